Context: an optimization exercise on an open-source flow, tuned for a short achievable clock period and few clock cycles. The choices shown serve that exercise and are no tape-out recipe.
RTL that was checked went through simulation tests only; none was proved equivalent to the original.
The runs stand in the order in which they began. Some may have run side by side, so a run need not build on the results above it, and the first need not be the original design.
The series may have gaps, and a smaller design here may also do less where the tests do not look.
No functional check of the RTL was part of runs 1, 2 and 4.
No activity file was given, so power comes from the tool's default toggle rates.

==> design/flow/design.v <==
module dcache_ctrl #(
    parameter int INDEX_W = 4
) (
    input  logic          clk_i,
    input  logic          rst_i,
    input  logic          cpu_req_i,
    input  logic          cpu_we_i,
    input  logic [31:0]   cpu_addr_i,
    input  logic [31:0]   cpu_data_i,
    output logic [31:0]   cpu_data_o,
    output logic          cpu_stall_o,
    output logic          mem_req_o,
    output logic          mem_we_o,
    output logic [31:0]   mem_addr_o,
    output logic [127:0]  mem_data_o,
    input  logic [127:0]  mem_data_i,
    input  logic          mem_ack_i
);
    localparam int LINES = 1 << INDEX_W;
    localparam int TAG_W = 28 - INDEX_W;
    typedef enum logic [1:0] {IDLE, WRITEBACK, ALLOCATE} state_t;
    state_t               state_q, state_d;
    logic [LINES-1:0]     valid_q, dirty_q;
    logic [TAG_W-1:0]     tag_q [LINES];
    logic [127:0]         data_q [LINES];
    logic [TAG_W-1:0]     req_tag;
    logic [INDEX_W-1:0]   idx;
    logic [1:0]           off;
    logic                 hit, refill, store_hit;
    logic                 unused_byte_bits;
    assign req_tag          = cpu_addr_i[31:4+INDEX_W];
    assign idx              = cpu_addr_i[3+INDEX_W:4];
    assign off              = cpu_addr_i[3:2];
    assign unused_byte_bits = ^cpu_addr_i[1:0];
    assign hit         = (state_q == IDLE) & valid_q[idx] & (tag_q[idx] == req_tag);
    assign refill      = (state_q == ALLOCATE) & mem_ack_i & ~rst_i;
    assign store_hit   = cpu_req_i & cpu_we_i & hit;
    assign cpu_stall_o = cpu_req_i & ~hit;
    assign cpu_data_o  = (cpu_req_i & hit & ~cpu_we_i) ? data_q[idx][{off, 5'b0} +: 32] : '0;
    assign mem_data_o  = data_q[idx];
    always_comb begin
        state_d    = state_q;
        mem_req_o  = 1'b0;
        mem_we_o   = 1'b0;
        mem_addr_o = {req_tag, idx, 4'b0};
        case (state_q)
            IDLE: begin
                if (cpu_req_i && !hit)
                    state_d = (valid_q[idx] && dirty_q[idx]) ? WRITEBACK : ALLOCATE;
            end
            WRITEBACK: begin
                mem_req_o  = 1'b1;
                mem_we_o   = 1'b1;
                mem_addr_o = {tag_q[idx], idx, 4'b0};
                if (mem_ack_i)
                    state_d = ALLOCATE;
            end
            ALLOCATE: begin
                mem_req_o = 1'b1;
                if (mem_ack_i)
                    state_d = IDLE;
            end
            default: state_d = IDLE;
        endcase
    end
    always_ff @(posedge clk_i) begin
        if (rst_i)
            state_q <= IDLE;
        else
            state_q <= state_d;
    end
    always_ff @(posedge clk_i) begin
        if (rst_i) begin
            valid_q <= '0;
            dirty_q <= '0;
        end else if (refill) begin
            valid_q[idx] <= 1'b1;
            dirty_q[idx] <= 1'b0;
        end else if (store_hit) begin
            dirty_q[idx] <= 1'b1;
        end
    end
    always_ff @(posedge clk_i) begin
        if (refill) begin
            data_q[idx] <= mem_data_i;
            tag_q[idx]  <= req_tag;
        end else if (store_hit) begin
            data_q[idx][{off, 5'b0} +: 32] <= cpu_data_i;
        end
    end
endmodule
==> design/flow/run.sh <==
#!/bin/bash
# synth_recipe.tcl (not shown) runs the flow's synth.tcl, then flattens the netlist and writes it again
# the make line also repeats each setting of config.mk as NAME=value (left out here)
make -C /OpenROAD-flow-scripts/flow DESIGN_CONFIG=/design/flow/config.mk WORK_HOME=/design/flow/orfs CLKGATE_MAP_FILE= SYNTH_SCRIPT=/design/flow/synth_recipe.tcl finish
==> design/flow/config.mk <==
export PLATFORM = sky130hd
export DESIGN_NAME = dcache_ctrl
export DESIGN_NICKNAME = dcache_ctrl
export VERILOG_FILES = /design/flow/design.v
export SDC_FILE = /design/flow/constraint.sdc
export NUM_CORES = 4
export LEC_CHECK = 0
export CAP_MARGIN = 20
export CORE_MARGIN = 2
export CORE_UTILIZATION = 40
export SLEW_MARGIN = 20
==> design/flow/constraint.sdc <==
create_clock -name core_clock -period 7.0 [get_ports {clk_i}]
set_input_delay 1.4000 -clock core_clock [delete_from_list [all_inputs] [get_ports {clk_i}]]
set_output_delay 1.4000 -clock core_clock [all_outputs]
set_load 0.01 [all_outputs]
==> impl_metrics.env, run 1 <==
export IMPL_synth_cell_types=70
export IMPL_cts_sinks=2466
export IMPL_timing_final_ws_setup_ns=0.153
export IMPL_setup_viol=0
export IMPL_multi_input_area_um2=23300
export IMPL_use_met2_pct=36.7
export IMPL_worst_slew_margin_rel_pct=21.0
export IMPL_r2r_cells=11
export IMPL_synth_area_leaders="edfxtp_1 75%, mux4_2 17%, mux2_4 1.4%"
export IMPL_crit_path_max_incr_delay_ns=0.57
export IMPL_vias=48900
export IMPL_worstPathRequired_ns=5.60
export IMPL_viasPerCell=5.90
export IMPL_clk_latency_ns=0.90
export IMPL_p_per_area_nw_per_um2=272
export IMPL_place_ws_ns=0.0703
export IMPL_ant_nets=0
export IMPL_nNetsFinal=5058
export IMPL_die_h_um=499
export IMPL_finalSetupTns_ns=0
export IMPL_cap_viol_max_count=0
export IMPL_regToRegStartpoint="tag_q[13][13]$_DFFE_PP_"
export IMPL_worstSetupEndpointType="primary output"
export IMPL_cts_made_buffers=241
export IMPL_ys_seq_elements=2466
export IMPL_grt_setup_unrepaired="no"
export IMPL_start_util_pct=40.2
export IMPL_antenna_found_initial=29
export IMPL_ys_seq_area_share_pct=75.4
export IMPL_crit_fanout=40
export IMPL_syn_cell_area_um2=97800
export IMPL_yosysTopAreaCellShare_pct=74.7
export IMPL_post_cts_buffers=0
export IMPL_path_buf_inv=6
export IMPL_grt_pass1_vias=48300
export IMPL_min_from="valid_q[9]$_SDFFE_PP0P_"
export IMPL_status="complete, no violations"
export IMPL_wl_per_cell_um=34.8
export IMPL_first_pass_iters=6
export IMPL_async_flop_share_pct=0
export IMPL_num_io_pins=392
export IMPL_cp_top_family="buffers and inverters"
export IMPL_clock_fmax_mhz=146
export IMPL_finalHoldViolations=0
export IMPL_arrival_ns=5.45
export IMPL_dp_cells=7812
export IMPL_htreeDepth=4
export IMPL_grt_use_met3_pct=4.30
export IMPL_worstPathCellList="buf_12 -> buf_12 -> buf_12 -> mux4_2 -> a32oi_1 -> nand4_1 -> a211oi_2 -> nand4_1 -> or3_2 -> buf_12 -> buf_4 -> nor2b_1 -> clkdlybuf4s50_1"
export IMPL_hp_class="reg2reg"
export IMPL_drc=0
export IMPL_regArea_um2=73700
export IMPL_hold_buffers=0
export IMPL_synth_common_cells="2,432 x edfxtp_1, 731 x mux4_2, 117 x nor2_1, 116 x mux2i_1, 112 x clkbuf_1"
export IMPL_cts_resized=0
export IMPL_num_fill_cells=19900
export IMPL_ctsRootBufferMaster="clkbuf_16"
export IMPL_clock_path_buffers=3
export IMPL_p_total_mw=31.4
export IMPL_gp_congestion=0.810
export IMPL_grt_use_met1_pct=31.3
export IMPL_layout_min_cycle_time_ns=6.85
export IMPL_grt_usage_pct=22.9
export IMPL_r2r_end="data_q[0][11]$_DFFE_PP_"
export IMPL_core_area_um2=243000
export IMPL_area_growth_pct=18.1
export IMPL_gr_total_overflow=0
export IMPL_portBuffers=385
export IMPL_grt_pass1_wl_mm=394
export IMPL_synth_edf_count=2432
export IMPL_worstMarginPinSlew_ns=1.18
export IMPL_drt_iter0_markers=5751
export IMPL_slew_violations=0
export IMPL_rows=181
export IMPL_critPathLaunchType="primary input"
export IMPL_skew_ns=0.0641
export IMPL_critPathKind="in2out"
export IMPL_final_cells=8282
export IMPL_power_leakage_nw=36.0
export IMPL_synthCells=4227
export IMPL_rrSetupSlack_ns=2.43
export IMPL_ys_flop_type="edfxtp_1"
export IMPL_cp_common_cell="buf_12"
export IMPL_synth_top_cell_by_area="edfxtp_1"
export IMPL_hold_depth=1
export IMPL_ir_worst_vdd_mv=0.232
export IMPL_synth_most_common_cell="edfxtp_1"
export IMPL_grt_max_degree=125
export IMPL_critical_path_slowest_cell="mux4_2"
export IMPL_min_period_over_period_pct=97.8
export IMPL_wirelength_mm=288
export IMPL_drive_gt1_share_pct=30.2
export IMPL_dieArea_um2=249000
export IMPL_synth_avg_cell_area_um2=23.1
export IMPL_dieWidth_um=499
export IMPL_cts_tree="done"
export IMPL_busiest_layer="met2"
export IMPL_clk_pin_slew_worst_paths_ns=0.06
export IMPL_yosys_warnings=1
export IMPL_dp_hpwl_mm=176
export IMPL_hold_end="valid_q[9]$_SDFFE_PP0P_"
## per-layer routing
layer,share of wire [%],vias to the layer above
li1,-,19400
met1,40,26900
met2,48,2190
met3,7.6,384
met4,3.9,16
met5,0.039,-
## power by group
part | switching (mW) | internal [mW]
sequential | 0.0210 | 16.3
combinational | 1.39 | 0.953
clock | 5.61 | 7.14
## cell families after synthesis
group | after synthesis | synth area share, %
xor+xnor | 32 | 0.287
fa+ha+maj | 8 | 0.102
mux | 992 | 20.1
simple gates | 279 | 1.35
flops | 2466 | 75.4
other cells | 1 | 0.00383
buf+inv | 274 | 1.54
compound gates | 175 | 1.31
## state kept, by name, summed over array words and instances (netlist names), named ones only
register  cells
valid_q      16
tag_q       384
state_q       2
data_q     2048
## worst max path at each step
stage	depth (start not counted)	to	start
floorplan	10	cpu_data_o[0]	cpu_addr_i[4]
global placement	13	cpu_data_o[27]	cpu_addr_i[4]
detailed placement	13	cpu_data_o[22]	cpu_addr_i[4]
CTS	13	cpu_data_o[22]	cpu_addr_i[4]
global route	13	cpu_data_o[22]	cpu_addr_i[4]
finish	13	cpu_data_o[22]	cpu_addr_i[4]
## cell usage in the layout (no fill, tap or decap), types with 25 or more instances in the layout
master,count
a22oi_1,35
clkbuf_1,51
nor2_1,35
o21ai_0,28
nor2b_1,45
dfxtp_1,34
diode_2,25
nand2_1,56
edfxtp_1,2432
mux2i_1,116
clkinv_1,63
buf_12,79
mux2_4,90
clkdlybuf4s50_1,377
clkinv_2,45
mux4_2,731
buf_4,167
clkbuf_16,243
mux2_1,36
nor2_4,80
## layout make-up
type | instances | share of cell area (%)
diodes | 25 | 0.0541
clock buffers | 294 | 5.43
clock inverters | 151 | 1.29
inverters | 26 | 0.0844
multi-input cells | 1490 | 20.1
flip-flops and latches | 2466 | 63.8
well taps | 3202 | 3.47
repair buffers | 628 | 5.77
## stage by stage
stage,utilization [%],hold WS (ns),cell area [um2]
floorplan,-,0.432,97800
global placement,44.3,0.445,108000
detailed placement,44.3,0.454,108000
CTS,47.5,0.469,115000
global route,47.5,0.490,116000
finish,47.5,0.468,116000
==> inputs of run 2 (changes only) <==
==> design/flow/design.v (replaced) <==
module dcache_ctrl #(
    parameter int INDEX_W = 4
) (
    input  logic          clk_i,
    input  logic          rst_i,
    input  logic          cpu_req_i,
    input  logic          cpu_we_i,
    input  logic [31:0]   cpu_addr_i,
    input  logic [31:0]   cpu_data_i,
    output logic [31:0]   cpu_data_o,
    output logic          cpu_stall_o,
    output logic          mem_req_o,
    output logic          mem_we_o,
    output logic [31:0]   mem_addr_o,
    output logic [127:0]  mem_data_o,
    input  logic [127:0]  mem_data_i,
    input  logic          mem_ack_i
);
    localparam int LINES = 1 << INDEX_W;
    localparam int TAG_W = 28 - INDEX_W;
    logic [LINES-1:0]     valid_q, dirty_q;
    logic [TAG_W-1:0]     tag_q [LINES];
    logic [127:0]         data_q [LINES];
    logic [TAG_W-1:0]     req_tag;
    logic [INDEX_W-1:0]   idx;
    logic [1:0]           off;
    logic [LINES-1:0]     line_sel, line_hit;
    logic [4*LINES-1:0]   word_sel;
    logic                 hit, victim_dirty, wb_done, fill, store_hit;
    logic [TAG_W-1:0]     victim_tag;
    logic [127:0]         line_rd, fill_line;
    logic [31:0]          word_rd;
    assign req_tag = cpu_addr_i[31:4+INDEX_W];
    assign idx     = cpu_addr_i[3+INDEX_W:4];
    assign off     = cpu_addr_i[3:2];
    always_comb begin
        line_hit     = '0;
        hit          = 1'b0;
        victim_dirty = 1'b0;
        victim_tag   = '0;
        line_rd      = '0;
        word_rd      = '0;
        for (int i = 0; i < LINES; i++) begin
            line_sel[i] = (idx == INDEX_W'(i));
            line_hit[i] = valid_q[i] & (tag_q[i] == req_tag);
            hit          = hit | (line_sel[i] & line_hit[i]);
            victim_dirty = victim_dirty | (line_sel[i] & valid_q[i] & dirty_q[i]);
            victim_tag   = victim_tag | ({TAG_W{line_sel[i]}} & tag_q[i]);
            line_rd      = line_rd | ({128{line_sel[i]}} & data_q[i]);
            for (int w = 0; w < 4; w++) begin
                word_sel[4*i+w] = line_sel[i] & (off == 2'(w));
                word_rd = word_rd | ({32{word_sel[4*i+w]}} & data_q[i][32*w +: 32]);
            end
        end
    end
    assign mem_req_o  = cpu_req_i & ~hit;
    assign mem_we_o   = victim_dirty;
    assign mem_addr_o = {victim_dirty ? victim_tag : req_tag, idx, 4'b0};
    assign mem_data_o = line_rd;
    assign wb_done   = mem_req_o & victim_dirty & mem_ack_i;
    assign fill      = mem_req_o & ~victim_dirty & mem_ack_i;
    assign store_hit = cpu_req_i & cpu_we_i & hit;
    assign cpu_stall_o = ~(hit | (mem_ack_i & ~victim_dirty));
    assign cpu_data_o  = mem_ack_i ? mem_data_i[{off, 5'b0} +: 32] : word_rd;
    always_comb begin
        fill_line = mem_data_i;
        if (cpu_we_i)
            fill_line[{off, 5'b0} +: 32] = cpu_data_i;
    end
    always_ff @(posedge clk_i) begin
        if (rst_i) begin
            valid_q <= '0;
            dirty_q <= '0;
        end else if (fill) begin
            valid_q[idx] <= 1'b1;
            dirty_q[idx] <= cpu_we_i;
        end else if (wb_done) begin
            dirty_q[idx] <= 1'b0;
        end else if (store_hit) begin
            dirty_q[idx] <= 1'b1;
        end
    end
    always_ff @(posedge clk_i) begin
        if (fill) begin
            data_q[idx] <= fill_line;
            tag_q[idx]  <= req_tag;
        end else if (store_hit) begin
            data_q[idx][{off, 5'b0} +: 32] <= cpu_data_i;
        end
    end
endmodule
--- a/design/flow/config.mk
+++ b/design/flow/config.mk
@@ -6,6 +6,9 @@
 export NUM_CORES = 4
 export LEC_CHECK = 0
+export ABC_CLOCK_PERIOD_IN_PS = 3500
 export CAP_MARGIN = 20
 export CORE_MARGIN = 2
 export CORE_UTILIZATION = 40
+export SETUP_SLACK_MARGIN = 3.0
 export SLEW_MARGIN = 20
+export TNS_END_PERCENT = 5
==> impl_metrics.env, run 2 <==
export IMPL_status="complete, no violations"
export IMPL_crit_path_max_incr_delay_ns=0.28
export IMPL_layout_common_cells="2,432 x edfxtp_1, 641 x buf_4, 460 x a22o_1"
export IMPL_synth_cell_types=71
export IMPL_grt_use_met1_pct=43.5
export IMPL_area_growth_pct=35.2
export IMPL_ys_seq_area_share_pct=74.8
export IMPL_cp_top_family="buffers and inverters"
export IMPL_first_pass_iters=8
export IMPL_setup_viol=0
export IMPL_drt_iter0_markers=12600
export IMPL_clock_power_share_pct=40.2
export IMPL_top_regs="data_q (2048), tag_q (384)"
export IMPL_drc=0
export IMPL_gr_total_overflow=0
export IMPL_power_leakage_nw=44.8
export IMPL_num_io_pins=392
export IMPL_dp_hpwl_mm=272
export IMPL_async_flop_share_pct=0
export IMPL_viasPerCell=6.67
export IMPL_wirelength_mm=445
export IMPL_worstSetupStartpoint="cpu_addr_i[5]"
export IMPL_arrival_ns=4.26
export IMPL_cp_depth=18
export IMPL_min_period_over_period_pct=80.9
export IMPL_final_cells=11000
export IMPL_vias=73100
export IMPL_hold_buffers=0
export IMPL_clock_path_buffers=4
export IMPL_worstMarginPinSlew_ns=1.24
export IMPL_yosys_warnings=1
export IMPL_p_comb_share_pct=11.2
export IMPL_busiest_layer="met2"
export IMPL_slew_violations=0
export IMPL_largest_register_ffs=2048
export IMPL_worst_slew_margin_rel_pct=17.6
export IMPL_min_from="dirty_q[14]$_SDFFE_PP0P_"
export IMPL_ir_worst_vdd_mv=0.183
export IMPL_grt_use_met3_pct=10.2
export IMPL_cap_viol_max_count=0
export IMPL_ys_seq_elements=2464
export IMPL_clock_fmax_mhz=177
export IMPL_core_area_um2=245000
export IMPL_grt_max_degree=66
export IMPL_synth_top_cell_by_area="edfxtp_1"
export IMPL_use_met2_pct=52.0
export IMPL_worstPathRequired_ns=5.60
export IMPL_power_internal_mw=25.9
export IMPL_worstPathCellList="buf_6 -> buf_12 -> inv_12 -> ha_4 -> buf_6 -> and3b_4 -> buf_12 -> buf_16 -> buf_12 -> buf_12 -> buf_6 -> a22o_1 -> a221oi_2 -> nand4_1 -> buf_4 -> a22oi_2 -> a31oi_4 -> buf_2"
export IMPL_htreeDepth=5
export IMPL_synth_common_cells="2,432 x edfxtp_1, 461 x a22o_1, 443 x a221oi_1, 385 x xor2_1, 297 x clkbuf_1"
export IMPL_grt_usage_pct=34.4
export IMPL_gp_congestion=0.948
export IMPL_crit_fanout=6
export IMPL_clk_latency_ns=0.96
export IMPL_critPathLaunchType="primary input"
export IMPL_grt_pass1_vias=67800
export IMPL_dieWidth_um=500
export IMPL_hold_depth=2
export IMPL_cts_made_buffers=274
export IMPL_path_buf_inv=11
export IMPL_drive_gt1_share_pct=32.8
export IMPL_yosysTopAreaCellShare_pct=74.1
export IMPL_clk_pin_slew_worst_paths_ns=0.06
export IMPL_ant_nets=0
export IMPL_skew_ns=0.0843
export IMPL_synth_area_leaders="edfxtp_1 74%, a22o_1 4.1%, a221oi_1 3.9%"
export IMPL_wl_per_cell_um=40.6
export IMPL_critical_path_slowest_cell="a22oi_2"
export IMPL_layout_min_cycle_time_ns=5.66
export IMPL_dieArea_um2=250000
export IMPL_finalHoldViolations=0
export IMPL_ys_flop_type="edfxtp_1"
export IMPL_cts_sinks=2464
export IMPL_grt_pass1_wl_mm=588
export IMPL_layout_commonest_cell="edfxtp_1"
export IMPL_grt_setup_unrepaired="yes"
export IMPL_critPathKind="in2out"
export IMPL_synth_most_common_cell="edfxtp_1"
export IMPL_syn_cell_area_um2=98500
export IMPL_switching_power_mw=8.22
export IMPL_cp_common_cell="buf_12"
export IMPL_antenna_found_initial=25
export IMPL_ctsRootBufferMaster="clkbuf_16"
export IMPL_p_per_area_nw_per_um2=256
export IMPL_hp_class="reg2reg"
export IMPL_holdWs_ns=0.481
export IMPL_rows=182
export IMPL_portBuffers=385
export IMPL_cts_tree="done"
export IMPL_regMostFlops="data_q"
export IMPL_swShare_pct=24.1
export IMPL_synthCells=6059
export IMPL_die_h_um=500
export IMPL_finalSetupTns_ns=0
export IMPL_synth_avg_cell_area_um2=16.3
export IMPL_worstSetupEndpointType="primary output"
export IMPL_regToRegStartpoint="tag_q[1][19]$_DFFE_PP_"
export IMPL_seq_power_share_pct=48.6
export IMPL_nNetsFinal=7764
export IMPL_p_total_mw=34.1
export IMPL_r2r_cells=12
export IMPL_synth_edf_count=2432
export IMPL_start_util_pct=40.1
export IMPL_dp_cells=9898
run 2: changes by cell type after synthesis, sizes merged, moves of 56 or more:
cell    change
xor2      +378
mux2      -139
clkbuf    +184
a221oi    +440
nand4     +199
a22o      +458
mux2i     -108
nand3      +56
nor4      +119
nand2     +234
a22oi     +251
mux4      -699
nor2       +89
o21ai     +149
run 2: worst register-to-register path: cells and delay by family (launching register included):
| kind | cells | cell delay [ns] |
|---|---|---|
| simple gates | 6 | 2.17 |
| buf+inv | 3 | 0.58 |
| xor+xnor | 1 | 0.49 |
| flops | 1 | 0.40 |
| compound gates | 2 | 0.40 |
run 2: cell type report:
type	instances	area (um2)
repair buffers	1667	19700
clock buffers	334	7230
well taps	3220	4030
inverters	38	180
clock inverters	124	1030
multi-input cells	3109	27300
diodes	8	20.0
flip-flops and latches	2464	73700
fillers	19300	112000
run 2: cells by family after synthesis:
group | count (synthesis) | share of synthesized area [%]
buf+inv | 489 | 2.23
fa+ha+maj | 13 | 0.165
mux | 46 | 0.879
compound gates | 1647 | 13.3
simple gates | 1012 | 5.22
xor+xnor | 387 | 3.45
flops | 2464 | 74.8
other cells | 1 | 0.00381
run 2: path summary, 6_finish.rpt:
kind	to	slack, ns
worst min register to register	dirty_q[14]$_SDFFE_PP0P_	0.48
worst max register to register	data_q[12][106]$_DFFE_PP_	2.55
worst min-delay path	dirty_q[14]$_SDFFE_PP0P_	0.48
worst max-delay path	cpu_data_o[12]	1.34
run 2: repair_timing:
action	CTS	global route
gates cloned	60	4
pin swaps	302	207
setup endpoints to repair	4702	4684
gates resized for setup	1622	346
setup buffers	407	128
run 2: layer usage:
layer	part of all wire (%)	routed length (um)
met5	0.018	79
met4	7.5	33500
met3	14	62500
met2	44	196000
met1	34	152000
run 2: stage by stage:
step	setup slack, ns	utilization, %	instance area [um2]
2_1_floorplan	2.17	-	99400
3_3_place_gp	0.166	45.8	112000
3_5_place_dp	0.180	45.8	112000
4_1_cts	1.44	53.2	131000
5_1_grt	1.31	54.2	133000
6_report	1.34	54.2	133000
run 2: power groups by stage:
| stage | clock network, mW | registers [mW] | logic, mW |
|---|---|---|---|
| detailed placement | 0 | 16.9 | 2.96 |
| CTS | 13.7 | 16.6 | 3.54 |
| global route | 14.3 | 16.6 | 3.87 |
| global placement | 0 | 16.8 | 2.94 |
| floorplan | 0 | 16.8 | 1.13 |
| finish | 13.7 | 16.6 | 3.83 |
==> inputs of run 3 (changes only) <==
--- a/design/flow/design.v
+++ b/design/flow/design.v
@@ -25,42 +25,24 @@
     logic [INDEX_W-1:0]   idx;
     logic [1:0]           off;
-    logic [LINES-1:0]     line_sel, line_hit;
-    logic [4*LINES-1:0]   word_sel;
+    logic [LINES-1:0]     line_hit;
     logic                 hit, victim_dirty, wb_done, fill, store_hit;
-    logic [TAG_W-1:0]     victim_tag;
-    logic [127:0]         line_rd, fill_line;
-    logic [31:0]          word_rd;
+    logic [127:0]         fill_line;
     assign req_tag = cpu_addr_i[31:4+INDEX_W];
     assign idx     = cpu_addr_i[3+INDEX_W:4];
     assign off     = cpu_addr_i[3:2];
-    always_comb begin
-        line_hit     = '0;
-        hit          = 1'b0;
-        victim_dirty = 1'b0;
-        victim_tag   = '0;
-        line_rd      = '0;
-        word_rd      = '0;
-        for (int i = 0; i < LINES; i++) begin
-            line_sel[i] = (idx == INDEX_W'(i));
+    always_comb
+        for (int i = 0; i < LINES; i++)
             line_hit[i] = valid_q[i] & (tag_q[i] == req_tag);
-            hit          = hit | (line_sel[i] & line_hit[i]);
-            victim_dirty = victim_dirty | (line_sel[i] & valid_q[i] & dirty_q[i]);
-            victim_tag   = victim_tag | ({TAG_W{line_sel[i]}} & tag_q[i]);
-            line_rd      = line_rd | ({128{line_sel[i]}} & data_q[i]);
-            for (int w = 0; w < 4; w++) begin
-                word_sel[4*i+w] = line_sel[i] & (off == 2'(w));
-                word_rd = word_rd | ({32{word_sel[4*i+w]}} & data_q[i][32*w +: 32]);
-            end
-        end
-    end
+    assign hit          = line_hit[idx];
+    assign victim_dirty = valid_q[idx] & dirty_q[idx];
     assign mem_req_o  = cpu_req_i & ~hit;
     assign mem_we_o   = victim_dirty;
-    assign mem_addr_o = {victim_dirty ? victim_tag : req_tag, idx, 4'b0};
-    assign mem_data_o = line_rd;
+    assign mem_addr_o = {victim_dirty ? tag_q[idx] : req_tag, idx, 4'b0};
+    assign mem_data_o = data_q[idx];
     assign wb_done   = mem_req_o & victim_dirty & mem_ack_i;
     assign fill      = mem_req_o & ~victim_dirty & mem_ack_i;
     assign store_hit = cpu_req_i & cpu_we_i & hit;
     assign cpu_stall_o = ~(hit | (mem_ack_i & ~victim_dirty));
-    assign cpu_data_o  = mem_ack_i ? mem_data_i[{off, 5'b0} +: 32] : word_rd;
+    assign cpu_data_o  = mem_ack_i ? mem_data_i[{off, 5'b0} +: 32] : data_q[idx][{off, 5'b0} +: 32];
     always_comb begin
         fill_line = mem_data_i;
==> impl_metrics.env, run 3 <==
export IMPL_synth_area_leaders="edfxtp_1 71%, mux4_2 18%, xnor2_1 1.7%"
export IMPL_path_buf_inv=5
export IMPL_clk_pin_slew_worst_paths_ns=0.06
export IMPL_worst_slew_margin_rel_pct=19.8
export IMPL_grt_setup_unrepaired="yes"
export IMPL_core_area_um2=254000
export IMPL_grt_pass1_wl_mm=466
export IMPL_cp_top_family="multiplexers"
export IMPL_wl_per_cell_um=36.7
export IMPL_p_per_area_nw_per_um2=263
export IMPL_synth_avg_cell_area_um2=20.9
export IMPL_first_pass_iters=6
export IMPL_grt_usage_pct=26.3
export IMPL_status="complete, no violations"
export IMPL_clock_path_buffers=4
export IMPL_clock_fmax_mhz=178
export IMPL_critPathLaunchType="primary input"
export IMPL_grt_pass1_vias=56100
export IMPL_ys_seq_area_share_pct=71.9
export IMPL_gr_total_overflow=0
export IMPL_ctsRootBufferMaster="clkbuf_16"
export IMPL_top_regs="data_q (2048), tag_q (384)"
export IMPL_nNetsFinal=6126
export IMPL_crit_path_max_incr_delay_ns=0.65
export IMPL_synth_comb_area_leader="multiplexers"
export IMPL_synthCells=4892
export IMPL_synth_cell_types=56
export IMPL_synth_xor_area_share_pct=3.28
export IMPL_yosys_warnings=1
export IMPL_antenna_found_initial=26
export IMPL_htreeDepth=5
export IMPL_synth_common_cells="2,432 x edfxtp_1, 825 x mux4_2, 242 x nand2_1, 200 x xnor2_1, 184 x xor2_1"
export IMPL_final_cells=9486
export IMPL_gp_congestion=0.961
export IMPL_dp_cells=8617
export IMPL_async_flop_share_pct=0
export IMPL_viasPerCell=6.11
export IMPL_layout_commonest_cell="edfxtp_1"
export IMPL_worstMarginPinSlew_ns=1.20
export IMPL_drt_iter0_markers=8055
export IMPL_vias=57900
export IMPL_setup_viol=0
export IMPL_largest_register_ffs=2048
export IMPL_hold_buffers=0
export IMPL_ant_nets=0
export IMPL_num_io_pins=392
export IMPL_finalSetupTns_ns=0
export IMPL_cts_made_buffers=277
export IMPL_yosysTopAreaCellShare_pct=71.3
export IMPL_finalHoldViolations=0
export IMPL_synth_edf_count=2432
export IMPL_rows=185
export IMPL_wirelength_mm=348
export IMPL_regMostFlops="data_q"
export IMPL_layout_common_cells="2,432 x edfxtp_1, 825 x mux4_2, 289 x clkbuf_16"
export IMPL_arrival_ns=4.21
export IMPL_power_leakage_nw=42.0
export IMPL_layout_min_cycle_time_ns=5.61
export IMPL_slew_violations=0
export IMPL_synth_mux_area_share_pct=18.5
export IMPL_synth_compound_area_share_pct=2.03
export IMPL_dieArea_um2=260000
export IMPL_dp_hpwl_mm=213
export IMPL_hp_class="reg2reg"
export IMPL_ys_seq_elements=2464
export IMPL_drive_gt1_share_pct=37.9
export IMPL_cts_tree="done"
export IMPL_grt_max_degree=73
export IMPL_cts_sinks=2464
export IMPL_synth_adder_area_share_pct=0.134
export IMPL_synth_simple_area_share_pct=2.35
export IMPL_critical_path_slowest_cell="mux4_2"
export IMPL_clk_latency_ns=0.94
export IMPL_drc=0
export IMPL_worstPathCellList="buf_16 -> buf_16 -> buf_12 -> buf_16 -> mux4_2 -> mux4_2 -> mux4_2 -> nand2_4 -> nand2_4 -> buf_6"
export IMPL_worstPathRequired_ns=5.60
export IMPL_synth_top_cell_by_area="edfxtp_1"
export IMPL_cap_viol_max_count=0
export IMPL_syn_cell_area_um2=102000
export IMPL_crit_fanout=8
export IMPL_worstSetupEndpointType="primary output"
export IMPL_skew_ns=0.0848
export IMPL_ys_flop_type="edfxtp_1"
export IMPL_start_util_pct=40.3
export IMPL_ir_worst_vdd_mv=0.245
export IMPL_critPathKind="in2out"
export IMPL_dieWidth_um=510
export IMPL_synth_most_common_cell="edfxtp_1"
export IMPL_area_growth_pct=26.3
export IMPL_die_h_um=510
export IMPL_portBuffers=385
export IMPL_min_period_over_period_pct=80.2
-- run 3: cell count changes in the layout (fill, tap and decap cells not counted), sizes merged, moves of 123 or more --
cell    previous run  this run
mux4              32       825
buf             1431       773
a22o             461         4
a221oi           443         0
a22oi            286         0
xor2             386       184
xnor2              1       200
nand4            203        59
o21ai            178        55
-- run 3: worst paths after layout --
check	endpoint	startpoint	slack, ns	cells past startpoint
worst min register to register	dirty_q[8]$_SDFFE_PP0P_	dirty_q[8]$_SDFFE_PP0P_	0.48	2
worst max register to register	data_q[14][92]$_DFFE_PP_	tag_q[14][11]$_DFFE_PP_	2.73	12
worst min-delay path	dirty_q[8]$_SDFFE_PP0P_	dirty_q[8]$_SDFFE_PP0P_	0.48	2
worst max-delay path	cpu_data_o[16]	cpu_addr_i[4]	1.39	10
-- run 3: where the power goes --
group / internal [mW] / switching, mW / total (mW)
registers: 16.4 / 0.0236 / 16.4
clock network: 8.24 / 5.73 / 14.0
logic: 1.58 / 2.07 / 3.65
-- run 3: area by class of cell --
class / count / area (um2)
multi-input cells: 2083 / 28800
inverters: 11 / 48.8
clock inverters: 135 / 1240
diodes: 11 / 27.5
repair buffers: 1081 / 14100
clock buffers: 335 / 7310
flip-flops and latches: 2464 / 73700
well taps: 3366 / 4210
fillers: 20000 / 125000
-- run 3: what timing repair did --
item                                    4_1_cts  5_1_grt
setup buffers                               229       74
endpoints found under the setup margin     4699     4699
pin swaps                                    56       21
gates resized for setup                     817      266
cloned                                       74        9
-- run 3: per-stage QoR --
step | total power, mW | util (%) | hold slack [ns] | instance area [um2] | setup WS, ns
5_1_grt | 34.8 | 50.9 | 0.504 | 129000 | 1.40
6_report | 34.1 | 50.9 | 0.482 | 129000 | 1.39
2_1_floorplan | 18.2 | - | 0.450 | 103000 | 2.03
3_5_place_dp | 19.7 | 44.4 | 0.469 | 113000 | 0.226
4_1_cts | 34.0 | 50.2 | 0.478 | 128000 | 1.45
3_3_place_gp | 19.6 | 44.4 | 0.475 | 113000 | 0.431
-- run 3: cell families (layout without fill, tap and decap cells) --
logic type,Yosys count,after routing
compound gates,305,305
xor+xnor,384,384
fa+ha+maj,11,11
buf+inv,348,1562
flops,2464,2464
mux,855,855
other cells,1,15
simple gates,524,524
-- run 3: per-layer routing --
layer | wire length, um | track usage (%) | vias to the layer above
met4 | 23700 | 14.9 | 6
li1 | - | - | 22700
met1 | 128000 | 34.6 | 31100
met3 | 31700 | 4.87 | 698
met5 | 34 | 0 | -
met2 | 164000 | 41.3 | 3495
-- run 3: worst min-delay path, stage by stage (launching register included) --
cell and delay [ns]:
dfxtp_1 0.31, inv_1 0.05, o32ai_1 0.07
Testbench counts for the RTL of run 3, summed over its fixed seeds: cycles 52,226.
==> inputs of run 4 (changes only) <==
==> design/flow/design.v (replaced) <==
module dcache_ctrl #(
    parameter int INDEX_W = 4
) (
    input  logic          clk_i,
    input  logic          rst_i,
    input  logic          cpu_req_i,
    input  logic          cpu_we_i,
    input  logic [31:0]   cpu_addr_i,
    input  logic [31:0]   cpu_data_i,
    output logic [31:0]   cpu_data_o,
    output logic          cpu_stall_o,
    output logic          mem_req_o,
    output logic          mem_we_o,
    output logic [31:0]   mem_addr_o,
    output logic [127:0]  mem_data_o,
    input  logic [127:0]  mem_data_i,
    input  logic          mem_ack_i
);
    localparam int LINES = 1 << INDEX_W;
    localparam int TAG_W = 28 - INDEX_W;
    logic [LINES-1:0]     valid_q, dirty_q;
    logic [TAG_W-1:0]     tag_q [LINES];
    logic [127:0]         data_q [LINES];
    logic                 done_q, mreq_q, mwe_q, fetch_q;
    logic [27:0]          maddr_q;
    logic [127:0]         mdata_q;
    logic [31:0]          dout_q;
    logic [LINES-1:0]     fline_q;
    logic [3:0]           fsel_q;
    logic [3:0]           stsel_q [LINES];
    logic [TAG_W-1:0]     req_tag;
    logic [INDEX_W-1:0]   idx;
    logic [1:0]           off;
    logic [LINES-1:0]     line_sel;
    logic [3:0]           word_sel;
    logic                 idle, hit, victim_dirty, wb_ack, lookup_hit, lookup_miss;
    logic [127:0]         line_rd, wdata;
    logic [31:0]          word_rd;
    assign req_tag = cpu_addr_i[31:4+INDEX_W];
    assign idx     = cpu_addr_i[3+INDEX_W:4];
    assign off     = cpu_addr_i[3:2];
    always_comb begin
        for (int i = 0; i < LINES; i++)
            line_sel[i] = (idx == INDEX_W'(i));
        for (int w = 0; w < 4; w++)
            word_sel[w] = (off == 2'(w));
    end
    assign line_rd      = data_q[idx];
    assign word_rd      = line_rd[{off, 5'b0} +: 32];
    assign hit          = valid_q[idx] & (tag_q[idx] == req_tag);
    assign victim_dirty = valid_q[idx] & dirty_q[idx];
    assign idle        = ~done_q & ~mreq_q;
    assign lookup_hit  = idle & cpu_req_i & hit;
    assign lookup_miss = idle & cpu_req_i & ~hit;
    assign wb_ack      = mreq_q & mwe_q & mem_ack_i;
    assign cpu_stall_o = ~(done_q | (fetch_q & mem_ack_i));
    always_comb begin
        cpu_data_o = dout_q;
        for (int w = 0; w < 4; w++)
            cpu_data_o = cpu_data_o | ({32{fsel_q[w]}} & mem_data_i[32*w +: 32]);
    end
    assign mem_req_o  = mreq_q;
    assign mem_we_o   = mwe_q;
    assign mem_addr_o = {maddr_q, 4'b0};
    assign mem_data_o = mdata_q;
    always_ff @(posedge clk_i) begin
        if (rst_i) begin
            done_q  <= 1'b0;
            mreq_q  <= 1'b0;
            fetch_q <= 1'b0;
            fline_q <= '0;
            fsel_q  <= '0;
            for (int i = 0; i < LINES; i++)
                stsel_q[i] <= '0;
        end else begin
            done_q <= lookup_hit;
            for (int i = 0; i < LINES; i++)
                stsel_q[i] <= {4{lookup_hit & cpu_we_i & line_sel[i]}} & word_sel;
            if (idle) begin
                mreq_q  <= lookup_miss;
                fetch_q <= lookup_miss & ~victim_dirty;
                fline_q <= {LINES{lookup_miss & ~victim_dirty}} & line_sel;
                fsel_q  <= {4{lookup_miss & ~victim_dirty}} & word_sel;
            end else if (wb_ack) begin
                fetch_q <= 1'b1;
                fline_q <= line_sel;
                fsel_q  <= word_sel;
            end else if (fetch_q & mem_ack_i) begin
                mreq_q  <= 1'b0;
                fetch_q <= 1'b0;
                fline_q <= '0;
                fsel_q  <= '0;
            end
        end
    end
    always_ff @(posedge clk_i) begin
        if (idle) begin
            mwe_q   <= victim_dirty;
            maddr_q <= {victim_dirty ? tag_q[idx] : req_tag, idx};
            mdata_q <= line_rd;
        end else if (wb_ack) begin
            mwe_q   <= 1'b0;
            maddr_q <= {req_tag, idx};
        end
    end
    always_ff @(posedge clk_i) begin
        if (idle)
            dout_q <= {32{hit}} & word_rd;
        else
            dout_q <= '0;
    end
    always_comb
        for (int w = 0; w < 4; w++)
            wdata[32*w +: 32] = (fetch_q & ~(fsel_q[w] & cpu_we_i)) ? mem_data_i[32*w +: 32] : cpu_data_i;
    always_ff @(posedge clk_i) begin
        if (rst_i) begin
            valid_q <= '0;
            dirty_q <= '0;
        end else begin
            for (int i = 0; i < LINES; i++) begin
                if (fline_q[i] & mem_ack_i) begin
                    valid_q[i] <= 1'b1;
                    dirty_q[i] <= cpu_we_i;
                end else if (|stsel_q[i]) begin
                    dirty_q[i] <= 1'b1;
                end
            end
        end
    end
    always_ff @(posedge clk_i) begin
        for (int i = 0; i < LINES; i++) begin
            if (fline_q[i] & mem_ack_i)
                tag_q[i] <= req_tag;
            for (int w = 0; w < 4; w++)
                if ((fline_q[i] & mem_ack_i) | stsel_q[i][w])
                    data_q[i][32*w +: 32] <= wdata[32*w +: 32];
        end
    end
endmodule
==> design/flow/flow/run.sh (new file) <==
#!/bin/bash
# Standard layout, with the port buffers inserted as buf_4 (a plain buffer the resizer sizes
# further) instead of the delay-buffer cell buffer_ports otherwise picks on sky130hd.
set -euo pipefail
bash standard.sh 'BUFFER_PORTS_ARGS=-buffer_cell sky130_fd_sc_hd__buf_4' finish > standard_make.log 2>&1
==> design/flow/standard.sh (new file) <==
#!/bin/bash
# synth_recipe.tcl (not shown) runs the flow's synth.tcl, then flattens the netlist and writes it again
# the make line also repeats each setting of config.mk as NAME=value (left out here)
make -C /OpenROAD-flow-scripts/flow DESIGN_CONFIG=/design/flow/config.mk WORK_HOME=/design/flow/orfs CLKGATE_MAP_FILE= SYNTH_SCRIPT=/design/flow/synth_recipe.tcl "${@:-finish}"
--- a/design/flow/config.mk
+++ b/design/flow/config.mk
@@ -6,9 +6,9 @@
 export NUM_CORES = 4
 export LEC_CHECK = 0
-export ABC_CLOCK_PERIOD_IN_PS = 3500
+export ABC_CLOCK_PERIOD_IN_PS = 2500
 export CAP_MARGIN = 20
 export CORE_MARGIN = 2
 export CORE_UTILIZATION = 40
-export SETUP_SLACK_MARGIN = 3.0
+export SETUP_SLACK_MARGIN = 3.7
 export SLEW_MARGIN = 20
-export TNS_END_PERCENT = 5
+export TNS_END_PERCENT = 20
removed: design/flow/run.sh
==> impl_metrics.env, run 4 <==
export IMPL_min_period_over_period_pct=54.5
export IMPL_vias=64700
export IMPL_synth_top_cell_by_area="edfxtp_1"
export IMPL_htreeDepth=5
export IMPL_ant_nets=0
export IMPL_ys_seq_area_share_pct=79.0
export IMPL_worstSetupStartpoint="cpu_addr_i[5]"
export IMPL_critPathKind="in2reg"
export IMPL_rows=185
export IMPL_synth_common_cells="2,589 x edfxtp_1, 455 x a22oi_1, 278 x clkbuf_1, 267 x a221oi_1, 262 x a22o_1"
export IMPL_synth_avg_cell_area_um2=17.6
export IMPL_gr_total_overflow=0
export IMPL_timing_final_ws_setup_ns=3.18
export IMPL_layout_commonest_cell="edfxtp_1"
export IMPL_synth_compound_area_share_pct=11.9
export IMPL_place_area_um2=110000
export IMPL_min_from="valid_q[6]$_SDFFE_PP0P_"
export IMPL_grt_setup_unrepaired="yes"
export IMPL_drc=0
export IMPL_skew_ns=0.0544
export IMPL_clk_pin_slew_worst_paths_ns=0.06
export IMPL_place_ws_ns=0.975
export IMPL_layout_common_cells="2,589 x edfxtp_1, 620 x buf_4, 453 x a22oi_1"
export IMPL_grt_usage_pct=28.3
export IMPL_dieWidth_um=510
export IMPL_synth_comb_area_leader="compound AO/OA/AOI/OAI gates"
export IMPL_status="complete, no violations"
export IMPL_use_met2_pct=44.2
export IMPL_syn_cell_area_um2=102000
export IMPL_worstSetupEndpointType="flop"
export IMPL_clock_path_buffers=4
export IMPL_synth_cell_types=88
export IMPL_synth_area_leaders="edfxtp_1 76%, a22oi_1 3.3%, dfxtp_1 3.0%"
export IMPL_num_io_pins=392
export IMPL_endpoint="dout_q[4]$_SDFF_PN0_"
export IMPL_viasPerCell=6.42
export IMPL_yosys_warnings=4
export IMPL_wl_per_cell_um=37.7
export IMPL_regToRegStartpoint="mreq_q$_SDFFE_PP0P_"
export IMPL_power_leakage_nw=40.3
export IMPL_wirelength_mm=380
export IMPL_num_fill_cells=21000
export IMPL_crit_fanout=93
export IMPL_cap_viol_max_count=0
export IMPL_slew_violations=0
export IMPL_core_area_um2=254000
export IMPL_design_area_um2=123000
export IMPL_regMostFlops="data_q"
export IMPL_gp_congestion=0.882
export IMPL_worstMarginPinSlew_ns=1.01
export IMPL_busiest_layer="met2"
export IMPL_dp_hpwl_mm=197
export IMPL_dieArea_um2=260000
export IMPL_regArea_um2=80800
export IMPL_drive_gt1_share_pct=23.8
export IMPL_grt_use_met1_pct=37.5
export IMPL_clk_latency_ns=0.96
export IMPL_drt_iter0_markers=10600
export IMPL_synth_simple_area_share_pct=4.52
export IMPL_arrival_ns=4.63
export IMPL_cts_sinks=2740
export IMPL_largest_register_ffs=2048
export IMPL_synth_xor_area_share_pct=0.0942
export IMPL_finalHoldViolations=0
export IMPL_cts_made_buffers=297
export IMPL_ys_flop_type="edfxtp_1"
export IMPL_async_flop_share_pct=0
export IMPL_synthCells=5823
export IMPL_layout_min_cycle_time_ns=3.82
export IMPL_area_growth_pct=19.8
export IMPL_grt_pass1_wl_mm=506
export IMPL_first_pass_iters=6
export IMPL_hold_buffers=0
export IMPL_r2r_end="stsel_q[4][3]$_SDFF_PP0_"
export IMPL_grt_use_met3_pct=6.86
export IMPL_critPathLaunchType="primary input"
export IMPL_ctsRootBufferMaster="clkbuf_16"
export IMPL_worst_slew_margin_rel_pct=32.5
export IMPL_synth_edf_count=2589
export IMPL_antenna_found_initial=42
export IMPL_post_route_util_pct=48.2
export IMPL_final_cells=10100
export IMPL_start_util_pct=40.2
export IMPL_synth_most_common_cell="edfxtp_1"
export IMPL_hp_class="reg2reg"
export IMPL_ir_worst_vdd_mv=0.214
export IMPL_top_regs="data_q (2048), tag_q (384), mdata_q (128)"
export IMPL_multi_input_area_um2=21100
export IMPL_worstPathRequired_ns=7.81
export IMPL_grt_max_degree=97
export IMPL_synth_mux_area_share_pct=2.86
export IMPL_yosysTopAreaCellShare_pct=76.0
export IMPL_nNetsFinal=6683
export IMPL_finalSetupTns_ns=0
export IMPL_synth_adder_area_share_pct=0
export IMPL_p_per_area_nw_per_um2=295
export IMPL_portBuffers=385
export IMPL_setup_viol=0
export IMPL_dp_cells=9370
export IMPL_clock_fmax_mhz=262
export IMPL_r2r_cells=6
export IMPL_die_h_um=510
export IMPL_grt_pass1_vias=61500
export IMPL_ys_seq_elements=2740
export IMPL_cts_tree="done"
export IMPL_rrSetupSlack_ns=3.62
run 4: cell count changes in the layout (fill, tap and decap cells not counted), sizes merged, moves of 125 or more:
cell	change
o22a	+129
nand3	+231
mux2	+125
a22o	+258
a21oi	+204
clkdlybuf4s50	-222
nand2	-136
a22oi	+456
mux4	-784
xnor2	-191
xor2	-182
edfxtp	+157
a221oi	+267
run 4: cell type report:
| cell class | count | area share [%] |
|---|---|---|
| clock inverter | 136 | 0.818 |
| multi-input combinational | 2667 | 17.2 |
| sequential | 2740 | 65.9 |
| antenna | 18 | 0.0367 |
| clock buffer | 378 | 6.52 |
| tap | 3366 | 3.44 |
| timing repair buffer | 746 | 5.92 |
| inverter | 34 | 0.121 |
run 4: worst min path at each step:
stage                          endpoint  slack (ns)  cells after the start
2_1_floorplan  valid_q[10]$_SDFFE_PP0P_        0.43                      2
3_3_place_gp    valid_q[6]$_SDFFE_PP0P_        0.44                      2
3_5_place_dp    valid_q[3]$_SDFFE_PP0P_        0.46                      2
4_1_cts         valid_q[6]$_SDFFE_PP0P_        0.47                      2
5_1_grt         valid_q[4]$_SDFFE_PP0P_        0.49                      2
6_report        valid_q[6]$_SDFFE_PP0P_        0.47                      2
run 4: power breakdown:
group	switching [mW]	internal, mW
clock network	6.32	8.53
logic	1.87	0.912
registers	0.172	18.4
total	8.36	27.8
run 4: critical path: stages:
cell and delay, ns:
buf_16 0.14, buf_12 0.14, or4_4 0.64, buf_12 0.18
buf_12 0.22, buf_6 0.48, o22a_1 0.51, mux4_2 0.51
nor2b_1 0.14
run 4: layer usage:
metal	wire, um	share of wire, %
met4	19900	5.2
met5	152	0.040
met3	49100	13
met1	137000	36
met2	174000	46
run 4: what timing repair did:
| item | 4_1_cts | 5_1_grt |
|---|---|---|
| gates cloned | 23 | 14 |
| gates resized for setup | 184 | 156 |
| endpoints found under the setup margin | 305 | 222 |
| pin swaps | 27 | 46 |
| setup buffers | 73 | 73 |
run 4: per-stage QoR:
stage	hold WS, ns	power, mW
after global placement	0.443	21.3
after floorplan	0.435	19.9
after CTS	0.473	36.1
after detailed placement	0.459	21.3
after global routing	0.493	36.9
final	0.467	36.2
run 4: cells by family after synthesis:
group,Yosys count
compound gates,1563
flops,2740
other cells,1
buf+inv,420
mux,222
simple gates,866
xor+xnor,11
==> inputs of run 5 (changes only) <==
--- a/design/flow/design.v
+++ b/design/flow/design.v
@@ -36,4 +36,5 @@
     logic                 idle, hit, victim_dirty, wb_ack, lookup_hit, lookup_miss;
     logic [127:0]         line_rd, wdata;
+    logic [TAG_W-1:0]     victim_tag;
     logic [31:0]          word_rd;
     assign req_tag = cpu_addr_i[31:4+INDEX_W];
@@ -46,17 +47,37 @@
             word_sel[w] = (off == 2'(w));
     end
-    assign line_rd      = data_q[idx];
-    assign word_rd      = line_rd[{off, 5'b0} +: 32];
-    assign hit          = valid_q[idx] & (tag_q[idx] == req_tag);
-    assign victim_dirty = valid_q[idx] & dirty_q[idx];
+    always_comb begin
+        hit          = 1'b0;
+        victim_dirty = 1'b0;
+        victim_tag   = '0;
+        line_rd      = '0;
+        word_rd      = '0;
+        for (int i = 0; i < LINES; i++) begin
+            hit          = hit | (line_sel[i] & valid_q[i] & (tag_q[i] == req_tag));
+            victim_dirty = victim_dirty | (line_sel[i] & valid_q[i] & dirty_q[i]);
+            victim_tag   = victim_tag | ({TAG_W{line_sel[i]}} & tag_q[i]);
+            line_rd      = line_rd | ({128{line_sel[i]}} & data_q[i]);
+            for (int w = 0; w < 4; w++)
+                word_rd = word_rd | ({32{line_sel[i] & word_sel[w]}} & data_q[i][32*w +: 32]);
+        end
+    end
     assign idle        = ~done_q & ~mreq_q;
     assign lookup_hit  = idle & cpu_req_i & hit;
     assign lookup_miss = idle & cpu_req_i & ~hit;
     assign wb_ack      = mreq_q & mwe_q & mem_ack_i;
-    assign cpu_stall_o = ~(done_q | (fetch_q & mem_ack_i));
-    always_comb begin
-        cpu_data_o = dout_q;
-        for (int w = 0; w < 4; w++)
-            cpu_data_o = cpu_data_o | ({32{fsel_q[w]}} & mem_data_i[32*w +: 32]);
+    dcache_ctrl_aoi21 u_stall (
+        .a1(fetch_q), .a2(mem_ack_i), .b(done_q), .y(cpu_stall_o)
+    );
+    for (genvar j = 0; j < 32; j++) begin : g_dout
+        logic lo_n, hi_n;
+        dcache_ctrl_aoi22 u_lo (
+            .a1(fsel_q[0]), .a2(mem_data_i[j]), .b1(fsel_q[1]), .b2(mem_data_i[32+j]), .y(lo_n)
+        );
+        dcache_ctrl_aoi22 u_hi (
+            .a1(fsel_q[2]), .a2(mem_data_i[64+j]), .b1(fsel_q[3]), .b2(mem_data_i[96+j]), .y(hi_n)
+        );
+        dcache_ctrl_nand3 u_or (
+            .a(lo_n), .b(hi_n), .c(~(done_q & dout_q[j])), .y(cpu_data_o[j])
+        );
     end
     assign mem_req_o  = mreq_q;
@@ -75,39 +96,30 @@
         end else begin
             done_q <= lookup_hit;
-            for (int i = 0; i < LINES; i++)
-                stsel_q[i] <= {4{lookup_hit & cpu_we_i & line_sel[i]}} & word_sel;
             if (idle) begin
+                for (int i = 0; i < LINES; i++)
+                    stsel_q[i] <= {4{cpu_req_i & cpu_we_i & line_sel[i]}} & word_sel;
+                fline_q <= line_sel;
                 mreq_q  <= lookup_miss;
                 fetch_q <= lookup_miss & ~victim_dirty;
-                fline_q <= {LINES{lookup_miss & ~victim_dirty}} & line_sel;
                 fsel_q  <= {4{lookup_miss & ~victim_dirty}} & word_sel;
             end else if (wb_ack) begin
                 fetch_q <= 1'b1;
-                fline_q <= line_sel;
                 fsel_q  <= word_sel;
             end else if (fetch_q & mem_ack_i) begin
                 mreq_q  <= 1'b0;
                 fetch_q <= 1'b0;
-                fline_q <= '0;
                 fsel_q  <= '0;
             end
         end
     end
+    logic wb_next;
+    assign wb_next = idle ? victim_dirty : (mwe_q & ~mem_ack_i);
     always_ff @(posedge clk_i) begin
-        if (idle) begin
-            mwe_q   <= victim_dirty;
-            maddr_q <= {victim_dirty ? tag_q[idx] : req_tag, idx};
-            mdata_q <= line_rd;
-        end else if (wb_ack) begin
-            mwe_q   <= 1'b0;
-            maddr_q <= {req_tag, idx};
-        end
+        mwe_q   <= wb_next;
+        maddr_q <= {wb_next ? victim_tag : req_tag, idx};
+        mdata_q <= line_rd;
     end
-    always_ff @(posedge clk_i) begin
-        if (idle)
-            dout_q <= {32{hit}} & word_rd;
-        else
-            dout_q <= '0;
-    end
+    always_ff @(posedge clk_i)
+        dout_q <= word_rd;
     always_comb
         for (int w = 0; w < 4; w++)
@@ -119,8 +131,8 @@
         end else begin
             for (int i = 0; i < LINES; i++) begin
-                if (fline_q[i] & mem_ack_i) begin
+                if (fline_q[i] & fetch_q & mem_ack_i) begin
                     valid_q[i] <= 1'b1;
                     dirty_q[i] <= cpu_we_i;
-                end else if (|stsel_q[i]) begin
+                end else if (done_q & |stsel_q[i]) begin
                     dirty_q[i] <= 1'b1;
                 end
@@ -130,10 +142,28 @@
     always_ff @(posedge clk_i) begin
         for (int i = 0; i < LINES; i++) begin
-            if (fline_q[i] & mem_ack_i)
+            if (fline_q[i] & fetch_q & mem_ack_i)
                 tag_q[i] <= req_tag;
             for (int w = 0; w < 4; w++)
-                if ((fline_q[i] & mem_ack_i) | stsel_q[i][w])
+                if ((fline_q[i] & fetch_q & mem_ack_i) | (done_q & stsel_q[i][w]))
                     data_q[i][32*w +: 32] <= wdata[32*w +: 32];
         end
     end
 endmodule
+module dcache_ctrl_aoi21 (
+    input  logic a1, a2, b,
+    output logic y
+);
+    assign y = ~((a1 & a2) | b);
+endmodule
+module dcache_ctrl_aoi22 (
+    input  logic a1, a2, b1, b2,
+    output logic y
+);
+    assign y = ~((a1 & a2) | (b1 & b2));
+endmodule
+module dcache_ctrl_nand3 (
+    input  logic a, b, c,
+    output logic y
+);
+    assign y = ~(a & b & c);
+endmodule
--- a/design/flow/config.mk
+++ b/design/flow/config.mk
@@ -12,3 +12,5 @@
 export SETUP_SLACK_MARGIN = 3.7
 export SLEW_MARGIN = 20
+export SYNTH_HIERARCHICAL = 1
+export SYNTH_MINIMUM_KEEP_SIZE = 0
 export TNS_END_PERCENT = 20
==> impl_metrics.env, run 5 <==
export IMPL_status="complete, no violations"
export IMPL_top_regs="data_q (2048), tag_q (384), mdata_q (128)"
export IMPL_design_area_um2=123000
export IMPL_htreeDepth=5
export IMPL_slew_violations=0
export IMPL_place_ws_ns=2.17
export IMPL_worstSetupEndpointType="primary output"
export IMPL_synth_top_cell_by_area="edfxtp_1"
export IMPL_num_io_pins=392
export IMPL_vias=66600
export IMPL_yosysTopAreaCellShare_pct=70.0
export IMPL_grt_max_degree=109
export IMPL_finalSetupTns_ns=0
export IMPL_synth_common_cells="2,432 x edfxtp_1, 535 x a22o_1, 504 x a221oi_1, 384 x xnor2_1, 365 x nand2_1"
export IMPL_syn_cell_area_um2=104000
export IMPL_num_fill_cells=21800
export IMPL_wl_per_cell_um=38.4
export IMPL_worst_slew_margin_rel_pct=24.1
export IMPL_ant_nets=0
export IMPL_die_h_um=515
export IMPL_dieArea_um2=265000
export IMPL_dp_hpwl_mm=233
export IMPL_regArea_um2=79200
export IMPL_arrival_ns=2.17
export IMPL_layout_commonest_cell="edfxtp_1"
export IMPL_multi_input_area_um2=23700
export IMPL_critPathKind="in2out"
export IMPL_start_util_pct=40.2
export IMPL_clk_pin_slew_worst_paths_ns=0.06
export IMPL_grt_usage_pct=29.1
export IMPL_ys_seq_area_share_pct=75.9
export IMPL_worstPathRequired_ns=5.60
export IMPL_antenna_found_initial=19
export IMPL_grt_pass1_vias=62100
export IMPL_ir_worst_vdd_mv=0.269
export IMPL_crit_fanout=2
export IMPL_synth_avg_cell_area_um2=16.9
export IMPL_worstMarginPinSlew_ns=1.14
export IMPL_synth_most_common_cell="edfxtp_1"
export IMPL_ys_flop_type="edfxtp_1"
export IMPL_clk_latency_ns=0.95
export IMPL_wirelength_mm=396
export IMPL_gr_total_overflow=0
export IMPL_finalHoldViolations=0
export IMPL_timing_final_ws_setup_ns=3.43
export IMPL_gp_congestion=0.936
export IMPL_layout_min_cycle_time_ns=3.57
export IMPL_hold_buffers=0
export IMPL_holdWs_ns=0.453
export IMPL_ctsRootBufferMaster="clkbuf_16"
export IMPL_cts_made_buffers=297
export IMPL_layout_common_cells="2,432 x edfxtp_1, 536 x buf_4, 535 x a22o_1"
export IMPL_drt_iter0_markers=10100
export IMPL_nNetsFinal=6902
export IMPL_yosys_warnings=10
export IMPL_clock_fmax_mhz=280
export IMPL_min_period_over_period_pct=51.0
export IMPL_drc=0
export IMPL_area_growth_pct=17.7
export IMPL_drive_gt1_share_pct=20.8
export IMPL_regMostFlops="data_q"
export IMPL_critPathLaunchType="primary input"
export IMPL_place_area_um2=111000
export IMPL_setup_viol=0
export IMPL_power_leakage_nw=39.3
export IMPL_largest_register_ffs=2048
export IMPL_async_flop_share_pct=0
export IMPL_core_area_um2=259000
export IMPL_viasPerCell=6.44
export IMPL_skew_ns=0.0802
export IMPL_p_per_area_nw_per_um2=295
export IMPL_grt_pass1_wl_mm=530
export IMPL_rows=187
export IMPL_clock_path_buffers=4
export IMPL_p_total_mw=36.3
export IMPL_cts_sinks=2740
export IMPL_dieWidth_um=515
export IMPL_cap_viol_max_count=0
export IMPL_post_route_util_pct=47.3
export IMPL_grt_setup_unrepaired="yes"
export IMPL_synth_cell_types=50
export IMPL_portBuffers=385
export IMPL_synth_edf_count=2432
export IMPL_dp_cells=9688
export IMPL_first_pass_iters=6
export IMPL_cts_tree="done"
export IMPL_synthCells=6172
export IMPL_ys_seq_elements=2740
export IMPL_synth_area_leaders="edfxtp_1 70%, dfxtp_1 5.9%, a22o_1 4.5%"
export IMPL_hp_class="reg2reg"
export IMPL_final_cells=10300
## run 5: worst paths after layout
| check | endpoint | start | slack (ns) | cells past startpoint |
|---|---|---|---|---|
| worst max register to register | data_q[7][118]$_DFFE_PP_ | fetch_q$_SDFFE_PP0P_ | 3.70 | 4 |
| worst min register to register | stsel_q[3][1]$_SDFFE_PP0P_ | stsel_q[3][1]$_SDFFE_PP0P_ | 0.45 | 2 |
| worst min-delay path | stsel_q[3][1]$_SDFFE_PP0P_ | stsel_q[3][1]$_SDFFE_PP0P_ | 0.45 | 2 |
| worst max-delay path | cpu_data_o[28] | mem_data_i[60] | 3.43 | 4 |
## run 5: logic make-up after synthesis
logic type,count (synthesis),share of synthesized area (%)
other,1,0.00359
flip-flops,2740,75.9
AO/OA/AOI/OAI,1452,12.0
XOR/XNOR,384,3.22
AND/OR/NAND/NOR,996,4.89
buffers and inverters,437,1.90
multiplexers,162,2.08
## run 5: what timing repair did
action,in CTS,in global routing
setup buffers,94,9
gates resized for setup,97,10
pin swaps,102,16
gates cloned,13,0
endpoints found under the setup margin,872,72
## run 5: area by class of cell
| type | count | area share [%] |
|---|---|---|
| flip-flops and latches | 2740 | 64.5 |
| multi-input cells | 3002 | 19.3 |
| clock buffers | 409 | 6.73 |
| clock inverters | 106 | 0.971 |
| well taps | 3402 | 3.47 |
| repair buffers | 646 | 4.94 |
| inverters | 18 | 0.0550 |
| diodes | 11 | 0.0224 |
## run 5: routing by layer
metal	GRT usage [%]	vias up	wire (um)
met2	44.8	4721	179000
li1	-	26500	-
met4	16.6	6	27100
met3	6.33	923	44200
met1	38.1	34400	146000
met5	0	-	35
## run 5: Yosys stat by module, one instance, submodules excluded
module	times used	cells inside	cell area [um2]
dcache_ctrl	1	6075	103000
dcache_ctrl_aoi22	64	1	12.5
dcache_ctrl_nand3	32	1	5.00
dcache_ctrl_aoi21	1	1	8.76
## run 5: worst max-delay path: stages
cell     delay, ns
buf_4         0.14
a22oi_2       0.25
nand3_2       0.20
buf_6         0.17
## run 5: where the power goes
| part | total [mW] | leakage, nW | switching, mW | internal, mW |
|---|---|---|---|---|
| Sequential | 18.3 | 24.4 | 0.153 | 18.1 |
| Clock | 15.5 | 4.63 | 6.38 | 9.16 |
| Combinational | 2.44 | 10.3 | 1.68 | 0.768 |
Testbench counts for the RTL of run 5, summed over its fixed seeds: cycles 72,304.
==> inputs of run 6 (changes only) <==
==> design/flow/flow/run.sh (replaced) <==
#!/bin/bash
# Standard layout, with two changes to how it is made:
#  - the port buffers are inserted as buf_4 (a plain buffer the resizer sizes further) instead
#    of the delay-buffer cell buffer_ports otherwise picks on sky130hd;
#  - flow/io_groups.tcl groups the ack-cycle pins together before pin placement.
set -euo pipefail
here=$(pwd)
bash standard.sh 'BUFFER_PORTS_ARGS=-buffer_cell sky130_fd_sc_hd__buf_4' \
    "PRE_IO_PLACEMENT_TCL=$here/flow/io_groups.tcl" finish > standard_make.log 2>&1
==> design/flow/flow/io_groups.tcl (new file) <==
# Sourced before pin placement (PRE_IO_PLACEMENT_TCL). Keeps the load-data outputs, each
# next to the four fetch-data inputs that can feed it, and the fetch ack next to the stall
# output, together on one stretch of the die edge, so the ack-cycle paths between them and
# the word-select registers that drive them stay short.
set_io_pin_constraint -group -order -pin_names {mem_data_i[0] mem_data_i[32] mem_data_i[64] mem_data_i[96] cpu_data_o[0] mem_data_i[1] mem_data_i[33] mem_data_i[65] mem_data_i[97] cpu_data_o[1] mem_data_i[2] mem_data_i[34] mem_data_i[66] mem_data_i[98] cpu_data_o[2] mem_data_i[3] mem_data_i[35] mem_data_i[67] mem_data_i[99] cpu_data_o[3] mem_data_i[4] mem_data_i[36] mem_data_i[68] mem_data_i[100] cpu_data_o[4] mem_data_i[5] mem_data_i[37] mem_data_i[69] mem_data_i[101] cpu_data_o[5] mem_data_i[6] mem_data_i[38] mem_data_i[70] mem_data_i[102] cpu_data_o[6] mem_data_i[7] mem_data_i[39] mem_data_i[71] mem_data_i[103] cpu_data_o[7] mem_data_i[8] mem_data_i[40] mem_data_i[72] mem_data_i[104] cpu_data_o[8] mem_data_i[9] mem_data_i[41] mem_data_i[73] mem_data_i[105] cpu_data_o[9] mem_data_i[10] mem_data_i[42] mem_data_i[74] mem_data_i[106] cpu_data_o[10] mem_data_i[11] mem_data_i[43] mem_data_i[75] mem_data_i[107] cpu_data_o[11] mem_data_i[12] mem_data_i[44] mem_data_i[76] mem_data_i[108] cpu_data_o[12] mem_data_i[13] mem_data_i[45] mem_data_i[77] mem_data_i[109] cpu_data_o[13] mem_data_i[14] mem_data_i[46] mem_data_i[78] mem_data_i[110] cpu_data_o[14] mem_data_i[15] mem_data_i[47] mem_data_i[79] mem_data_i[111] cpu_data_o[15] mem_data_i[16] mem_data_i[48] mem_data_i[80] mem_data_i[112] cpu_data_o[16] mem_data_i[17] mem_data_i[49] mem_data_i[81] mem_data_i[113] cpu_data_o[17] mem_data_i[18] mem_data_i[50] mem_data_i[82] mem_data_i[114] cpu_data_o[18] mem_data_i[19] mem_data_i[51] mem_data_i[83] mem_data_i[115] cpu_data_o[19] mem_data_i[20] mem_data_i[52] mem_data_i[84] mem_data_i[116] cpu_data_o[20] mem_data_i[21] mem_data_i[53] mem_data_i[85] mem_data_i[117] cpu_data_o[21] mem_data_i[22] mem_data_i[54] mem_data_i[86] mem_data_i[118] cpu_data_o[22] mem_data_i[23] mem_data_i[55] mem_data_i[87] mem_data_i[119] cpu_data_o[23] mem_data_i[24] mem_data_i[56] mem_data_i[88] mem_data_i[120] cpu_data_o[24] mem_data_i[25] mem_data_i[57] mem_data_i[89] mem_data_i[121] cpu_data_o[25] mem_data_i[26] mem_data_i[58] mem_data_i[90] mem_data_i[122] cpu_data_o[26] mem_data_i[27] mem_data_i[59] mem_data_i[91] mem_data_i[123] cpu_data_o[27] mem_data_i[28] mem_data_i[60] mem_data_i[92] mem_data_i[124] cpu_data_o[28] mem_data_i[29] mem_data_i[61] mem_data_i[93] mem_data_i[125] cpu_data_o[29] mem_data_i[30] mem_data_i[62] mem_data_i[94] mem_data_i[126] cpu_data_o[30] mem_data_i[31] mem_data_i[63] mem_data_i[95] mem_data_i[127] cpu_data_o[31] mem_ack_i cpu_stall_o}
==> impl_metrics.env, run 6 <==
export IMPL_area_growth_pct=18.0
export IMPL_post_route_util_pct=47.5
export IMPL_worstPathCellList="buf_8 -> nor4b_4 -> buf_4 -> buf_12 -> nand3_1 -> nand4_1 -> nor4_4 -> o21ai_4 -> buf_12 -> buf_4 -> buf_4 -> nor2_1 -> a41oi_1"
export IMPL_synth_edf_count=2432
export IMPL_drc=0
export IMPL_dp_hpwl_mm=257
export IMPL_async_flop_share_pct=0
export IMPL_synth_top_cell_by_area="edfxtp_1"
export IMPL_synth_cell_types=50
export IMPL_switching_power_mw=8.46
export IMPL_dp_cells=9708
export IMPL_drt_iter0_markers=11400
export IMPL_multi_input_area_um2=23800
export IMPL_antenna_found_initial=60
export IMPL_clock_fmax_mhz=281
export IMPL_crit_path_max_incr_delay_ns=0.39
export IMPL_start_util_pct=40.2
export IMPL_ir_worst_vdd_mv=0.250
export IMPL_swShare_pct=23.2
export IMPL_finalHoldViolations=0
export IMPL_grt_setup_unrepaired="yes"
export IMPL_yosysTopAreaCellShare_pct=70.0
export IMPL_status="complete, no violations"
export IMPL_min_period_over_period_pct=50.8
export IMPL_setup_viol=0
export IMPL_slew_violations=0
export IMPL_vias=68300
export IMPL_cts_made_buffers=297
export IMPL_top_regs="data_q (2048), tag_q (384), mdata_q (128)"
export IMPL_cts_sinks=2740
export IMPL_arrival_ns=4.37
export IMPL_clk_pin_slew_worst_paths_ns=0.06
export IMPL_num_io_pins=392
export IMPL_worstPathRequired_ns=7.81
export IMPL_grt_pass1_wl_mm=550
export IMPL_portBuffers=385
export IMPL_critPathKind="in2reg"
export IMPL_skew_ns=0.0961
export IMPL_layout_common_cells="2,432 x edfxtp_1, 592 x buf_4, 535 x a22o_1"
export IMPL_cts_tree="done"
export IMPL_hp_class="reg2reg"
export IMPL_largest_register_ffs=2048
export IMPL_synth_common_cells="2,432 x edfxtp_1, 535 x a22o_1, 504 x a221oi_1, 384 x xnor2_1, 365 x nand2_1"
export IMPL_ys_seq_area_share_pct=75.9
export IMPL_cp_common_cell="buf_4"
export IMPL_layout_min_cycle_time_ns=3.55
export IMPL_regArea_um2=79200
export IMPL_regMostFlops="data_q"
export IMPL_power_internal_mw=27.9
export IMPL_wl_per_cell_um=40.1
export IMPL_power_leakage_nw=39.6
export IMPL_synth_most_common_cell="edfxtp_1"
export IMPL_ys_seq_elements=2740
export IMPL_critical_path_slowest_cell="buf_4"
export IMPL_grt_usage_pct=30.5
export IMPL_critPathLaunchType="primary input"
export IMPL_clock_power_share_pct=42.4
export IMPL_syn_cell_area_um2=104000
export IMPL_rows=187
export IMPL_hold_buffers=0
export IMPL_ctsRootBufferMaster="clkbuf_16"
export IMPL_dieArea_um2=265000
export IMPL_grt_max_degree=103
export IMPL_grt_pass1_vias=62200
export IMPL_rrSetupSlack_ns=3.63
export IMPL_finalSetupTns_ns=0
export IMPL_synthCells=6172
export IMPL_synth_area_leaders="edfxtp_1 70%, dfxtp_1 5.9%, a22o_1 4.5%"
export IMPL_clk_latency_ns=0.97
export IMPL_viasPerCell=6.55
export IMPL_synth_avg_cell_area_um2=16.9
export IMPL_worstMarginPinSlew_ns=1.19
export IMPL_htreeDepth=5
export IMPL_core_area_um2=259000
export IMPL_clock_path_buffers=4
export IMPL_holdWs_ns=0.456
export IMPL_worstSetupEndpointType="flop"
export IMPL_wirelength_mm=418
export IMPL_first_pass_iters=9
export IMPL_drive_gt1_share_pct=21.6
export IMPL_ys_flop_type="edfxtp_1"
export IMPL_p_per_area_nw_per_um2=296
export IMPL_nNetsFinal=6960
export IMPL_gr_total_overflow=0
export IMPL_p_comb_share_pct=7.3
export IMPL_final_cells=10400
export IMPL_layout_commonest_cell="edfxtp_1"
export IMPL_num_fill_cells=21800
export IMPL_ant_nets=0
export IMPL_seq_power_share_pct=50.3
export IMPL_cap_viol_max_count=0
export IMPL_dieWidth_um=515
export IMPL_die_h_um=515
export IMPL_worst_slew_margin_rel_pct=19.8
export IMPL_gp_congestion=0.979
export IMPL_yosys_warnings=10
export IMPL_crit_fanout=45
run 6: cell counts after synthesis:
Identical to the previous run, type by type.
run 6: logic make-up after synthesis:
group | after synthesis | synth area share, %
AOI/OAI and AO/OA | 1452 | 12.0
xor gates and xnor gates | 384 | 3.22
buffers and inverters | 437 | 1.90
DFF | 2740 | 75.9
muxes | 162 | 2.08
other | 1 | 0.00359
and+or+nand+nor | 996 | 4.89
run 6: final timing paths:
check | start | end | cells past startpoint
worst min-delay path | fline_q[2]$_SDFFE_PP0P_ | fline_q[2]$_SDFFE_PP0P_ | 2
worst min register to register | fline_q[2]$_SDFFE_PP0P_ | fline_q[2]$_SDFFE_PP0P_ | 2
worst max register to register | fetch_q$_SDFFE_PP0P_ | data_q[11][103]$_DFFE_PP_ | 4
worst max-delay path | cpu_addr_i[5] | maddr_q[19]$_DFF_P_ | 13
run 6: worst max-delay path, delay by kind of cell:
kind	cells	cell delay (ns)
compound gates	2	0.47
buf+inv	6	1.66
simple gates	5	0.73
run 6: metrics by stage:
step                power (mW)  setup slack, ns  instance area, um2
CTS                       36.4             3.48              123000
detailed placement        21.0             2.21              111000
global placement          21.0             2.21              111000
finish                    36.4             3.45              123000
global route              37.1             3.47              123000
floorplan                 19.6             3.64              104000
run 6: layer usage:
layer / part of all wire [%] / track usage [%]
met1: 36 / 39.9
met2: 45 / 45.8
met3: 13 / 9.23
met4: 6.0 / 15.6
met5: 0.072 / 0
run 6: Yosys stat by module, one instance, submodules excluded:
module             area (um2)  times used  cells
dcache_ctrl            103000           1   6075
dcache_ctrl_aoi21        8.76           1      1
dcache_ctrl_aoi22        12.5          64      1
dcache_ctrl_nand3        5.00          32      1
run 6: cell type report:
cell class / count / area share [%]
Sequential cell: 2740 / 64.3
Multi-Input combinational cell: 3006 / 19.3
Clock buffer: 401 / 6.80
Timing Repair Buffer: 700 / 5.11
Tap cell: 3402 / 3.46
Clock inverter: 117 / 0.882
Antenna cell: 37 / 0.0752
Inverter: 18 / 0.0549
run 6: power by group through the flow:
stage	Combinational (mW)	Clock, mW	Sequential (mW)
2_1_floorplan	0.984	0	18.6
3_3_place_gp	2.35	0	18.6
3_5_place_dp	2.38	0	18.6
4_1_cts	2.57	15.5	18.3
5_1_grt	2.68	16.1	18.3
6_report	2.66	15.4	18.3
run 6: what timing repair did:
action | 4_1_cts | 5_1_grt
cloned | 15 | 2
setup buffers | 135 | 5
endpoints found under the setup margin | 663 | 81
gates resized for setup | 97 | 29
pin swaps | 113 | 10
==> inputs of run 7 (changes only) <==
--- a/design/flow/design.v
+++ b/design/flow/design.v
@@ -32,5 +32,5 @@
     logic [INDEX_W-1:0]   idx;
     logic [1:0]           off;
-    logic [LINES-1:0]     line_sel;
+    logic [LINES-1:0]     line_sel, line_hit, line_vd;
     logic [3:0]           word_sel;
     logic                 idle, hit, victim_dirty, wb_ack, lookup_hit, lookup_miss;
@@ -47,13 +47,16 @@
             word_sel[w] = (off == 2'(w));
     end
+    always_comb
+        for (int i = 0; i < LINES; i++) begin
+            line_hit[i] = valid_q[i] & (tag_q[i] == req_tag);
+            line_vd[i]  = valid_q[i] & dirty_q[i];
+        end
+    assign hit          = line_hit[idx];
+    assign victim_dirty = line_vd[idx];
     always_comb begin
-        hit          = 1'b0;
-        victim_dirty = 1'b0;
         victim_tag   = '0;
         line_rd      = '0;
         word_rd      = '0;
         for (int i = 0; i < LINES; i++) begin
-            hit          = hit | (line_sel[i] & valid_q[i] & (tag_q[i] == req_tag));
-            victim_dirty = victim_dirty | (line_sel[i] & valid_q[i] & dirty_q[i]);
             victim_tag   = victim_tag | ({TAG_W{line_sel[i]}} & tag_q[i]);
             line_rd      = line_rd | ({128{line_sel[i]}} & data_q[i]);
==> impl_metrics.env, run 7 <==
export IMPL_status="complete, no violations"
export IMPL_syn_cell_area_um2=104000
export IMPL_clock_fmax_mhz=273
export IMPL_crit_fanout=73
export IMPL_synth_avg_cell_area_um2=17.0
export IMPL_dp_hpwl_mm=243
export IMPL_worstSetupEndpointType="flop"
export IMPL_synth_compound_area_share_pct=11.8
export IMPL_r2r_end="data_q[15][60]$_DFFE_PP_"
export IMPL_dieArea_um2=263000
export IMPL_top_regs="data_q (2048), tag_q (384), mdata_q (128)"
export IMPL_dp_cells=9620
export IMPL_clock_path_buffers=4
export IMPL_synth_simple_area_share_pct=4.50
export IMPL_synthCells=6116
export IMPL_arrival_ns=4.48
export IMPL_synth_common_cells="2,432 x edfxtp_1, 486 x a22o_1, 481 x a221oi_1, 323 x nand2_1, 308 x dfxtp_1"
export IMPL_critical_path_slowest_cell="mux4_2"
export IMPL_die_h_um=513
export IMPL_finalHoldViolations=0
export IMPL_timing_final_ws_setup_ns=3.34
export IMPL_place_area_um2=111000
export IMPL_hp_class="reg2reg"
export IMPL_hold_buffers=0
export IMPL_wirelength_mm=406
export IMPL_largest_register_ffs=2048
export IMPL_cap_viol_max_count=0
export IMPL_worst_slew_margin_rel_pct=23.9
export IMPL_synth_xor_area_share_pct=3.25
export IMPL_critPathKind="in2reg"
export IMPL_synth_edf_count=2432
export IMPL_setup_viol=0
export IMPL_gr_total_overflow=0
export IMPL_worstPathCellList="buf_6 -> nand2b_1 -> nor2_4 -> buf_12 -> a22o_1 -> a221oi_1 -> nand4_1 -> mux4_2"
export IMPL_layout_min_cycle_time_ns=3.66
export IMPL_viasPerCell=6.48
export IMPL_ant_nets=0
export IMPL_yosys_warnings=10
export IMPL_synth_mux_area_share_pct=2.03
export IMPL_min_period_over_period_pct=52.2
export IMPL_ys_flop_type="edfxtp_1"
export IMPL_cts_sinks=2740
export IMPL_drive_gt1_share_pct=20.8
export IMPL_grt_pass1_vias=61400
export IMPL_slew_violations=0
export IMPL_grt_pass1_wl_mm=538
export IMPL_portBuffers=385
export IMPL_ys_seq_elements=2740
export IMPL_yosysTopAreaCellShare_pct=70.4
export IMPL_rrSetupSlack_ns=3.62
export IMPL_crit_path_max_incr_delay_ns=0.59
export IMPL_skew_ns=0.107
export IMPL_worstPathRequired_ns=7.83
export IMPL_power_leakage_nw=39.5
export IMPL_cts_tree="done"
export IMPL_layout_commonest_cell="edfxtp_1"
export IMPL_num_io_pins=392
export IMPL_ctsRootBufferMaster="clkbuf_16"
export IMPL_rows=186
export IMPL_regMostFlops="data_q"
export IMPL_place_ws_ns=2.11
export IMPL_ir_worst_vdd_mv=0.285
export IMPL_area_growth_pct=17.7
export IMPL_synth_cell_types=66
export IMPL_worstMarginPinSlew_ns=1.14
export IMPL_clk_latency_ns=0.97
export IMPL_antenna_found_initial=21
export IMPL_first_pass_iters=6
export IMPL_cp_depth=8
export IMPL_cp_top_family="simple AND/OR/NAND/NOR gates"
export IMPL_dieWidth_um=513
export IMPL_cts_made_buffers=302
export IMPL_synth_top_cell_by_area="edfxtp_1"
export IMPL_synth_area_leaders="edfxtp_1 70%, dfxtp_1 5.9%, a22o_1 4.1%"
export IMPL_clk_pin_slew_worst_paths_ns=0.06
export IMPL_worstSetupStartpoint="cpu_addr_i[7]"
export IMPL_drc=0
export IMPL_critPathLaunchType="primary input"
export IMPL_regToRegStartpoint="fetch_q$_SDFFE_PP0P_"
export IMPL_nNetsFinal=6825
export IMPL_path_buf_inv=2
export IMPL_start_util_pct=40.3
export IMPL_ys_seq_area_share_pct=76.3
export IMPL_grt_max_degree=92
export IMPL_synth_comb_area_leader="compound AO/OA/AOI/OAI gates"
export IMPL_grt_usage_pct=29.8
export IMPL_endpoint="dout_q[23]$_DFF_P_"
export IMPL_async_flop_share_pct=0
export IMPL_synth_most_common_cell="edfxtp_1"
export IMPL_layout_common_cells="2,432 x edfxtp_1, 486 x a22o_1, 486 x buf_4"
export IMPL_p_per_area_nw_per_um2=297
export IMPL_drt_iter0_markers=11000
export IMPL_gp_congestion=0.992
export IMPL_wl_per_cell_um=39.7
export IMPL_synth_adder_area_share_pct=0
export IMPL_core_area_um2=257000
export IMPL_vias=66400
export IMPL_finalSetupTns_ns=0
export IMPL_design_area_um2=122000
export IMPL_final_cells=10200
export IMPL_htreeDepth=5
export IMPL_r2r_cells=4
export IMPL_grt_setup_unrepaired="yes"
## run 7: where the power goes
part	internal, mW	switching, mW	leakage [nW]
logic	0.769	1.80	10.4
clock network	9.10	6.40	4.66
registers	18.1	0.140	24.4
total	28.0	8.34	39.5
## run 7: through the flow
stage	total power, mW	util [%]	hold slack (ns)
global placement	20.9	43.0	0.441
finish	36.3	47.5	0.453
CTS	36.2	47.2	0.452
detailed placement	20.9	43.0	0.447
global route	37.0	47.4	0.471
floorplan	19.5	-	0.427
## run 7: layout make-up
class	instances	area, um2
clock buffer	418	8480
timing repair buffer	617	5820
antenna	8	20.0
tap	3384	4230
inverter	19	71.3
clock inverter	111	1030
sequential	2740	79200
fill	21700	135000
multi-input combinational	2948	23300
## run 7: cell families after synthesis
group                  count (synthesis)
AO/OA/AOI/OAI                       1448
XOR/XNOR                             384
buffers and inverters                435
flip-flops                          2740
multiplexers                         159
other                                  1
AND/OR/NAND/NOR                      949
## run 7: worst min-delay path by stage
stage                                      startpoint                          end  cells past startpoint
final                      stsel_q[2][1]$_SDFFE_PP0P_   stsel_q[2][1]$_SDFFE_PP0P_                      2
after global routing      stsel_q[13][1]$_SDFFE_PP0P_  stsel_q[13][1]$_SDFFE_PP0P_                      2
after CTS                  stsel_q[2][1]$_SDFFE_PP0P_   stsel_q[2][1]$_SDFFE_PP0P_                      2
after detailed placement   stsel_q[2][1]$_SDFFE_PP0P_   stsel_q[2][1]$_SDFFE_PP0P_                      2
after global placement    stsel_q[13][1]$_SDFFE_PP0P_  stsel_q[13][1]$_SDFFE_PP0P_                      2
after floorplan              data_q[3][116]$_DFFE_PP_         mdata_q[116]$_DFF_P_                      2
## run 7: Yosys stat by module (local to each module, per instance)
module	cells	flops+latches	cell area (um2)	copies in the design
dcache_ctrl_aoi21	1	0	8.76	1
dcache_ctrl_nand3	1	0	5.00	32
dcache_ctrl_aoi22	1	0	12.5	64
dcache_ctrl	6019	2740	103000	1
## run 7: repair_timing
| action | CTS | global route |
|---|---|---|
| pin swaps | 68 | 50 |
| setup buffers | 59 | 15 |
| setup endpoints to repair | 2120 | 130 |
| cloned | 10 | 4 |
| resized for setup | 105 | 82 |
## run 7: worst min-delay path, cell delays in order, from the launching register on
cell and delay (ns):
dfxtp_1 0.31, nand2_1 0.05, a21oi_1 0.05
## run 7: layer usage
layer | track usage [%] | part of all wire (%) | wire length (um) | vias up
li1 | - | - | - | 26100
met1 | 39.7 | 37 | 151000 | 34500
met2 | 44.3 | 44 | 178000 | 5072
met3 | 9.21 | 14 | 55000 | 787
met4 | 14.1 | 5.5 | 22400 | 4
met5 | 0 | 0.0042 | 17 | -
Testbench counts for the RTL of run 7, summed over its fixed seeds: cycles 72,304.
==> inputs of run 8 (changes only) <==
--- a/design/flow/design.v
+++ b/design/flow/design.v
@@ -54,10 +54,9 @@
     assign hit          = line_hit[idx];
     assign victim_dirty = line_vd[idx];
+    assign victim_tag   = tag_q[idx];
     always_comb begin
-        victim_tag   = '0;
         line_rd      = '0;
         word_rd      = '0;
         for (int i = 0; i < LINES; i++) begin
-            victim_tag   = victim_tag | ({TAG_W{line_sel[i]}} & tag_q[i]);
             line_rd      = line_rd | ({128{line_sel[i]}} & data_q[i]);
             for (int w = 0; w < 4; w++)
==> impl_metrics.env, run 8 <==
export IMPL_status="complete, no violations"
export IMPL_die_h_um=512
export IMPL_ir_worst_vdd_mv=0.305
export IMPL_synth_avg_cell_area_um2=16.9
export IMPL_synth_common_cells="2,432 x edfxtp_1, 499 x a22o_1, 498 x a221oi_1, 309 x nand2_1, 308 x dfxtp_1"
export IMPL_dieWidth_um=512
export IMPL_drive_gt1_share_pct=20.6
export IMPL_post_route_util_pct=47.3
export IMPL_worst_slew_margin_rel_pct=24.6
export IMPL_htreeDepth=5
export IMPL_async_flop_share_pct=0
export IMPL_portBuffers=385
export IMPL_worstMarginPinSlew_ns=1.13
export IMPL_critPathLaunchType="primary input"
export IMPL_finalHoldViolations=0
export IMPL_viasPerCell=6.43
export IMPL_slew_violations=0
export IMPL_crit_fanout=2
export IMPL_worstSetupEndpointType="primary output"
export IMPL_largest_register_ffs=2048
export IMPL_drc=0
export IMPL_synth_cell_types=52
export IMPL_wirelength_mm=398
export IMPL_timing_final_ws_setup_ns=3.38
export IMPL_clk_pin_slew_worst_paths_ns=0.06
export IMPL_hold_buffers=0
export IMPL_dp_hpwl_mm=239
export IMPL_finalSetupTns_ns=0
export IMPL_place_ws_ns=2.09
export IMPL_layout_commonest_cell="edfxtp_1"
export IMPL_drt_iter0_markers=10800
export IMPL_rows=186
export IMPL_top_regs="data_q (2048), tag_q (384), mdata_q (128)"
export IMPL_arrival_ns=2.22
export IMPL_regToRegStartpoint="done_q$_SDFF_PP0_"
export IMPL_core_area_um2=257000
export IMPL_synth_area_leaders="edfxtp_1 71%, dfxtp_1 6.0%, a22o_1 4.2%"
export IMPL_critPathKind="in2out"
export IMPL_ys_flop_type="edfxtp_1"
export IMPL_p_per_area_nw_per_um2=301
export IMPL_grt_setup_unrepaired="yes"
export IMPL_num_fill_cells=21700
export IMPL_ys_seq_elements=2740
export IMPL_ys_seq_area_share_pct=76.7
export IMPL_cts_tree="done"
export IMPL_gp_congestion=1.00
export IMPL_area_growth_pct=17.7
export IMPL_nNetsFinal=6819
export IMPL_syn_cell_area_um2=103000
export IMPL_multi_input_area_um2=23100
export IMPL_synth_most_common_cell="edfxtp_1"
export IMPL_regMostFlops="data_q"
export IMPL_endpoint="cpu_data_o[4]"
export IMPL_wl_per_cell_um=38.9
export IMPL_synthCells=6117
export IMPL_start_util_pct=40.2
export IMPL_power_leakage_nw=39.4
export IMPL_worstPathRequired_ns=5.60
export IMPL_grt_usage_pct=29.5
export IMPL_yosysTopAreaCellShare_pct=70.7
export IMPL_cts_sinks=2740
export IMPL_clk_latency_ns=1.00
export IMPL_hp_class="reg2reg"
export IMPL_grt_max_degree=95
export IMPL_worstSetupStartpoint="mem_data_i[4]"
export IMPL_gr_total_overflow=0
export IMPL_regArea_um2=79200
export IMPL_dieArea_um2=262000
export IMPL_rrSetupSlack_ns=3.71
export IMPL_r2r_end="data_q[15][82]$_DFFE_PP_"
export IMPL_setup_viol=0
export IMPL_clock_path_buffers=4
export IMPL_grt_pass1_vias=61300
export IMPL_num_io_pins=392
export IMPL_grt_pass1_wl_mm=532
export IMPL_cts_made_buffers=303
export IMPL_synth_edf_count=2432
export IMPL_p_total_mw=36.6
export IMPL_skew_ns=0.0938
export IMPL_vias=65800
export IMPL_layout_common_cells="2,432 x edfxtp_1, 538 x buf_4, 499 x a22o_1"
export IMPL_cap_viol_max_count=0
export IMPL_yosys_warnings=10
export IMPL_antenna_found_initial=23
export IMPL_ant_nets=0
export IMPL_first_pass_iters=7
export IMPL_synth_top_cell_by_area="edfxtp_1"
export IMPL_ctsRootBufferMaster="clkbuf_16"
export IMPL_min_period_over_period_pct=51.6
export IMPL_r2r_cells=7
export IMPL_layout_min_cycle_time_ns=3.62
export IMPL_clock_fmax_mhz=277
## run 8: worst max-delay path: stages
cell and delay [ns]:
buf_6 0.14, a22oi_2 0.23, nand3_4 0.23, buf_6 0.20
## run 8: metal layers
layer	GRT usage [%]	vias up	part of all wire, %
li1	-	26100	-
met5	0.785	-	0.086
met2	44.1	4807	44
met1	39.2	34200	37
met3	8.66	767	12
met4	14.6	10	5.8
## run 8: cells by family (layout without fill, tap and decap cells)
logic type	count (synthesis)	after routing	share of synthesized area (%)
DFF	2740	2740	76.7
and+or+nand+nor	925	928	4.35
buffers and inverters	436	1163	1.80
AOI/OAI and AO/OA	1466	1466	11.8
xor gates and xnor gates	384	384	3.26
other	1	13	0.00363
muxes	165	165	2.11
## run 8: Yosys stat by module, one instance, submodules excluded
| module | cell area, um2 | times used | flops+latches |
|---|---|---|---|
| dcache_ctrl_aoi21 | 8.76 | 1 | 0 |
| dcache_ctrl | 102000 | 1 | 2740 |
| dcache_ctrl_nand3 | 5.00 | 32 | 0 |
| dcache_ctrl_aoi22 | 12.5 | 64 | 0 |
## run 8: what timing repair did
action	4_1_cts	5_1_grt
pin swaps	105	16
gates cloned	5	0
hold endpoints to repair	0	0
setup buffers	83	0
gates resized for setup	134	9
endpoints found under the setup margin	906	82
## run 8: worst min-delay path by stage
stage | startpoint | endpoint | slack (ns) | cells after the start
finish | fline_q[3]$_SDFFE_PP0P_ | fline_q[3]$_SDFFE_PP0P_ | 0.46 | 2
global route | fline_q[13]$_SDFFE_PP0P_ | fline_q[13]$_SDFFE_PP0P_ | 0.47 | 2
CTS | fline_q[3]$_SDFFE_PP0P_ | fline_q[3]$_SDFFE_PP0P_ | 0.45 | 2
detailed placement | fline_q[3]$_SDFFE_PP0P_ | fline_q[3]$_SDFFE_PP0P_ | 0.45 | 2
global placement | stsel_q[0][1]$_SDFFE_PP0P_ | stsel_q[0][1]$_SDFFE_PP0P_ | 0.44 | 2
floorplan | data_q[15][102]$_DFFE_PP_ | mdata_q[102]$_DFF_P_ | 0.43 | 2
## run 8: layout make-up
class                      count  area share (%)
antenna                        9          0.0185
clock buffer                 408            6.79
clock inverter               125            1.16
inverter                      17          0.0525
multi-input combinational   2947            19.0
sequential                  2740            65.1
tap                         3384            3.48
timing repair buffer         613            4.34
## run 8: stage by stage
stage	instance area [um2]	cells	hold slack, ns
2_1_floorplan	104000	6120	0.426
3_3_place_gp	110000	9613	0.440
3_5_place_dp	110000	9613	0.447
4_1_cts	122000	10200	0.454
5_1_grt	122000	10200	0.470
6_report	122000	10200	0.456
## run 8: report_power, final
part / internal [mW] / switching [mW] / total [mW]
Sequential: 18.1 / 0.165 / 18.3
Combinational: 0.763 / 1.75 / 2.51
Clock: 9.31 / 6.48 / 15.8
Total: 28.2 / 8.39 / 36.6
Testbench counts for the RTL of run 8, summed over its fixed seeds: cycles 72,304.

## afterwards: timing with drivers on the ports
The flow's constraints put no driver on any port. The routed layouts listed below were extracted and timed again, unchanged, in two steps. Step 1 (the two cells are an assumption about what drives the block):
set clk [get_ports {clk_i}]
set_driving_cell -lib_cell sky130_fd_sc_hd__clkbuf_16 $clk
set_driving_cell -lib_cell sky130_fd_sc_hd__buf_2 [delete_from_list [all_inputs] $clk]
Step 2, shift: input delay + t, output delay - t, t = (earliest + latest rising clock arrival at the registers) / 2. This alone moves slack from input paths to output paths. Three values: ideal, step 1, step 2; two values: the first two.
| run | t, ns | slack for setup (ns) | clock arrival spread, ns | slew at the worst register clock pin (ns) | cell pins on the clock port's net |
|---|---|---|---|---|---|
| run 1 | 0.971 | 0.153 / 0.090 / 0.090 | 0.084 / 0.084 | 0.07 / 0.07 | 1 |
| run 2 | 1.016 | 1.340 / 1.298 / 0.939 | 0.085 / 0.085 | 0.07 / 0.07 | 1 |
| run 3 | 0.990 | 1.387 / 0.943 / 0.849 | 0.087 / 0.087 | 0.07 / 0.07 | 1 |
| run 4 | 1.035 | 3.183 / 2.995 / 1.960 | 0.062 / 0.062 | 0.07 / 0.07 | 1 |
| run 5 | 1.015 | 3.431 / 3.332 / 2.483 | 0.088 / 0.088 | 0.07 / 0.07 | 1 |
| run 6 | 1.024 | 3.445 / 3.418 / 2.464 | 0.100 / 0.100 | 0.07 / 0.07 | 1 |
| run 7 | 0.983 | 3.343 / 3.322 / 2.391 | 0.118 / 0.118 | 0.07 / 0.07 | 1 |
| run 8 | 1.020 | 3.385 / 3.343 / 2.481 | 0.112 / 0.113 | 0.07 / 0.07 | 1 |
After both steps every run listed still meets setup and hold. For run 4, which loses most, drivers alone change the setup slack by -0.188 ns; drivers and shift together by -1.223 ns.
